From an optimization exercise on the open Yosys and OpenROAD flow, aimed at small area, a short achievable clock period and few clock cycles per item; shortcuts taken in it are not production practice. Function was checked by simulation only, so behaviour that the tests miss may differ from the original. Order is by start time. A run may have started before the one above it ended, and the first run may already hold edits. Not every run is shown, and edits may drop behaviour that the tests do not exercise. Power is estimated from default activity; no workload was simulated.

### flow/run.sh
#!/bin/bash
# synth_recipe.tcl (not shown) runs the flow's synth.tcl, then flattens the netlist and writes it again
# the make line also repeats each setting of config.mk as NAME=value (left out here)
make -C /OpenROAD-flow-scripts/flow DESIGN_CONFIG=/design/flow/config.mk WORK_HOME=/design/flow/orfs CLKGATE_MAP_FILE= SYNTH_SCRIPT=/design/flow/synth_recipe.tcl finish
### flow/constraint.sdc
create_clock -name core_clock -period 9.0 [get_ports {clk}]
set_input_delay 1.8000 -clock core_clock [delete_from_list [all_inputs] [get_ports {clk}]]
set_output_delay 1.8000 -clock core_clock [all_outputs]
set_load 0.01 [all_outputs]
### flow/config.mk
export PLATFORM = sky130hd
export DESIGN_NAME = conditional_output_channel_controller
export DESIGN_NICKNAME = conditional_output_channel_controller
export VERILOG_FILES = /design/flow/design.v
export SDC_FILE = /design/flow/constraint.sdc
export NUM_CORES = 4
export LEC_CHECK = 0
export CAP_MARGIN = 20
export CORE_MARGIN = 2
export CORE_UTILIZATION = 40
export SLEW_MARGIN = 20
### flow/design.v
`timescale 1ns / 1ps
`default_nettype none
package cocc_pkg;
  localparam int NUM_CHANNELS = 6;
  localparam int SAMPLE_BITS  = 10;
  localparam int OP_W     = 3;
  localparam int CH_W     = 3;
  localparam int RULE_W   = 3;
  localparam int DATA_W   = 32;
  localparam int SAMPLE_W = 10;
  localparam int LEFT_W   = 10;
  localparam int IDX_W = (NUM_CHANNELS > 1) ? $clog2(NUM_CHANNELS) : 1;
  localparam int                 MS_PER_SEC = 1000;
  localparam logic [DATA_W-1:0]  DIV_MAGIC  = 32'h10624DD3;
  localparam int                 DIV_SHIFT  = 38;
  localparam int                 Q_W        = 23;
  localparam logic [SAMPLE_W-1:0] SAMPLE_MASK =
    SAMPLE_W'((33'd1 << SAMPLE_BITS) - 33'd1);
  typedef enum logic [OP_W-1:0] {
    OP_EVAL   = 3'd0,
    OP_SET    = 3'd1,
    OP_TOGGLE = 3'd2,
    OP_KILL   = 3'd3,
    OP_READ   = 3'd4
  } op_t;
  localparam logic [RULE_W-1:0] RULE_TIMER  = 3'd0;
  localparam logic [RULE_W-1:0] RULE_PULSE  = 3'd1;
  localparam logic [RULE_W-1:0] RULE_RISING = 3'd2;
  localparam logic [RULE_W-1:0] RULE_ABOVE  = 3'd3;
  localparam logic [RULE_W-1:0] RULE_BELOW  = 3'd4;
  typedef struct packed {
    logic capture;
    logic load;
    logic exec;
    logic pin;
    logic elap;
    logic mul;
    logic apply;
    logic check;
    logic respond;
    logic phase;
  } cocc_cmd_t;
  typedef struct packed {
    logic op_eval;
    logic in_range;
    logic enabled;
    logic on_off;
    logic rule_timer;
    logic out_free;
  } cocc_stat_t;
endpackage
`default_nettype wire
`timescale 1ns / 1ps
`default_nettype none
module cocc_ctrl (
  input  wire logic clk,
  input  wire logic rst_n,
  input  wire logic in_valid,
  output logic      in_ready,
  input  wire logic out_ready,
  output logic      out_valid,
  input  wire logic need_step,    
  output logic      accept,       
  output logic      step,         
  output logic      slow          
);
  logic out_valid_r;
  logic slow_r;
  logic out_free;
  assign out_free  = !out_valid_r || out_ready;
  assign in_ready  = out_free && !need_step;
  assign accept    = in_valid && in_ready;
  assign step      = in_valid && out_free && need_step;
  assign out_valid = out_valid_r;
  assign slow      = slow_r;
  always_ff @(posedge clk) begin
    if (!rst_n) begin
      out_valid_r <= 1'b0;
      slow_r      <= 1'b0;
    end else begin
      if (accept)         out_valid_r <= 1'b1;
      else if (out_ready) out_valid_r <= 1'b0;
      if (accept)         slow_r <= 1'b0;
      else if (step)      slow_r <= 1'b1;
    end
  end
endmodule
`default_nettype wire
`timescale 1ns / 1ps
`default_nettype none
module cocc_dp (
  input  wire logic                          clk,
  input  wire logic                          rst_n,
  input  wire logic                          accept,
  input  wire logic                          step,
  input  wire logic                          slow,
  output logic                               need_step,
  input  wire logic [cocc_pkg::OP_W-1:0]     in_op,
  input  wire logic [cocc_pkg::CH_W-1:0]     in_channel,
  input  wire logic [cocc_pkg::DATA_W-1:0]   in_now_ms,
  input  wire logic                          in_pin_level,
  input  wire logic [cocc_pkg::SAMPLE_W-1:0] in_analog_sample,
  input  wire logic [cocc_pkg::RULE_W-1:0]   in_cond_on,
  input  wire logic [cocc_pkg::RULE_W-1:0]   in_cond_off,
  input  wire logic [cocc_pkg::DATA_W-1:0]   in_value_on,
  input  wire logic [cocc_pkg::DATA_W-1:0]   in_value_off,
  input  wire logic                          in_initial_state,
  output logic [cocc_pkg::CH_W-1:0]          out_channel_out,
  output logic                               out_active,
  output logic                               out_out_level,
  output logic                               out_cur_state,
  output logic [cocc_pkg::RULE_W-1:0]        out_rule_on,
  output logic [cocc_pkg::RULE_W-1:0]        out_rule_off,
  output logic [cocc_pkg::DATA_W-1:0]        out_target_on,
  output logic [cocc_pkg::DATA_W-1:0]        out_target_off,
  output logic [cocc_pkg::DATA_W-1:0]        out_progress
);
  localparam int NCH = cocc_pkg::NUM_CHANNELS;
  localparam int DW  = cocc_pkg::DATA_W;
  localparam int RW  = cocc_pkg::RULE_W;
  localparam int LW  = cocc_pkg::LEFT_W;
  localparam int SW  = cocc_pkg::SAMPLE_W;
  localparam int EW  = 22;                   
  localparam logic [DW-1:0] SAT_MAX = '1;
  logic          vld_m  [NCH];
  logic          en_m   [NCH];
  logic          on_m   [NCH];
  logic          pin_m  [NCH];
  logic          lvl_m  [NCH];
  logic [RW-1:0] ron_m  [NCH];
  logic [RW-1:0] roff_m [NCH];
  logic [DW-1:0] ton_m  [NCH];
  logic [DW-1:0] toff_m [NCH];
  logic [DW-1:0] prog_m [NCH];
  logic [DW-1:0] last_m [NCH];
  logic [LW-1:0] left_m [NCH];
  logic [EW-1:0]          ecur_r;
  logic [cocc_pkg::CH_W-1:0] ch_o_r;
  logic [NCH-1:0] sel_i;
  logic           in_range;
  logic          c_en, c_on, c_pin, c_lvl;
  logic [RW-1:0] c_ron, c_roff;
  logic [DW-1:0] c_ton, c_toff, c_prog, c_last;
  logic [LW-1:0] c_left;
  assign in_range = (in_channel < 3'(NCH));
  always_comb begin
    c_en = 1'b0; c_on = 1'b0; c_pin = 1'b0; c_lvl = 1'b0;
    c_ron = '0; c_roff = '0; c_ton = '0; c_toff = '0; c_prog = '0; c_last = '0; c_left = '0;
    for (int c = 0; c < NCH; c++) begin
      sel_i[c] = (in_channel == 3'(c)) && vld_m[c];
      c_en   |= sel_i[c] & en_m[c];
      c_on   |= sel_i[c] & on_m[c];
      c_pin  |= sel_i[c] & pin_m[c];
      c_lvl  |= sel_i[c] & lvl_m[c];
      c_ron  |= {RW{sel_i[c]}} & ron_m[c];
      c_roff |= {RW{sel_i[c]}} & roff_m[c];
      c_ton  |= {DW{sel_i[c]}} & ton_m[c];
      c_toff |= {DW{sel_i[c]}} & toff_m[c];
      c_prog |= {DW{sel_i[c]}} & prog_m[c];
      c_last |= {DW{sel_i[c]}} & last_m[c];
      c_left |= {LW{sel_i[c]}} & left_m[c];
    end
  end
  logic          op_eval, op_set, op_toggle, op_kill;
  logic [RW-1:0] rule;
  logic [DW-1:0] tgt;
  logic [SW-1:0] smp;
  logic          pin_in;
  assign op_eval   = (in_op == 3'd0);
  assign op_set    = (in_op == 3'd1);
  assign op_toggle = (in_op == 3'd2);
  assign op_kill   = (in_op == 3'd3);
  assign rule      = c_on ? c_roff : c_ron;
  assign tgt       = c_on ? c_toff : c_ton;
  assign smp       = in_analog_sample;
  assign pin_in    = in_pin_level;
  logic [DW-1:0] e_comb, e_src;
  logic          e_big;
  logic [3:0]    q;
  logic [LW-1:0] r;
  logic          fire;
  logic [12:0]   e13;
  logic [12:0]   qk;
  assign e_comb = in_now_ms + DW'(c_left) - c_last;
  assign e_src  = slow ? DW'(ecur_r) : e_comb;
  assign e_big  = |e_src[DW-1:13];
  assign e13    = e_src[12:0];
  always_comb begin
    q  = '0;
    qk = '0;
    for (int k = 1; k <= 8; k++) begin
      if (e13 >= 13'(1000 * k)) begin
        q  = 4'(k);
        qk = 13'(1000 * k);
      end
    end
  end
  assign r    = LW'(e13 - qk);
  assign fire = slow || (q != 4'd0);
  logic [22:0]   q1;
  logic [DW-1:0] e_next;
  logic [DW:0]   step_sum;
  logic [DW-1:0] step_prog;
  assign q1        = 23'(e_src >> 10) + 23'(e_src >> 16) + 23'(e_src >> 17);
  assign e_next    = e_src - (DW'(q1) << 10) + (DW'(q1) << 4) + (DW'(q1) << 3);
  assign step_sum  = {1'b0, c_prog} + (DW+1)'(q1);
  assign step_prog = step_sum[DW] ? SAT_MAX : step_sum[DW-1:0];
  assign need_step = slow ? e_big
                          : (op_eval && in_range && c_en && (rule == cocc_pkg::RULE_TIMER) && e_big);
  always_ff @(posedge clk) begin
    if (step) ecur_r <= e_next[EW-1:0];
  end
  logic [3:0]    inc;
  logic [DW:0]   inc_sum;
  logic [DW-1:0] inc_prog;
  logic [DW-1:0] dm;
  logic          ge;
  logic          hit1;
  logic [DW-1:0] prog1;
  logic          lvl1;
  logic [DW-1:0] last1;
  logic [LW-1:0] left1;
  logic [DW-1:0] blw1;
  logic          bhit1;
  function automatic logic [DW-1:0] below(input logic [DW-1:0] t, input logic [SW-1:0] s);
    logic [DW:0] tw;
    logic [DW:0] d;
    tw = {t, 1'b0};
    d  = tw - (DW+1)'(s);
    if (tw <= (DW+1)'(s)) below = '0;
    else if (d[DW])       below = SAT_MAX;
    else                  below = d[DW-1:0];
  endfunction
  assign blw1  = below(tgt, smp);
  assign bhit1 = (tgt == '0) || (tgt >= DW'(smp));
  always_comb begin
    unique case (rule)
      cocc_pkg::RULE_TIMER:  inc = q;
      cocc_pkg::RULE_PULSE:  inc = {3'b0, !pin_in && c_lvl};
      cocc_pkg::RULE_RISING: inc = {3'b0, pin_in && !c_lvl};
      default:               inc = 4'd0;
    endcase
  end
  assign inc_sum  = {1'b0, c_prog} + (DW+1)'(inc);
  assign inc_prog = inc_sum[DW] ? SAT_MAX : inc_sum[DW-1:0];
  assign dm       = tgt - c_prog;
  assign ge       = (c_prog >= tgt);
  always_comb begin
    prog1 = inc_prog;
    lvl1  = c_lvl;
    last1 = c_last;
    left1 = c_left;
    hit1  = ge || ((dm[DW-1:4] == '0) && (dm[3:0] <= inc));
    unique case (rule)
      cocc_pkg::RULE_TIMER: begin
        if (fire) begin
          last1 = in_now_ms;
          left1 = r;
        end
      end
      cocc_pkg::RULE_PULSE, cocc_pkg::RULE_RISING: begin
        lvl1 = pin_in;
      end
      cocc_pkg::RULE_ABOVE: begin
        prog1 = DW'(smp);
        hit1  = (DW'(smp) >= tgt);
      end
      cocc_pkg::RULE_BELOW: begin
        prog1 = blw1;
        hit1  = bhit1;
      end
      default: ;
    endcase
  end
  logic [DW-1:0] prog2;
  logic          lvl2;
  logic          hit2;
  logic [DW-1:0] blw2;
  logic          toff0;
  assign blw2  = below(c_toff, smp);
  assign toff0 = (c_toff == '0);
  always_comb begin
    prog2 = '0;
    lvl2  = 1'b0;
    hit2  = toff0;
    unique case (c_roff)
      cocc_pkg::RULE_PULSE: begin
        lvl2 = pin_in;
      end
      cocc_pkg::RULE_RISING: begin
        lvl2  = pin_in;
        prog2 = DW'(pin_in);
        hit2  = pin_in ? (c_toff <= DW'(1)) : toff0;
      end
      cocc_pkg::RULE_ABOVE: begin
        prog2 = DW'(smp);
        hit2  = (DW'(smp) >= c_toff);
      end
      cocc_pkg::RULE_BELOW: begin
        prog2 = blw2;
        hit2  = toff0 || (c_toff >= DW'(smp));
      end
      default: ;
    endcase
  end
  logic          n_en, n_on, n_pin, n_lvl;
  logic [RW-1:0] n_ron, n_roff;
  logic [DW-1:0] n_ton, n_toff, n_prog, n_last;
  logic [LW-1:0] n_left;
  always_comb begin
    n_en = c_en; n_on = c_on; n_pin = c_pin; n_lvl = c_lvl;
    n_ron = c_ron; n_roff = c_roff; n_ton = c_ton; n_toff = c_toff;
    n_prog = c_prog; n_last = c_last; n_left = c_left;
    if (step) begin
      n_prog = step_prog;
    end else if (op_eval) begin
      if (c_en) begin
        n_pin = c_on;
        if (hit1) begin
          n_last = in_now_ms;
          n_left = '0;
          if (!c_on && !hit2) begin
            n_on   = 1'b1;
            n_prog = prog2;
            n_lvl  = lvl2;
          end else begin
            n_on   = 1'b0;
            n_prog = '0;
            n_lvl  = 1'b0;
          end
        end else begin
          n_prog = prog1;
          n_lvl  = lvl1;
          n_last = last1;
          n_left = left1;
        end
      end
    end else if (op_set) begin
      n_en   = 1'b1;
      n_ron  = in_cond_on;
      n_roff = in_cond_off;
      n_ton  = in_value_on;
      n_toff = in_value_off;
      n_on   = in_initial_state;
      n_prog = '0;
      n_last = in_now_ms;
      n_left = '0;
      n_lvl  = 1'b0;
    end else if (op_toggle) begin
      n_on   = !c_on;
      n_prog = '0;
      n_lvl  = 1'b0;
      n_last = in_now_ms;
    end else if (op_kill) begin
      n_en   = 1'b0;
      n_ron  = '0;
      n_roff = '0;
      n_ton  = '0;
      n_toff = '0;
      n_pin  = 1'b0;
      n_on   = 1'b0;
      n_prog = '0;
      n_last = in_now_ms;
      n_left = '0;
      n_lvl  = 1'b0;
    end
  end
  logic wr;
  assign wr = (accept || step) && in_range;
  always_ff @(posedge clk) begin
    if (!rst_n) begin
      for (int c = 0; c < NCH; c++) vld_m[c] <= 1'b0;
    end else begin
      for (int c = 0; c < NCH; c++) if (wr && in_channel == 3'(c)) vld_m[c] <= 1'b1;
    end
  end
  always_ff @(posedge clk) begin
    for (int c = 0; c < NCH; c++) begin
      if (wr && in_channel == 3'(c)) begin
        en_m[c]   <= n_en;
        on_m[c]   <= n_on;
        pin_m[c]  <= n_pin;
        lvl_m[c]  <= n_lvl;
        ron_m[c]  <= n_ron;
        roff_m[c] <= n_roff;
        ton_m[c]  <= n_ton;
        toff_m[c] <= n_toff;
        prog_m[c] <= n_prog;
        last_m[c] <= n_last;
        left_m[c] <= n_left;
      end
    end
  end
  logic [NCH-1:0] sel_o;
  always_ff @(posedge clk) begin
    if (accept) ch_o_r <= in_channel;
  end
  always_comb begin
    out_active = 1'b0; out_out_level = 1'b0; out_cur_state = 1'b0;
    out_rule_on = '0; out_rule_off = '0; out_target_on = '0; out_target_off = '0; out_progress = '0;
    for (int c = 0; c < NCH; c++) begin
      sel_o[c] = (ch_o_r == 3'(c)) && vld_m[c];
      out_active     |= sel_o[c] & en_m[c];
      out_out_level  |= sel_o[c] & pin_m[c];
      out_cur_state  |= sel_o[c] & on_m[c];
      out_rule_on    |= {RW{sel_o[c]}} & ron_m[c];
      out_rule_off   |= {RW{sel_o[c]}} & roff_m[c];
      out_target_on  |= {DW{sel_o[c]}} & ton_m[c];
      out_target_off |= {DW{sel_o[c]}} & toff_m[c];
      out_progress   |= {DW{sel_o[c]}} & prog_m[c];
    end
  end
  assign out_channel_out = ch_o_r;
endmodule
`default_nettype wire
`timescale 1ns / 1ps
`default_nettype none
module conditional_output_channel_controller (
  input  wire logic                          clk,
  input  wire logic                          rst_n,
  input  wire logic                          in_valid,
  output logic                               in_ready,
  input  wire logic [cocc_pkg::OP_W-1:0]     in_op,
  input  wire logic [cocc_pkg::CH_W-1:0]     in_channel,
  input  wire logic [cocc_pkg::DATA_W-1:0]   in_now_ms,
  input  wire logic                          in_pin_level,
  input  wire logic [cocc_pkg::SAMPLE_W-1:0] in_analog_sample,
  input  wire logic [cocc_pkg::RULE_W-1:0]   in_cond_on,
  input  wire logic [cocc_pkg::RULE_W-1:0]   in_cond_off,
  input  wire logic [cocc_pkg::DATA_W-1:0]   in_value_on,
  input  wire logic [cocc_pkg::DATA_W-1:0]   in_value_off,
  input  wire logic                          in_initial_state,
  output logic                               out_valid,
  input  wire logic                          out_ready,
  output logic [cocc_pkg::CH_W-1:0]          out_channel_out,
  output logic                               out_active,
  output logic                               out_out_level,
  output logic                               out_cur_state,
  output logic [cocc_pkg::RULE_W-1:0]        out_rule_on,
  output logic [cocc_pkg::RULE_W-1:0]        out_rule_off,
  output logic [cocc_pkg::DATA_W-1:0]        out_target_on,
  output logic [cocc_pkg::DATA_W-1:0]        out_target_off,
  output logic [cocc_pkg::DATA_W-1:0]        out_progress
);
  logic need_step;
  logic accept;
  logic step;
  logic slow;
  cocc_ctrl u_ctrl (
    .clk       (clk),
    .rst_n     (rst_n),
    .in_valid  (in_valid),
    .in_ready  (in_ready),
    .out_ready (out_ready),
    .out_valid (out_valid),
    .need_step (need_step),
    .accept    (accept),
    .step      (step),
    .slow      (slow)
  );
  cocc_dp u_dp (
    .clk              (clk),
    .rst_n            (rst_n),
    .accept           (accept),
    .step             (step),
    .slow             (slow),
    .need_step        (need_step),
    .in_op            (in_op),
    .in_channel       (in_channel),
    .in_now_ms        (in_now_ms),
    .in_pin_level     (in_pin_level),
    .in_analog_sample (in_analog_sample),
    .in_cond_on       (in_cond_on),
    .in_cond_off      (in_cond_off),
    .in_value_on      (in_value_on),
    .in_value_off     (in_value_off),
    .in_initial_state (in_initial_state),
    .out_channel_out  (out_channel_out),
    .out_active       (out_active),
    .out_out_level    (out_out_level),
    .out_cur_state    (out_cur_state),
    .out_rule_on      (out_rule_on),
    .out_rule_off     (out_rule_off),
    .out_target_on    (out_target_on),
    .out_target_off   (out_target_off),
    .out_progress     (out_progress)
  );
endmodule
`default_nettype wire
==> results of run 1 <==
-- sequential cells by signal, indices dropped and copies added, names as in the netlist, 18 cells and up --
| register | count |
|---|---|
| u_dp.ton_m | 192 |
| u_dp.prog_m | 192 |
| u_dp.last_m | 192 |
| u_dp.ecur_r | 22 |
| u_dp.left_m | 60 |
| u_dp.roff_m | 18 |
| u_dp.toff_m | 192 |
| u_dp.ron_m | 18 |
-- power groups by stage --
stage               registers [W]  logic [W]  clock network, W
floorplan                 0.00562    0.00933                 0
global placement          0.00560     0.0160                 0
detailed placement        0.00560     0.0162                 0
CTS                       0.00552     0.0191           0.00400
global route              0.00553     0.0225           0.00418
finish                    0.00553     0.0208           0.00397
-- area by class of cell --
class | count | area, um2
diodes | 2 | 5.00
clock buffers | 113 | 2550
clock inverters | 68 | 633
fillers | 11200 | 60200
inverters | 232 | 886
multi-input cells | 3211 | 24700
flip-flops and latches | 921 | 27600
well taps | 1742 | 2180
repair buffers | 1269 | 10800
-- metal layers --
| layer | global-route usage | part of all wire | vias up |
|---|---|---|---|
| met1 | 0.392 | 0.40 | 22500 |
| li1 | - | - | 20300 |
| met3 | 0.0465 | 0.093 | 494 |
| met5 | 0 | 0.00021 | - |
| met4 | 0.123 | 0.045 | 6 |
| met2 | 0.473 | 0.46 | 2683 |
-- how the worst max path moves through the flow --
stage                       start            endpoint  slack, ns  cells past startpoint
floorplan           in_channel[1]  u_dp.prog_m[0][18]      -3.15                     45
global placement    in_channel[1]  u_dp.prog_m[0][31]      -2.94                     43
detailed placement  in_channel[2]  u_dp.prog_m[5][31]      -3.06                     44
CTS                 in_channel[1]     u_dp.ecur_r[21]      -0.76                     44
global route        in_channel[0]     u_dp.ecur_r[20]      -1.23                     44
finish              in_channel[0]     u_dp.ecur_r[20]      -0.86                     42
-- through the flow --
step	setup WS, ns	power [W]	utilization
4_1_cts	-0.756	0.0287	0.530
3_5_place_dp	-3.06	0.0218	0.486
6_report	-0.864	0.0303	0.535
3_3_place_gp	-2.94	0.0216	0.486
2_1_floorplan	-3.15	0.0150	-
5_1_grt	-1.23	0.0322	0.535
-- what timing repair did --
action / in CTS / in global routing
endpoints found under the hold margin: 0 / 0
pin swaps: 151 / 93
setup buffers: 84 / 29
cloned: 8 / 0
gates resized for setup: 349 / 95
setup endpoints to repair: 470 / 468
-- placed cells by master, fill, tap and decap left out, types with 27 or more instances in the layout --
master	n
sky130_fd_sc_hd__xor2_1	36
sky130_fd_sc_hd__nor2_1	285
sky130_fd_sc_hd__nand4_1	33
sky130_fd_sc_hd__clkdlybuf4s50_1	230
sky130_fd_sc_hd__nor2b_1	41
sky130_fd_sc_hd__edfxtp_1	913
sky130_fd_sc_hd__clkbuf_16	100
sky130_fd_sc_hd__nor3_1	75
sky130_fd_sc_hd__ha_1	181
sky130_fd_sc_hd__xnor2_1	106
sky130_fd_sc_hd__inv_1	209
sky130_fd_sc_hd__buf_4	961
sky130_fd_sc_hd__nand2_1	257
sky130_fd_sc_hd__buf_6	35
sky130_fd_sc_hd__nand2b_1	31
sky130_fd_sc_hd__a22oi_1	715
sky130_fd_sc_hd__mux2i_1	37
sky130_fd_sc_hd__nand3_1	267
sky130_fd_sc_hd__a221oi_1	27
sky130_fd_sc_hd__o21ai_0	91
sky130_fd_sc_hd__buf_12	36
sky130_fd_sc_hd__a21o_1	58
sky130_fd_sc_hd__and3_1	27
sky130_fd_sc_hd__o21a_1	34
sky130_fd_sc_hd__fa_1	52
sky130_fd_sc_hd__a21oi_1	239
-- cell families (layout without fill, tap and decap cells) --
logic type / Yosys count / in the layout
AOI/OAI and AO/OA: 1529 / 1529
xor gates and xnor gates: 158 / 158
adders and majority gates: 269 / 269
buffers and inverters: 503 / 1682
DFF: 921 / 921
muxes: 62 / 62
other: 0 / 2
and+or+nand+nor: 1191 / 1193
-- worst max-delay path, delay by kind of cell --
kind	cells	cell delay [ns]
buffers and inverters	13	1.55
xor gates and xnor gates	2	0.27
adders and majority gates	7	2.89
AOI/OAI and AO/OA	16	3.08
and+or+nand+nor	4	0.69
==> notes.md, run 1 <==
- The flow ran to the end, but the layout failed its checks.
- In this run the layout check failures are negative setup slack.
- Setup violations remaining at the end of the flow were counted as 459.
- TritonCTS built the clock tree.
- The proportion of register bits with asynchronous set or reset after synthesis is 0.
- The first global-routing pass estimated 290000 um of wire.
- The largest total area in the synthesized netlist belongs to sky130_fd_sc_hd__edfxtp_1.
- Dividing the detail-routed via count by the number of cells gives 6.09.
- Timing would allow up to 0.101 GHz.
- Summing over every cut layer, the via total after detailed routing is 46000.
- The worst setup path is captured at a register.
- After the first detailed-routing iteration, the DRC count stood at 6400.
- The biggest fanout along the worst timing path is 7.
- Once layout is complete, the cells apart from fillers number 7558.
- The clock-pin transition on the worst setup and hold timing paths is 0.06 ns.
- The compound-cell area share of the yosys netlist was 0.207.
- The simple logic cell fraction of the synthesized area is 0.111.
- The first TritonRoute pass finished after 7 iterations.
- The number of clock buffers added by TritonCTS is 98.
- The via count of the first global-routing pass is 44700.
- The critical-path cell with the highest stage delay is sky130_fd_sc_hd__fa_2.
- In this run the number of H-tree levels came out at 3.
- The netlist uses 110 different library cells.
- The effective utilization at floorplan is 0.403.
- The sequential group share of total power is 0.182.
- The mean instance size in the synthesized netlist is 11.3 um2.
- After synthesis the netlist holds a flip-flop and latch count of 921.
- The internal power consumption is 0.0184 W.
- The end point of the worst hold path is u_dp.vld_m[2].
- After detailed routing, the average wire length per cell comes to 26.6 um.
- For this run, design rule violations remaining after detail routing come to 0.
- The number of warnings issued by yosys is 14.
- The largest family of logic cells by synthesized area is compound AO/OA/AOI/OAI gates.
- The setup slack of the most critical reg-to-reg path is 0 ns.
- The total standard cell area after synthesis is 52200 um2.
- The floorplan step set the die height to 365 um.
- The clock reaches the later pin of the worst-skew pair after 0.77 ns.
- Of the total synthesized cell area, the portion taken by XOR and XNOR cells is 0.0268.
- The placed instance area is 62900 um2.
- Of the total power, the share spent switching nets is 0.392.
- The die is 365 um wide.
- Summed over all nets, the switching power comes to 0.0119 W.
- The final net count is 6126.
- The fraction of the mapped netlist area in adder cells is 0.0729.
- In this run the static leakage power is 26.4 nW.
- The floorplan step defined a die boundary enclosing 133000 um2.
- VDD sags by at most 1.42 mV.
- The tree is rooted in a sky130_fd_sc_hd__clkbuf_16.
- The final count of pins violating max slew is 0.
- The predominant post-synthesis flop cell is sky130_fd_sc_hd__edfxtp_1.
- The worst stage delay on the critical path is 0.57 ns.
- In this run the worst hold path is classified as reg -> reg.
- The finished cells cover 69300 um2.
- The mux share of post-synthesis cell area is 0.0126.
- The launch point of the worst reg-to-reg path is u_dp.vld_m[1].
- The worst register-to-register path ends at u_dp.ecur_r[20].
- 234 I/O pins were placed.
- Setup repair after global routing could not meet its margin everywhere.
- The commonest cells after synthesis are sky130_fd_sc_hd__edfxtp_1 (913), sky130_fd_sc_hd__a22oi_1 (725), sky130_fd_sc_hd__nor2_1 (299), sky130_fd_sc_hd__nand3_1 (271), sky130_fd_sc_hd__nand2_1 (265).
- The final weighted congestion in routability-driven placement is 1.01.
- The initial antenna violation count is 11.
- The instance count of the mapped netlist is 4633.
- The cell count after placement is 7271.
- The number of buffers added to fix hold violations after cts is 0.
- The worst setup path is launched from an input pin.
- The post-synth net total is 5026.
- The share of post-route cells with drive strength above 1 is 0.260.
- After routing, the total negative slack on setup checks comes to -220.04 ns.
- The instance count along the most critical hold path is 2.
- Once routing completed, OpenROAD measured the worst setup slack at -0.864 ns.
- For the worst setup path, the data required time is 9.45 ns.
- STA puts the critical path data arrival time at 10.31 ns.
- The sequential fraction of the synthesis area is 0.528.
- The final hold violation count is 0.
- In this run the most critical hold path is launched from u_dp.vld_m[2].
- Counting along the longest clock path gives a buffer depth of 3.
- The global-route usage over all layers is 0.293.
- At the pin with the least slew margin, the transition time is 1.10 ns.
- For this design the ratio of total power to cell area is 438 nW/um2.
- In the post-synthesis netlist, the biggest area contributors are sky130_fd_sc_hd__edfxtp_1 (52%), sky130_fd_sc_hd__a22oi_1 (10%), sky130_fd_sc_hd__ha_1 (5.0%), sky130_fd_sc_hd__nand3_1 (2.6%), sky130_fd_sc_hd__a21oi_1 (2.5%).
- The number of I/O port buffers is 233.
- The number of synthesized flops with an enable pin is 913.
- The total area inside the core boundary comes to 129000 um2.
- The most used cell along the critical path is sky130_fd_sc_hd__buf_4.
- The final hold slack is 0.582 ns.
- The most common cell in the synthesized netlist is sky130_fd_sc_hd__edfxtp_1.
- For this block, the routed nets add up to 201000 um of wire.
- The setup path with the least slack is of type in -> reg.
- The share of total power dissipated in combinational logic is 0.687.
- The number of sinks on the clock net is 921.
- The headroom to the max-slew limit is 0.264.
- The share of the cycle needed by the critical path after routing is 1.10.
- The post-layout minimum cycle time is 9.86 ns.
- The path depth of the worst reg2reg path is 40.
- The share of total power dissipated in the clock network is 0.131.
- The wire-length estimate of the detail-placed layout is 135000 um.
- The pin count of the biggest net entering global routing is 118.
- The max-capacitance violation count is 0.
- The total grt overflow is 0.
- The post-synthesis to final-layout area growth is 32.6%.
- Once detail routing completed, the nets flagged for antenna violations numbered 0.
- The floorplan has 132 rows.
- Of the post-synthesis cell area, the dominant cell type holds 0.525.
- The worst clock skew on the final layout is 0.0764 ns.
Testbench counts, summed over its fixed seeds: cycles 8,279, items 8,037.
==> run 2: changes to the inputs <==
--- a/flow/design.v
+++ b/flow/design.v
@@ -62,6 +62,8 @@
   input  wire logic need_step,    
-  output logic      accept,       
-  output logic      step,         
+  output logic      load,         
+  output logic      go,           
+  output logic      done,         
   output logic      slow          
 );
+  logic s_valid_r;
   logic out_valid_r;
@@ -70,5 +72,6 @@
   assign out_free  = !out_valid_r || out_ready;
-  assign in_ready  = out_free && !need_step;
-  assign accept    = in_valid && in_ready;
-  assign step      = in_valid && out_free && need_step;
+  assign go        = s_valid_r && out_free;
+  assign done      = go && !need_step;
+  assign in_ready  = !s_valid_r || done;
+  assign load      = in_valid && in_ready;
   assign out_valid = out_valid_r;
@@ -77,2 +80,3 @@
     if (!rst_n) begin
+      s_valid_r   <= 1'b0;
       out_valid_r <= 1'b0;
@@ -80,6 +84,8 @@
     end else begin
-      if (accept)         out_valid_r <= 1'b1;
+      if (load)           s_valid_r <= 1'b1;
+      else if (done)      s_valid_r <= 1'b0;
+      if (done)           out_valid_r <= 1'b1;
       else if (out_ready) out_valid_r <= 1'b0;
-      if (accept)         slow_r <= 1'b0;
-      else if (step)      slow_r <= 1'b1;
+      if (done)           slow_r <= 1'b0;
+      else if (go)        slow_r <= 1'b1;
     end
@@ -93,4 +99,5 @@
   input  wire logic                          rst_n,
-  input  wire logic                          accept,
-  input  wire logic                          step,
+  input  wire logic                          load,
+  input  wire logic                          go,
+  input  wire logic                          done,
   input  wire logic                          slow,
@@ -122,4 +129,26 @@
   localparam int SW  = cocc_pkg::SAMPLE_W;
-  localparam int EW  = 22;                   
+  localparam int CW  = cocc_pkg::CH_W;
   localparam logic [DW-1:0] SAT_MAX = '1;
+  logic [cocc_pkg::OP_W-1:0] s_op;
+  logic [CW-1:0]             s_ch;
+  logic [DW-1:0]             s_now;
+  logic                      s_pin;
+  logic [SW-1:0]             s_smp;
+  logic [RW-1:0]             s_con, s_coff;
+  logic [DW-1:0]             s_von, s_voff;
+  logic                      s_init;
+  always_ff @(posedge clk) begin
+    if (load) begin
+      s_op   <= in_op;
+      s_ch   <= in_channel;
+      s_now  <= in_now_ms;
+      s_pin  <= in_pin_level;
+      s_smp  <= in_analog_sample;
+      s_con  <= in_cond_on;
+      s_coff <= in_cond_off;
+      s_von  <= in_value_on;
+      s_voff <= in_value_off;
+      s_init <= in_initial_state;
+    end
+  end
   logic          vld_m  [NCH];
@@ -136,4 +165,2 @@
   logic [LW-1:0] left_m [NCH];
-  logic [EW-1:0]          ecur_r;
-  logic [cocc_pkg::CH_W-1:0] ch_o_r;
   logic [NCH-1:0] sel_i;
@@ -144,3 +171,3 @@
   logic [LW-1:0] c_left;
-  assign in_range = (in_channel < 3'(NCH));
+  assign in_range = (s_ch < CW'(NCH));
   always_comb begin
@@ -149,3 +176,3 @@
     for (int c = 0; c < NCH; c++) begin
-      sel_i[c] = (in_channel == 3'(c)) && vld_m[c];
+      sel_i[c] = (s_ch == CW'(c)) && vld_m[c];
       c_en   |= sel_i[c] & en_m[c];
@@ -166,23 +193,26 @@
   logic [DW-1:0] tgt;
-  logic [SW-1:0] smp;
-  logic          pin_in;
-  assign op_eval   = (in_op == 3'd0);
-  assign op_set    = (in_op == 3'd1);
-  assign op_toggle = (in_op == 3'd2);
-  assign op_kill   = (in_op == 3'd3);
+  assign op_eval   = (s_op == 3'd0);
+  assign op_set    = (s_op == 3'd1);
+  assign op_toggle = (s_op == 3'd2);
+  assign op_kill   = (s_op == 3'd3);
   assign rule      = c_on ? c_roff : c_ron;
   assign tgt       = c_on ? c_toff : c_ton;
-  assign smp       = in_analog_sample;
-  assign pin_in    = in_pin_level;
-  logic [DW-1:0] e_comb, e_src;
+  logic          bw;
+  logic [DW-1:0] dm;
+  logic          ge;
+  logic [8:1]    dm_is;
+  assign {bw, dm} = {1'b0, tgt} - {1'b0, c_prog};
+  assign ge       = bw || (dm == '0);
+  always_comb for (int k = 1; k <= 8; k++) dm_is[k] = (dm == DW'(k));
+  logic [DW-1:0] e_comb;
   logic          e_big;
+  logic [12:0]   e13;
+  logic [8:1]    cmp;
   logic [3:0]    q;
+  logic [12:0]   qk;
   logic [LW-1:0] r;
   logic          fire;
-  logic [12:0]   e13;
-  logic [12:0]   qk;
-  assign e_comb = in_now_ms + DW'(c_left) - c_last;
-  assign e_src  = slow ? DW'(ecur_r) : e_comb;
-  assign e_big  = |e_src[DW-1:13];
-  assign e13    = e_src[12:0];
+  assign e_comb = s_now + DW'(c_left) - c_last;
+  assign e_big  = |e_comb[DW-1:13];
+  assign e13    = e_comb[12:0];
   always_comb begin
@@ -191,3 +221,4 @@
     for (int k = 1; k <= 8; k++) begin
-      if (e13 >= 13'(1000 * k)) begin
+      cmp[k] = (e13 >= 13'(1000 * k));
+      if (cmp[k]) begin
         q  = 4'(k);
@@ -198,3 +229,5 @@
   assign r    = LW'(e13 - qk);
-  assign fire = slow || (q != 4'd0);
+  assign fire = slow || cmp[1];
+  logic [DW-1:0] ecur_r;
+  logic          ecur_big;
   logic [22:0]   q1;
@@ -203,11 +236,20 @@
   logic [DW-1:0] step_prog;
-  assign q1        = 23'(e_src >> 10) + 23'(e_src >> 16) + 23'(e_src >> 17);
-  assign e_next    = e_src - (DW'(q1) << 10) + (DW'(q1) << 4) + (DW'(q1) << 3);
-  assign step_sum  = {1'b0, c_prog} + (DW+1)'(q1);
-  assign step_prog = step_sum[DW] ? SAT_MAX : step_sum[DW-1:0];
-  assign need_step = slow ? e_big
-                          : (op_eval && in_range && c_en && (rule == cocc_pkg::RULE_TIMER) && e_big);
+  logic [DW-1:0] step_last;
+  logic          slow_step;
+  logic          capture;
+  logic          timer_eval;
+  assign ecur_big   = |ecur_r[DW-1:13];
+  assign q1         = 23'(ecur_r >> 10) + 23'(ecur_r >> 16) + 23'(ecur_r >> 17);
+  assign e_next     = ecur_r - (DW'(q1) << 10) + (DW'(q1) << 4) + (DW'(q1) << 3);
+  assign step_sum   = {1'b0, c_prog} + (DW+1)'(q1);
+  assign step_prog  = step_sum[DW] ? SAT_MAX : step_sum[DW-1:0];
+  assign step_last  = s_now - e_next;
+  assign slow_step  = slow && ecur_big;
+  assign timer_eval = op_eval && in_range && c_en && (rule == cocc_pkg::RULE_TIMER);
+  assign capture    = !slow && timer_eval && e_big;
+  assign need_step  = slow_step || capture;
   always_ff @(posedge clk) begin
-    if (step) ecur_r <= e_next[EW-1:0];
+    if (go) ecur_r <= slow ? e_next : e_comb;
   end
+  logic          ev;
   logic [3:0]    inc;
@@ -215,4 +257,2 @@
   logic [DW-1:0] inc_prog;
-  logic [DW-1:0] dm;
-  logic          ge;
   logic          hit1;
@@ -220,6 +260,3 @@
   logic          lvl1;
-  logic [DW-1:0] last1;
-  logic [LW-1:0] left1;
-  logic [DW-1:0] blw1;
-  logic          bhit1;
+  logic          upd_t;
   function automatic logic [DW-1:0] below(input logic [DW-1:0] t, input logic [SW-1:0] s);
@@ -233,10 +270,12 @@
   endfunction
-  assign blw1  = below(tgt, smp);
-  assign bhit1 = (tgt == '0) || (tgt >= DW'(smp));
+  logic [DW-1:0] blw_on, blw_off;
+  assign blw_on  = below(c_ton, s_smp);
+  assign blw_off = below(c_toff, s_smp);
+  assign ev = (rule == cocc_pkg::RULE_PULSE)  ? (!s_pin && c_lvl) :
+              (rule == cocc_pkg::RULE_RISING) ? (s_pin && !c_lvl) : 1'b0;
   always_comb begin
     unique case (rule)
-      cocc_pkg::RULE_TIMER:  inc = q;
-      cocc_pkg::RULE_PULSE:  inc = {3'b0, !pin_in && c_lvl};
-      cocc_pkg::RULE_RISING: inc = {3'b0, pin_in && !c_lvl};
-      default:               inc = 4'd0;
+      cocc_pkg::RULE_TIMER:                         inc = q;
+      cocc_pkg::RULE_PULSE, cocc_pkg::RULE_RISING:  inc = {3'b0, ev};
+      default:                                      inc = 4'd0;
     endcase
@@ -245,4 +284,3 @@
   assign inc_prog = inc_sum[DW] ? SAT_MAX : inc_sum[DW-1:0];
-  assign dm       = tgt - c_prog;
-  assign ge       = (c_prog >= tgt);
+  assign upd_t    = (rule == cocc_pkg::RULE_TIMER) && fire;
   always_comb begin
@@ -250,22 +288,18 @@
     lvl1  = c_lvl;
-    last1 = c_last;
-    left1 = c_left;
-    hit1  = ge || ((dm[DW-1:4] == '0) && (dm[3:0] <= inc));
+    hit1  = ge;
     unique case (rule)
       cocc_pkg::RULE_TIMER: begin
-        if (fire) begin
-          last1 = in_now_ms;
-          left1 = r;
-        end
+        for (int k = 1; k <= 8; k++) if (dm_is[k] && cmp[k]) hit1 = 1'b1;
       end
       cocc_pkg::RULE_PULSE, cocc_pkg::RULE_RISING: begin
-        lvl1 = pin_in;
+        lvl1 = s_pin;
+        if (ev && dm_is[1]) hit1 = 1'b1;
       end
       cocc_pkg::RULE_ABOVE: begin
-        prog1 = DW'(smp);
-        hit1  = (DW'(smp) >= tgt);
+        prog1 = DW'(s_smp);
+        hit1  = (DW'(s_smp) >= tgt);
       end
       cocc_pkg::RULE_BELOW: begin
-        prog1 = blw1;
-        hit1  = bhit1;
+        prog1 = c_on ? blw_off : blw_on;
+        hit1  = (tgt == '0) || (tgt >= DW'(s_smp));
       end
@@ -277,5 +311,3 @@
   logic          hit2;
-  logic [DW-1:0] blw2;
   logic          toff0;
-  assign blw2  = below(c_toff, smp);
   assign toff0 = (c_toff == '0);
@@ -287,16 +319,16 @@
       cocc_pkg::RULE_PULSE: begin
-        lvl2 = pin_in;
+        lvl2 = s_pin;
       end
       cocc_pkg::RULE_RISING: begin
-        lvl2  = pin_in;
-        prog2 = DW'(pin_in);
-        hit2  = pin_in ? (c_toff <= DW'(1)) : toff0;
+        lvl2  = s_pin;
+        prog2 = DW'(s_pin);
+        hit2  = s_pin ? (c_toff <= DW'(1)) : toff0;
       end
       cocc_pkg::RULE_ABOVE: begin
-        prog2 = DW'(smp);
-        hit2  = (DW'(smp) >= c_toff);
+        prog2 = DW'(s_smp);
+        hit2  = (DW'(s_smp) >= c_toff);
       end
       cocc_pkg::RULE_BELOW: begin
-        prog2 = blw2;
-        hit2  = toff0 || (c_toff >= DW'(smp));
+        prog2 = blw_off;
+        hit2  = toff0 || (c_toff >= DW'(s_smp));
       end
@@ -313,4 +345,7 @@
     n_prog = c_prog; n_last = c_last; n_left = c_left;
-    if (step) begin
+    if (slow_step) begin
       n_prog = step_prog;
+      n_last = step_last;
+      n_left = '0;
+    end else if (capture) begin
     end else if (op_eval) begin
@@ -319,3 +354,3 @@
         if (hit1) begin
-          n_last = in_now_ms;
+          n_last = s_now;
           n_left = '0;
@@ -333,4 +368,6 @@
           n_lvl  = lvl1;
-          n_last = last1;
-          n_left = left1;
+          if (upd_t) begin
+            n_last = s_now;
+            n_left = r;
+          end
         end
@@ -339,9 +376,9 @@
       n_en   = 1'b1;
-      n_ron  = in_cond_on;
-      n_roff = in_cond_off;
-      n_ton  = in_value_on;
-      n_toff = in_value_off;
-      n_on   = in_initial_state;
+      n_ron  = s_con;
+      n_roff = s_coff;
+      n_ton  = s_von;
+      n_toff = s_voff;
+      n_on   = s_init;
       n_prog = '0;
-      n_last = in_now_ms;
+      n_last = s_now;
       n_left = '0;
@@ -352,3 +389,3 @@
       n_lvl  = 1'b0;
-      n_last = in_now_ms;
+      n_last = s_now;
     end else if (op_kill) begin
@@ -362,3 +399,3 @@
       n_prog = '0;
-      n_last = in_now_ms;
+      n_last = s_now;
       n_left = '0;
@@ -368,3 +405,3 @@
   logic wr;
-  assign wr = (accept || step) && in_range;
+  assign wr = go && in_range;
   always_ff @(posedge clk) begin
@@ -373,3 +410,3 @@
     end else begin
-      for (int c = 0; c < NCH; c++) if (wr && in_channel == 3'(c)) vld_m[c] <= 1'b1;
+      for (int c = 0; c < NCH; c++) if (wr && s_ch == CW'(c)) vld_m[c] <= 1'b1;
     end
@@ -378,3 +415,3 @@
     for (int c = 0; c < NCH; c++) begin
-      if (wr && in_channel == 3'(c)) begin
+      if (wr && s_ch == CW'(c)) begin
         en_m[c]   <= n_en;
@@ -393,5 +430,6 @@
   end
+  logic [CW-1:0]  ch_o_r;
   logic [NCH-1:0] sel_o;
   always_ff @(posedge clk) begin
-    if (accept) ch_o_r <= in_channel;
+    if (done) ch_o_r <= s_ch;
   end
@@ -401,3 +439,3 @@
     for (int c = 0; c < NCH; c++) begin
-      sel_o[c] = (ch_o_r == 3'(c)) && vld_m[c];
+      sel_o[c] = (ch_o_r == CW'(c)) && vld_m[c];
       out_active     |= sel_o[c] & en_m[c];
@@ -445,4 +483,5 @@
   logic need_step;
-  logic accept;
-  logic step;
+  logic load;
+  logic go;
+  logic done;
   logic slow;
@@ -456,4 +495,5 @@
     .need_step (need_step),
-    .accept    (accept),
-    .step      (step),
+    .load      (load),
+    .go        (go),
+    .done      (done),
     .slow      (slow)
@@ -463,4 +503,5 @@
     .rst_n            (rst_n),
-    .accept           (accept),
-    .step             (step),
+    .load             (load),
+    .go               (go),
+    .done             (done),
     .slow             (slow),
==> notes.md, run 2 <==
- The number of distinct library cells after synthesis was 107 (-2.7%).
- The share of Yosys cell area claimed by the top area cell type is 0.526 (+0.000744).
- The final hold violation count was 0 (unchanged).
- The setup slack of the most critical reg-to-reg path is 0.42 ns (+0.42 ns).
- The final net count is 6115 (-0.18%).
- The slack of the critical path is 0.182 ns (+1.05 ns).
- The post-layout minimum cycle time came to 8.82 ns (-1.05 ns).
- The startpoint-to-endpoint class of the critical path is reg -> out.
- The number of buffers added to fix hold violations after cts is 0 (unchanged).
- The maximum count of clock buffers along a single path is 3 (unchanged).
- The effective utilization at floorplan is 0.403 (about the same).
- The global-route wire length before repair is 315000 um (+8.4%).
- The max-capacitance violation count is 0 (unchanged).
- Setup repair after global routing could not meet its margin everywhere.
- The highest attainable clock frequency came to 0.113 GHz (+12%).
- The number of I/O port buffers is 233 (unchanged).
- The compound-cell area share of the yosys netlist is 0.207 (+0.000306).
- The cell area after layout was 69600 um2 (+0.55%).
- The H-tree depth is 3 (unchanged).
- The path depth of the worst reg2reg path was 26 (-35%).
- The clock tree from TritonCTS is done.
- The post-route antenna net violation count came to 0 (unchanged).
- The via density per instance came to 6.38 (+4.7%).
- The total wirelength of the detailed-routed design was 218000 um (+8.3%).
- The mux share of post-synthesis cell area is 0.00458 (-0.00802).
- The worst clock skew on the final layout is 0.102 ns (+0.0258 ns).
- The total die area is 152000 um2 (+14%).
- The proportion of register bits with asynchronous set or reset after synthesis was 0 (unchanged).
- The number of CTS-inserted buffers is 110 (+12%).
- The setup violation total in the final timing report came to 0 (-100%).
- Tracing the worst setup path back leads to its startpoint at u_dp.s_ch[0].
- The biggest fanout along the worst timing path is 21 (+14).
- The area share of xor/xnor cells in the synthesized design came to 0.0323 (+0.00558).
- The share of post-route cells with drive strength above 1 came to 0.105 (-0.155).
- The number of filler cells placed in the layout is 13400 (+20%).
- The initial antenna violation count was 1 (-10).
- The predominant post-synthesis flop cell is sky130_fd_sc_hd__edfxtp_1.
- The number of synthesized flops with an enable pin came to 1043 (+14%).
- The mean instance size in the synthesized netlist was 11.3 um2 (about the same).
- The endpoint class of the critical path is a primary output.
- The worst setup slack after placement is 0.332 ns (+3.39 ns).
- The total half-perimeter wirelength after legalization and detailed placement is 149000 um (+10%).
- The worst setup path is launched from a register.
- The horizontal extent of the die is 390 um (+6.7%).
- The clock-pin transition on the worst setup and hold timing paths is 0.06 ns (about the same).
- The fraction of the mapped netlist area in adder cells is 0.0776 (+0.00473).
- The number of iterations in the first detailed-routing pass was 6 (-1).
- The final hold slack is 0.517 ns (-0.0656 ns).
- The buffer type at the clock tree root is sky130_fd_sc_hd__clkbuf_16.
- The worst path arrival time is 7.02 ns (-3.29 ns).
- The post-synthesis to final-layout area growth is 16.9%.
- The simple logic cell fraction of the synthesized area is 0.115 (+0.00368).
- Leaving out fill and tap cells, the most frequent cells in the layout are sky130_fd_sc_hd__edfxtp_1 (1043), sky130_fd_sc_hd__a22oi_1 (747), sky130_fd_sc_hd__nor2_1 (345).
- The total grt overflow is 0 (unchanged).
- The instance count along the most critical hold path is 1 (-1).
- The post-route DRC violation count is 0 (unchanged).
- The placed instance area came to 65800 um2 (+4.6%).
- Ranked by total cell area, the synthesized netlist is headed by sky130_fd_sc_hd__edfxtp_1 (53%), sky130_fd_sc_hd__a22oi_1 (9.4%), sky130_fd_sc_hd__ha_1 (5.3%), sky130_fd_sc_hd__a21oi_1 (2.8%), sky130_fd_sc_hd__nand3_1 (2.5%).
- The die outline height is 390 um (+6.7%).
- The number of warnings issued by yosys is 14 (unchanged).
- The endpoint of the worst-slack reg-to-reg timing path is u_dp.prog_m[5][12].
- The global-route usage over all layers is 0.277 (-0.0162).
- The share of the cycle needed by the critical path after routing is 0.980 (-0.116).
- The final count of pins violating max slew is 0 (unchanged).
- The number of I/O pins is 234 (unchanged).
- The number of sinks on the clock net is 1052 (+14%).
- The headroom to the max-slew limit is 0.194 (-0.0694).
- The startpoint identified for the worst register-to-register timing path is u_dp.s_ch[0].
- The later-pin clock latency in the skew report was 0.80 ns (+0.03 ns).
- The worst hold path terminates at u_dp.vld_m[0].
- The number of core rows is 141 (+6.8%).
- The via count of the first global-routing pass is 46600 (+4.1%).
- The library cell used most frequently in the layout, excluding fill and tap cells, is sky130_fd_sc_hd__edfxtp_1.
- The total number of vias was 49000 (+6.4%).
- The slew of the pin with the lowest slew margin is 1.20 ns (+0.107 ns).
- The average wire per cell in the routed design is 28.3 um (+6.5%).
- The flow ran to the end and the layout has no timing, DRC or antenna violations.
- The final cell utilization of the core is 0.471 (-0.0638).
- The post-synth net total is 5730 (+14%).
- The pin count of the biggest net entering global routing is 105 (-11%).
- The number of flip-flops and latches in the synthesized netlist is 1052 (+14%).
- The number of DRC markers in iteration 0 is 6544 (+2.3%).
- The start point of the worst min-delay path is u_dp.vld_m[0].
- The tightest min-delay check is of the reg -> reg type.
- Among all cell types in the netlist, the one instantiated most often is sky130_fd_sc_hd__edfxtp_1.
- The critical path required time is 7.20 ns (-2.25 ns).
- The sequential fraction of the synthesis area is 0.529 (+0.000702).
- sky130_fd_sc_hd__edfxtp_1 takes more of the synthesized area than any other cell.
- After synthesis, the largest family of logic cells by area is compound AO/OA/AOI/OAI gates.
- The commonest cells after synthesis are sky130_fd_sc_hd__edfxtp_1 (1043), sky130_fd_sc_hd__a22oi_1 (747), sky130_fd_sc_hd__nor2_1 (349), sky130_fd_sc_hd__a21oi_1 (331), sky130_fd_sc_hd__nand2_1 (310).
- The area of the placeable core is 148000 um2 (+14%).
- The total standard cell area after synthesis is 59600 um2 (+14%).
- The final weighted congestion in routability-driven placement is 1.02 (+1.9%).
- The instance count of the mapped netlist is 5280 (+14%).
[run 2: cells by family (layout without fill, tap and decap cells)]
| group | count (synthesis) | after routing |
|---|---|---|
| flops | 1052 | 1052 |
| mux | 27 | 27 |
| xor+xnor | 220 | 220 |
| buf+inv | 479 | 945 |
| other cells | 0 | 3 |
| compound gates | 1777 | 1777 |
| simple gates | 1399 | 1404 |
| fa+ha+maj | 326 | 326 |
[run 2: worst max-delay path by stage]
stage                    endpoint  slack [ns]  depth (start not counted)
2_1_floorplan        u_dp.en_m[2]       -1.84                          3
3_3_place_gp   u_dp.prog_m[5][12]        0.32                         25
3_5_place_dp   u_dp.prog_m[4][12]        0.33                         25
4_1_cts                  in_ready       0.004                         23
5_1_grt                  in_ready       -0.07                         22
6_report                 in_ready        0.18                         19
[run 2: per-stage QoR]
stage	setup TNS, ns	instances
3_5_place_dp	0	7466
6_report	0	7684
3_3_place_gp	0	7466
5_1_grt	-0.135	7681
4_1_cts	0	7675
2_1_floorplan	-673.80	5280
[run 2: timing repair]
| item | CTS | global route |
|---|---|---|
| gates cloned | 4 | 2 |
| resized for setup | 1 | 29 |
| pin swaps | 3 | 3 |
| setup buffers | 7 | 4 |
| setup endpoints to repair | 1 | 153 |
[run 2: layout make-up]
class	count	area, um2	area share
tap	1930	2410	0.0347
timing repair buffer	560	5050	0.0726
sequential	1052	31500	0.452
clock inverter	58	656	0.00941
clock buffer	140	2890	0.0414
multi-input combinational	3754	26400	0.379
antenna	3	7.51	0.000108
inverter	187	702	0.0101
[run 2: per-layer routing]
metal  global-route usage  wire, um  up-vias
met5                    0         0        -
met4                0.106      8540        0
met2                0.423     96900     2811
li1                     -         -    21500
met3               0.0448     21200      383
met1                0.395     91100    24300
[run 2: critical path: stages (launching register included)]
cell and delay, ns:
sky130_fd_sc_hd__edfxtp_1 0.42, sky130_fd_sc_hd__buf_4 0.21, sky130_fd_sc_hd__and4b_4 0.27, sky130_fd_sc_hd__buf_4 0.17
sky130_fd_sc_hd__buf_4 0.23, sky130_fd_sc_hd__a221oi_1 0.71, sky130_fd_sc_hd__ha_1 0.37, sky130_fd_sc_hd__ha_1 0.39
sky130_fd_sc_hd__and2_1 0.20, sky130_fd_sc_hd__a311o_1 0.33, sky130_fd_sc_hd__o211a_1 0.33, sky130_fd_sc_hd__o211ai_1 0.34
sky130_fd_sc_hd__and3_2 0.23, sky130_fd_sc_hd__o21ai_0 0.09, sky130_fd_sc_hd__or4_4 0.52, sky130_fd_sc_hd__o41ai_4 0.34
sky130_fd_sc_hd__buf_4 0.22, sky130_fd_sc_hd__nand3_1 0.12, sky130_fd_sc_hd__nand2_2 0.20, sky130_fd_sc_hd__clkdlybuf4s50_1 0.57
Testbench counts for the RTL of run 2, summed over its fixed seeds: cycles 8,432, items 8,037.
Power of run 2 is not shown: default switching activity piles up to over one toggle a cycle in this logic, so the estimate is an artifact.
==> run 3: changes to the inputs <==
--- a/flow/config.mk
+++ b/flow/config.mk
@@ -10,2 +10,3 @@
 export CORE_UTILIZATION = 40
+export SETUP_SLACK_MARGIN = 1.0
 export SLEW_MARGIN = 20
==> notes.md, run 3 <==
- The worst clock skew on the final layout was 0.0688 ns (-0.0334 ns).
- The total buffers and inverters traversed by the critical path is 6 (+1).
- The post-layout minimum cycle time was 7.98 ns (-0.840 ns).
- The top cell family by delay on the critical path is compound AO/OA/AOI/OAI gates.
- The final net count is 6180 (+1.1%).
- The total standard cell area after synthesis is 59600 um2 (unchanged).
- The top cell types in the final layout, fill and taps aside, are sky130_fd_sc_hd__edfxtp_1 (1043), sky130_fd_sc_hd__a22oi_1 (745), sky130_fd_sc_hd__nor2_1 (336).
- The post-route antenna net violation count is 0 (unchanged).
- The final weighted congestion in routability-driven placement was 1.07 (+4.0%).
- The number of CTS-inserted buffers came to 109 (-0.91%).
- The post-route DRC violation count is 0 (unchanged).
- The worst setup path is of the reg -> out kind.
- The post-synth net total is 5730 (unchanged).
- The total wirelength of the detailed-routed design is 223000 um (+2.5%).
- The via density per instance is 6.39 (+0.28%).
- The average wire per cell in the routed design came to 28.8 um (+1.6%).
- The biggest fanout along the worst timing path is 14 (-33%).
- The area of the placeable core came to 148000 um2 (unchanged).
- The proportion of register bits with asynchronous set or reset after synthesis is 0 (unchanged).
- The headroom to the max-slew limit is 0.218 (+0.0237).
- The number of DRC markers in iteration 0 is 6315 (-3.5%).
- The final count of pins violating max slew is 0 (unchanged).
- The path type of the worst min-delay path is reg -> reg.
- The cell count after placement is 7434 (-0.43%).
- The total number of vias is 49500 (+1.1%).
- The number of I/O pins was 234 (unchanged).
- The register cell area after layout is 31500 um2 (unchanged).
- The signal on the critical path passes through buf_6 > nor4b_4 > buf_6 > buf_4 > bufbuf_16 > a22oi_1 > nand3_2 > fa_1 > ha_1 > a21oi_2 > o21ai_2 > a311o_1 > o211a_4 > o21a_1 > o211ai_1 > nand4_1 > or4_4 > o41ai_4 > buf_6 > nand3_2 > nand2_4 > buf_6.
- The number of synthesized flops with an enable pin is 1043 (unchanged).
- The number of core rows is 141 (unchanged).
- The area taken by multi-input logic gates is 27800 um2 (+5.1%).
- The worst path arrival time is 6.18 ns (-0.84 ns).
- The sequential fraction of the synthesis area came to 0.529 (unchanged).
- The global-route usage over all layers is 0.278 (+0.00158).
- The critical-path cell with the highest stage delay is sky130_fd_sc_hd__or4_4.
- The max-capacitance violation count is 0 (unchanged).
- The share of the cycle needed by the critical path after routing is 0.886 (-0.0933).
- The mean instance size in the synthesized netlist is 11.3 um2 (unchanged).
- The number of antenna repair diodes came to 0 (-3).
- The slew of the pin with the lowest slew margin is 1.17 ns (-0.0315 ns).
- After synthesis, the cell types taking the most area are sky130_fd_sc_hd__edfxtp_1 (53%), sky130_fd_sc_hd__a22oi_1 (9.4%), sky130_fd_sc_hd__ha_1 (5.3%), sky130_fd_sc_hd__a21oi_1 (2.8%), sky130_fd_sc_hd__nand3_1 (2.5%).
- The worst stage delay on the critical path is 0.60 ns (-0.11 ns).
- The H-tree depth is 3 (unchanged).
- The total grt overflow is 0 (unchanged).
- The instance count of the mapped netlist is 5280 (unchanged).
- By instance count, the leading cell after synthesis is sky130_fd_sc_hd__edfxtp_1.
- TritonCTS built the clock tree.
- The total die area is 152000 um2 (unchanged).
- The library cell used most frequently in the layout, excluding fill and tap cells, is sky130_fd_sc_hd__edfxtp_1.
- The initial antenna violation count is 2 (+1).
- The maximum count of clock buffers along a single path is 3 (unchanged).
- The effective utilization at floorplan is 0.403 (unchanged).
- The global-route wire length before repair is 317000 um (+0.59%).
- The final hold violation count is 0 (unchanged).
- The later-pin clock latency in the skew report is 0.76 ns (-0.04 ns).
- The number of I/O port buffers is 233 (unchanged).
- The most area-hungry cell type in the Yosys netlist is sky130_fd_sc_hd__edfxtp_1.
- The critical path required time is 7.20 ns (about the same).
- The die outline height is 390 um (unchanged).
- The clock-pin transition on the worst setup and hold timing paths is 0.06 ns (about the same).
- The total half-perimeter wirelength after legalization and detailed placement was 147000 um (-0.93%).
- The number of warnings issued by yosys is 14 (unchanged).
- The number of sinks on the clock net was 1052 (unchanged).
- Counting instances in the post-synthesis netlist gives the leading cell types as sky130_fd_sc_hd__edfxtp_1 (1043), sky130_fd_sc_hd__a22oi_1 (747), sky130_fd_sc_hd__nor2_1 (349), sky130_fd_sc_hd__a21oi_1 (331), sky130_fd_sc_hd__nand2_1 (310).
- The share of Yosys cell area claimed by the top area cell type is 0.526 (unchanged).
- The number of filler cells placed in the layout came to 13300 (-0.30%).
- The highest attainable clock frequency was 0.125 GHz (+11%).
- In the synthesized netlist the dominant register cell turns out to be sky130_fd_sc_hd__edfxtp_1.
- The via count of the first global-routing pass was 47300 (+1.6%).
- STA classifies the critical path endpoint as a primary output.
- From synthesis to final layout, the design area changed by 20.6%.
- The pin count of the biggest net entering global routing is 108 (+2.9%).
- The filler-free cell count of the finished design was 7750 (+0.86%).
- The number of flip-flops and latches in the synthesized netlist is 1052 (unchanged).
- STA classifies the critical path startpoint as a register.
- The most used cell along the critical path is sky130_fd_sc_hd__buf_6.
- The number of buffers added to fix hold violations after cts is 0 (unchanged).
- The share of post-route cells with drive strength above 1 is 0.149 (+0.0443).
- The number of iterations in the first detailed-routing pass is 8 (+2).
- The horizontal extent of the die is 390 um (unchanged).
- The flow ran to the end and the layout has no timing, DRC or antenna violations.
- The setup violation total in the final timing report is 0 (unchanged).
- The buffer type at the clock tree root is sky130_fd_sc_hd__clkbuf_16.
- Setup repair after global routing could not meet its margin everywhere.
- The number of distinct library cells after synthesis was 107 (unchanged).
[run 3: cell count changes in the layout (fill, tap and decap cells not counted), moves of 11 or more]
| cell | change |
|---|---|
| sky130_fd_sc_hd__o21ai_2 | +13 |
| sky130_fd_sc_hd__clkinv_2 | +11 |
| sky130_fd_sc_hd__a21oi_1 | -30 |
| sky130_fd_sc_hd__buf_4 | +22 |
| sky130_fd_sc_hd__a21oi_2 | +27 |
| sky130_fd_sc_hd__buf_6 | +25 |
| sky130_fd_sc_hd__ha_1 | -23 |
| sky130_fd_sc_hd__o21ai_0 | -15 |
| sky130_fd_sc_hd__xnor2_2 | +12 |
| sky130_fd_sc_hd__xnor2_1 | -14 |
| sky130_fd_sc_hd__ha_4 | +19 |
[run 3: final cells by class]
type,count,area share
multi-input combinational,3756,0.387
clock buffer,132,0.0395
inverter,187,0.00977
timing repair buffer,624,0.0824
tap,1930,0.0336
sequential,1052,0.438
clock inverter,69,0.00987
[run 3: logic make-up (layout without fill, tap and decap cells)]
family,count (synthesis),in the layout,synth area share
AO/OA/AOI/OAI,1777,1777,0.207
XOR/XNOR,220,220,0.0323
adder cells (fa/ha/maj),326,326,0.0776
buffers and inverters,479,1012,0.0348
flip-flops,1052,1052,0.529
multiplexers,27,27,0.00458
AND/OR/NAND/NOR,1399,1406,0.115
[run 3: final timing paths]
kind | start | end | slack, ns | depth (start not counted)
setup / recovery | u_dp.s_ch[0] | in_ready | 1.02 | 22
hold / removal | u_dp.vld_m[0] | u_dp.vld_m[0] | 0.51 | 1
setup reg to reg | u_dp.ecur_r[18] | u_dp.last_m[4][28] | 1.06 | 35
hold reg to reg | u_dp.vld_m[0] | u_dp.vld_m[0] | 0.51 | 1
[run 3: layer usage]
metal | part of all wire | vias up | track usage | wire length (um)
met3 | 0.10 | 473 | 0.0485 | 22600
met5 | 0.000090 | - | 0 | 20
met1 | 0.41 | 24600 | 0.386 | 90700
met4 | 0.045 | 4 | 0.117 | 10100
met2 | 0.45 | 2840 | 0.430 | 99700
li1 | - | 21600 | - | -
[run 3: repair_timing]
item	in CTS	in global routing
cloned	8	5
pin swaps	38	94
setup buffers	42	60
gates resized for setup	116	205
setup endpoints to repair	445	451
[run 3: stage by stage]
step                utilization  instance area (um2)  TNS (ns)  setup slack [ns]  hold slack (ns)
finish                    0.486                71900         0              1.02            0.508
global route              0.486                71900         0             0.625            0.523
CTS                       0.475                70200         0             0.908            0.499
detailed placement        0.444                65600         0             0.336            0.485
global placement          0.444                65600         0             0.442            0.483
floorplan                     -                59700   -171.18            -0.853            0.446
Power of run 3 is left out for the same reason.
==> run 4: changes to the inputs <==
--- a/flow/design.v
+++ b/flow/design.v
@@ -131,2 +131,7 @@
   localparam logic [DW-1:0] SAT_MAX = '1;
+  function automatic logic [2*DW-1:0] csa(input logic [DW-1:0] a, input logic [DW-1:0] b,
+                                          input logic [DW-1:0] c, input logic ci);
+    csa = {a ^ b ^ c,
+           (a[DW-2:0] & b[DW-2:0]) | (a[DW-2:0] & c[DW-2:0]) | (b[DW-2:0] & c[DW-2:0]), ci};
+  endfunction
   logic [cocc_pkg::OP_W-1:0] s_op;
@@ -139,4 +144,9 @@
   logic                      s_init;
+  logic [5:0] s_sel;
+  logic       wr;
+  logic       vld_m [NCH];    
   always_ff @(posedge clk) begin
     if (load) begin
+      for (int c = 0; c < 6; c++)
+        s_sel[c] <= (in_channel == CW'(c)) && (vld_m[c] || (wr && s_ch == CW'(c)));
       s_op   <= in_op;
@@ -153,3 +163,2 @@
   end
-  logic          vld_m  [NCH];
   logic          en_m   [NCH];
@@ -176,3 +185,3 @@
     for (int c = 0; c < NCH; c++) begin
-      sel_i[c] = (s_ch == CW'(c)) && vld_m[c];
+      sel_i[c] = s_sel[c];
       c_en   |= sel_i[c] & en_m[c];
@@ -199,10 +208,18 @@
   assign tgt       = c_on ? c_toff : c_ton;
-  logic          bw;
-  logic [DW-1:0] dm;
+  logic          bw_on, bw_off;
+  logic [DW-1:0] dm_on, dm_off;
   logic          ge;
   logic [8:1]    dm_is;
-  assign {bw, dm} = {1'b0, tgt} - {1'b0, c_prog};
-  assign ge       = bw || (dm == '0);
-  always_comb for (int k = 1; k <= 8; k++) dm_is[k] = (dm == DW'(k));
-  logic [DW-1:0] e_comb;
+  assign {bw_on, dm_on}   = {1'b0, c_ton} - {1'b0, c_prog};
+  assign {bw_off, dm_off} = {1'b0, c_toff} - {1'b0, c_prog};
+  always_comb begin
+    if (c_on) begin
+      ge = bw_off || (dm_off == '0);
+      for (int k = 1; k <= 8; k++) dm_is[k] = (dm_off == DW'(k));
+    end else begin
+      ge = bw_on || (dm_on == '0);
+      for (int k = 1; k <= 8; k++) dm_is[k] = (dm_on == DW'(k));
+    end
+  end
+  logic [DW-1:0] e_s_r;
   logic          e_big;
@@ -214,5 +231,4 @@
   logic          fire;
-  assign e_comb = s_now + DW'(c_left) - c_last;
-  assign e_big  = |e_comb[DW-1:13];
-  assign e13    = e_comb[12:0];
+  assign e_big = |e_s_r[DW-1:13];
+  assign e13   = e_s_r[12:0];
   always_comb begin
@@ -230,4 +246,2 @@
   assign fire = slow || cmp[1];
-  logic [DW-1:0] ecur_r;
-  logic          ecur_big;
   logic [22:0]   q1;
@@ -236,19 +250,23 @@
   logic [DW-1:0] step_prog;
-  logic [DW-1:0] step_last;
-  logic          slow_step;
-  logic          capture;
   logic          timer_eval;
-  assign ecur_big   = |ecur_r[DW-1:13];
-  assign q1         = 23'(ecur_r >> 10) + 23'(ecur_r >> 16) + 23'(ecur_r >> 17);
-  assign e_next     = ecur_r - (DW'(q1) << 10) + (DW'(q1) << 4) + (DW'(q1) << 3);
+  logic [DW-1:0] ea, eb, ec;
+  logic [DW-1:0] q1_s, q1_c;
+  logic [DW-1:0] t_s1, t_c1, t_s2, t_c2, t_s3, t_c3, t_s4, t_c4, t_s5, t_c5, t_s6, t_c6, t_s7, t_c7;
+  assign ea = e_s_r >> 10;
+  assign eb = e_s_r >> 16;
+  assign ec = e_s_r >> 17;
+  assign {q1_s, q1_c} = csa(ea, eb, ec, 1'b0);
+  assign q1           = 23'(q1_s + q1_c);
+  assign {t_s1, t_c1} = csa(DW'(e_s_r[9:0]), ea << 4, ea << 3, 1'b1);
+  assign {t_s2, t_c2} = csa(~(eb << 10), eb << 4, eb << 3, 1'b1);
+  assign {t_s3, t_c3} = csa(~(ec << 10), ec << 4, ec << 3, 1'b0);
+  assign {t_s4, t_c4} = csa(t_s1, t_c1, t_s2, 1'b0);
+  assign {t_s5, t_c5} = csa(t_c2, t_s3, t_c3, 1'b0);
+  assign {t_s6, t_c6} = csa(t_s4, t_c4, t_s5, 1'b0);
+  assign {t_s7, t_c7} = csa(t_c5, t_s6, t_c6, 1'b0);
+  assign e_next       = DW'(22'(t_s7 + t_c7));
   assign step_sum   = {1'b0, c_prog} + (DW+1)'(q1);
   assign step_prog  = step_sum[DW] ? SAT_MAX : step_sum[DW-1:0];
-  assign step_last  = s_now - e_next;
-  assign slow_step  = slow && ecur_big;
   assign timer_eval = op_eval && in_range && c_en && (rule == cocc_pkg::RULE_TIMER);
-  assign capture    = !slow && timer_eval && e_big;
-  assign need_step  = slow_step || capture;
-  always_ff @(posedge clk) begin
-    if (go) ecur_r <= slow ? e_next : e_comb;
-  end
+  assign need_step  = timer_eval && e_big;
   logic          ev;
@@ -270,5 +288,6 @@
   endfunction
-  logic [DW-1:0] blw_on, blw_off;
-  assign blw_on  = below(c_ton, s_smp);
-  assign blw_off = below(c_toff, s_smp);
+  logic          bhit_on;
+  logic [DW-1:0] blw;
+  assign bhit_on = (c_ton == '0) || (c_ton >= DW'(s_smp));
+  assign blw     = below((!c_on && (c_ron == cocc_pkg::RULE_BELOW) && !bhit_on) ? c_ton : c_toff, s_smp);
   assign ev = (rule == cocc_pkg::RULE_PULSE)  ? (!s_pin && c_lvl) :
@@ -302,3 +321,3 @@
       cocc_pkg::RULE_BELOW: begin
-        prog1 = c_on ? blw_off : blw_on;
+        prog1 = blw;
         hit1  = (tgt == '0) || (tgt >= DW'(s_smp));
@@ -331,3 +350,3 @@
       cocc_pkg::RULE_BELOW: begin
-        prog2 = blw_off;
+        prog2 = blw;
         hit2  = toff0 || (c_toff >= DW'(s_smp));
@@ -345,7 +364,4 @@
     n_prog = c_prog; n_last = c_last; n_left = c_left;
-    if (slow_step) begin
+    if (need_step) begin
       n_prog = step_prog;
-      n_last = step_last;
-      n_left = '0;
-    end else if (capture) begin
     end else if (op_eval) begin
@@ -404,3 +420,36 @@
   end
-  logic wr;
+  logic [NCH-1:0] sel_n;
+  logic [DW-1:0]  p_last;
+  logic [LW-1:0]  p_left;
+  logic [DW-1:0]  e_pre;
+  logic [DW-1:0]  d_now;
+  logic [DW-1:0]  e_fwd;
+  logic [DW-1:0]  e_fwd_r;
+  logic [DW-1:0]  e_fwd_l;
+  logic           same_ch;
+  logic           chg_t;
+  logic           keep_left;
+  always_comb begin
+    p_last = '0;
+    p_left = '0;
+    for (int c = 0; c < NCH; c++) begin
+      sel_n[c] = (in_channel == CW'(c)) && vld_m[c];
+      p_last |= {DW{sel_n[c]}} & last_m[c];
+      p_left |= {LW{sel_n[c]}} & left_m[c];
+    end
+  end
+  logic [DW-1:0]  pre_s, pre_c;
+  assign {pre_s, pre_c} = csa(in_now_ms, DW'(p_left), ~p_last, 1'b1);
+  assign e_pre   = pre_s + pre_c;
+  assign d_now   = in_now_ms - s_now;
+  assign keep_left = op_toggle;
+  assign chg_t     = op_set || op_kill || op_toggle || (op_eval && c_en && (hit1 || upd_t));
+  assign same_ch = done && in_range && (in_channel == s_ch);
+  assign e_fwd_r = d_now + DW'(r);
+  assign e_fwd_l = d_now + DW'(c_left);
+  assign e_fwd   = keep_left ? e_fwd_l : (op_eval && c_en && upd_t && !hit1) ? e_fwd_r : d_now;
+  always_ff @(posedge clk) begin
+    if (load)    e_s_r <= (same_ch && chg_t) ? e_fwd : e_pre;
+    else if (go) e_s_r <= e_next;
+  end
   assign wr = go && in_range;
--- a/flow/config.mk
+++ b/flow/config.mk
@@ -10,3 +10,3 @@
 export CORE_UTILIZATION = 40
-export SETUP_SLACK_MARGIN = 1.0
+export SETUP_SLACK_MARGIN = 2.5
 export SLEW_MARGIN = 20
==> notes.md, run 4 <==
- The run finished with no timing, DRC or antenna violations.
- The via density per instance is 6.43 (+0.52%).
- The number of core rows was 145 (+2.8%).
- The area of the placeable core came to 157000 um2 (+5.9%).
- The simple logic cell fraction of the synthesized area is 0.105 (-0.0102).
- The compound-cell area share of the yosys netlist is 0.218 (+0.0105).
- The instance count of the mapped netlist came to 5673 (+7.4%).
- The filler-free cell count of the finished design is 8143 (+5.1%).
- Leaving out fill and tap cells, the most frequent cell in the layout is sky130_fd_sc_hd__edfxtp_1.
- The via count of the first global-routing pass is 50500 (+6.8%).
- The commonest cells after synthesis are sky130_fd_sc_hd__edfxtp_1 (1049), sky130_fd_sc_hd__a22oi_1 (696), sky130_fd_sc_hd__nor2_1 (368), sky130_fd_sc_hd__a21oi_1 (364), sky130_fd_sc_hd__inv_1 (326).
- The worst clock skew on the final layout came to 0.0540 ns (-0.0149 ns).
- The highest attainable clock frequency was 0.152 GHz (+21%).
- The critical-path cell with the highest stage delay is sky130_fd_sc_hd__nor3b_1.
- The fraction of the mapped netlist area in adder cells is 0.0979 (+0.0202).
- The average wire per cell in the routed design came to 28.9 um (+0.36%).
- In the layout the commonest cells are sky130_fd_sc_hd__edfxtp_1 (1049), sky130_fd_sc_hd__a22oi_1 (691), sky130_fd_sc_hd__nor2_1 (353).
- The horizontal extent of the die is 401 um (+2.9%).
- The tightest min-delay check is of the reg -> reg type.
- The mean instance size in the synthesized netlist came to 11.1 um2 (-1.3%).
- The detailed-routing wirelength on met1 came to 94000 um (+3.6%).
- The post-route DRC violation count was 0 (unchanged).
- The sequential fraction of the synthesis area is 0.501 (-0.0273).
- The total grt overflow is 0 (unchanged).
- The number of DRC markers in iteration 0 is 7811 (+24%).
- The effective utilization at floorplan is 0.404 (+0.000518).
- The startpoint-to-endpoint class of the critical path is reg -> reg.
- The later-pin clock latency in the skew report was 0.77 ns (about the same).
- The total number of vias is 52300 (+5.6%).
- The total die area came to 161000 um2 (+6.0%).
- The number of sinks on the clock net came to 1058 (+0.57%).
- The largest voltage drop on the vdd net is 1.04 mV.
- The final count of pins violating max slew was 0 (unchanged).
- The share of post-route cells with drive strength above 1 is 0.132 (-0.0173).
- The post-route antenna net violation count is 0 (unchanged).
- The internal power consumption is 0.0153 W.
- The pin count of the biggest net entering global routing is 116 (+7.4%).
- Of the total power, registers draw 0.234.
- The synthesized design spends more area on one cell type than any other, namely sky130_fd_sc_hd__edfxtp_1.
- The final net count was 6541 (+5.8%).
- The share of total power dissipated in the clock network is 0.172.
- The critical path required time was 9.62 ns (+2.42 ns).
- The headroom to the max-slew limit is 0.237 (+0.0191).
- The H-tree depth is 3 (unchanged).
- The net load switching power is 0.0112 W.
- The proportion of register bits with asynchronous set or reset after synthesis was 0 (unchanged).
- The biggest fanout along the worst timing path is 18 (+4).
- The final weighted congestion in routability-driven placement is 0.993 (-6.8%).
- The endpoint class of the critical path is a register.
- Walking the worst path, the cells encountered are buf_12 > buf_6 > a22oi_1 > nand2_1 > a221oi_1 > buf_4 > ha_1 > inv_1 > fa_2 > xnor2_1 > o21ai_0 > nor3b_1 > nand4_1 > or2_2 > o21bai_4 > buf_4 > buf_4 > o21ai_0 > nor4_1 > a21oi_1 > o21ai_0 > buf_4.
- The number of flip-flops and latches in the synthesized netlist is 1058 (+0.57%).
- The worst path arrival time came to 7.20 ns (+1.02 ns).
- The setup total negative slack is 0 ns (unchanged).
- The post-layout minimum cycle time is 6.58 ns (-1.40 ns).
- The total standard cell area after synthesis is 63200 um2 (+6.0%).
- Of the total power, the share spent switching nets is 0.424.
- The cell count after placement came to 7805 (+5.0%).
- The number of distinct library cells after synthesis was 108 (+0.93%).
- The share of the cycle needed by the critical path after routing was 0.731 (-0.155).
- The post-synth net total was 6221 (+8.6%).
- The detailed-routed wire length on met3 is 22500 um (-0.31%).
- The top routing layer in use is met5.
- The initial antenna violation count came to 3 (+1).
- The total wirelength of the detailed-routed design is 235000 um (+5.5%).
- The number of synthesized flops with an enable pin is 1049 (+0.58%).
- The clock-pin transition on the worst setup and hold timing paths is 0.06 ns (about the same).
- The buffer type at the clock tree root is sky130_fd_sc_hd__clkbuf_16.
- The number of I/O pins is 234 (unchanged).
- The number of warnings issued by yosys was 14 (unchanged).
- The type of element launching the critical path is a register.
- The max-capacitance violation count is 0 (unchanged).
- The share of Yosys cell area claimed by the top area cell type is 0.499 (-0.0271).
- Setup repair after global routing could not meet its margin everywhere.
- The most numerous cell in the Yosys netlist is sky130_fd_sc_hd__edfxtp_1.
- The most used cell along the critical path is sky130_fd_sc_hd__buf_4.
- The global-route wire length before repair is 339000 um (+7.2%).
- The final hold violation count came to 0 (unchanged).
- The maximum count of clock buffers along a single path is 3 (unchanged).
- For this design the ratio of total power to cell area is 355 nW/um2.
- The predominant post-synthesis flop cell is sky130_fd_sc_hd__edfxtp_1.
- The number of CTS-inserted buffers came to 114 (+4.6%).
- Ranked by total cell area, the synthesized netlist is headed by sky130_fd_sc_hd__edfxtp_1 (50%), sky130_fd_sc_hd__a22oi_1 (8.3%), sky130_fd_sc_hd__ha_1 (6.1%), sky130_fd_sc_hd__fa_1 (3.7%), sky130_fd_sc_hd__a21oi_1 (2.9%).
- TritonCTS built the clock tree.
- The die outline height is 401 um (+2.9%).
- The number of iterations in the first detailed-routing pass is 14 (+6).
- After synthesis, the largest family of logic cells by area is compound AO/OA/AOI/OAI gates.
- The global-route usage over all layers is 0.280 (+0.00116).
- The setup violation total in the final timing report was 0 (unchanged).
- Of the total power, combinational logic draws 0.594.
- The post-synthesis to final-layout area growth is 18.4%.
- The mux share of post-synthesis cell area came to 0.00410 (-0.000479).
- The final hold slack was 0.552 ns (+0.0436 ns).
- The met2 layer wire length in the routed design is 107000 um (+7.8%).
- The area share of xor/xnor cells in the synthesized design is 0.0326 (+0.000237).
- The number of I/O port buffers came to 233 (unchanged).
- The slew of the pin with the lowest slew margin is 1.14 ns (-0.0299 ns).
- Summed over all cells, the static leakage comes to 26.6 nW.
- The total half-perimeter wirelength after legalization and detailed placement is 155000 um (+5.3%).
- The worst stage delay on the critical path is 0.62 ns (+0.02 ns).
run 4: cell types whose count changed after synthesis, sizes merged, moves of 30 or more:
cell	before	now
inv	187	328
a222oi	0	84
ha	253	307
a22oi	747	696
fa	73	117
a221oi	25	68
nand3	306	266
a21oi	331	370
a22o	1	33
and2	14	46
nand2	310	278
clkbuf	173	203
run 4: layer usage:
metal  global-route usage  up-vias
met1                0.376    25900
met3               0.0465      508
met2                0.441     3119
li1                     -    22800
met4                0.130        4
met5                    0        -
run 4: final cells by class:
type / count / area [um2]
well taps: 2058 / 2570
diodes: 2 / 5.00
repair buffers: 514 / 5010
inverters: 329 / 1280
clock inverters: 70 / 639
multi-input cells: 3976 / 30600
clock buffers: 136 / 2960
flip-flops and latches: 1058 / 31700
fillers: 14100 / 81800
run 4: power by group through the flow:
stage | Combinational [W] | Sequential (W) | Clock, W
global placement | 0.0148 | 0.00632 | 0
detailed placement | 0.0149 | 0.00633 | 0
finish | 0.0158 | 0.00620 | 0.00456
global route | 0.0177 | 0.00622 | 0.00481
CTS | 0.0154 | 0.00620 | 0.00463
floorplan | 0.0115 | 0.00623 | 0
run 4: logic make-up after synthesis:
| family | Yosys count |
|---|---|
| and+or+nand+nor | 1344 |
| DFF | 1058 |
| adders and majority gates | 424 |
| AOI/OAI and AO/OA | 1942 |
| muxes | 24 |
| xor gates and xnor gates | 235 |
| buffers and inverters | 646 |
run 4: per-stage QoR:
stage | cell area, um2 | utilization | worst slack, ns | power (W)
6_report | 74800 | 0.478 | 2.42 | 0.0265
3_5_place_dp | 68400 | 0.437 | 0.789 | 0.0213
5_1_grt | 74800 | 0.478 | 2.43 | 0.0288
3_3_place_gp | 68400 | 0.437 | 0.910 | 0.0212
4_1_cts | 73200 | 0.468 | 2.50 | 0.0262
2_1_floorplan | 63400 | - | 1.60 | 0.0177
run 4: path summary, 6_finish.rpt:
check,start,endpoint,slack (ns),cells past startpoint
worst max-delay path,u_dp.s_sel[1],u_dp.on_m[4],2.42,22
worst min-delay path,u_ctrl.slow_r,u_ctrl.slow_r,0.55,2
worst max register to register,u_dp.s_sel[1],u_dp.on_m[4],2.42,22
worst min register to register,u_ctrl.slow_r,u_ctrl.slow_r,0.55,2
run 4: worst max-delay path, delay by kind of cell (launching register included):
family | cells | cell delay (ns)
and+or+nand+nor | 5 | 1.70
DFF | 1 | 0.50
AOI/OAI and AO/OA | 7 | 1.82
adders and majority gates | 2 | 0.64
xor gates and xnor gates | 1 | 0.56
buffers and inverters | 7 | 1.19
run 4: timing repair:
| item | in CTS | in global routing |
|---|---|---|
| hold buffers | 0 | 0 |
| setup buffers | 54 | 64 |
| setup endpoints to repair | 534 | 488 |
| gates resized for setup | 162 | 218 |
| gates cloned | 9 | 3 |
| pin swaps | 34 | 75 |
Testbench counts for the RTL of run 4, summed over its fixed seeds: cycles 8,287, items 8,037.
==> run 5: changes to the inputs <==
--- a/flow/design.v
+++ b/flow/design.v
@@ -178,3 +178,3 @@
   logic [RW-1:0] c_ron, c_roff;
-  logic [DW-1:0] c_ton, c_toff, c_prog, c_last;
+  logic [DW-1:0] c_ton, c_toff, c_prog;
   logic [LW-1:0] c_left;
@@ -183,3 +183,3 @@
     c_en = 1'b0; c_on = 1'b0; c_pin = 1'b0; c_lvl = 1'b0;
-    c_ron = '0; c_roff = '0; c_ton = '0; c_toff = '0; c_prog = '0; c_last = '0; c_left = '0;
+    c_ron = '0; c_roff = '0; c_ton = '0; c_toff = '0; c_prog = '0; c_left = '0;
     for (int c = 0; c < NCH; c++) begin
@@ -195,3 +195,2 @@
       c_prog |= {DW{sel_i[c]}} & prog_m[c];
-      c_last |= {DW{sel_i[c]}} & last_m[c];
       c_left |= {LW{sel_i[c]}} & left_m[c];
@@ -248,4 +247,2 @@
   logic [DW-1:0] e_next;
-  logic [DW:0]   step_sum;
-  logic [DW-1:0] step_prog;
   logic          timer_eval;
@@ -267,4 +264,2 @@
   assign e_next       = DW'(22'(t_s7 + t_c7));
-  assign step_sum   = {1'b0, c_prog} + (DW+1)'(q1);
-  assign step_prog  = step_sum[DW] ? SAT_MAX : step_sum[DW-1:0];
   assign timer_eval = op_eval && in_range && c_en && (rule == cocc_pkg::RULE_TIMER);
@@ -301,3 +296,3 @@
   end
-  assign inc_sum  = {1'b0, c_prog} + (DW+1)'(inc);
+  assign inc_sum  = {1'b0, c_prog} + (need_step ? (DW+1)'(q1) : (DW+1)'(inc));
   assign inc_prog = inc_sum[DW] ? SAT_MAX : inc_sum[DW-1:0];
@@ -356,12 +351,10 @@
   end
-  logic          n_en, n_on, n_pin, n_lvl;
-  logic [RW-1:0] n_ron, n_roff;
-  logic [DW-1:0] n_ton, n_toff, n_prog, n_last;
+  logic          n_on, n_pin, n_lvl;
+  logic [DW-1:0] n_prog;
   logic [LW-1:0] n_left;
+  logic          cfg_w, last_w, left_w;
   always_comb begin
-    n_en = c_en; n_on = c_on; n_pin = c_pin; n_lvl = c_lvl;
-    n_ron = c_ron; n_roff = c_roff; n_ton = c_ton; n_toff = c_toff;
-    n_prog = c_prog; n_last = c_last; n_left = c_left;
+    n_on = c_on; n_pin = c_pin; n_lvl = c_lvl; n_prog = c_prog;
     if (need_step) begin
-      n_prog = step_prog;
+      n_prog = inc_prog;
     end else if (op_eval) begin
@@ -370,4 +363,2 @@
         if (hit1) begin
-          n_last = s_now;
-          n_left = '0;
           if (!c_on && !hit2) begin
@@ -384,6 +375,2 @@
           n_lvl  = lvl1;
-          if (upd_t) begin
-            n_last = s_now;
-            n_left = r;
-          end
         end
@@ -391,11 +378,4 @@
     end else if (op_set) begin
-      n_en   = 1'b1;
-      n_ron  = s_con;
-      n_roff = s_coff;
-      n_ton  = s_von;
-      n_toff = s_voff;
       n_on   = s_init;
       n_prog = '0;
-      n_last = s_now;
-      n_left = '0;
       n_lvl  = 1'b0;
@@ -405,9 +385,3 @@
       n_lvl  = 1'b0;
-      n_last = s_now;
     end else if (op_kill) begin
-      n_en   = 1'b0;
-      n_ron  = '0;
-      n_roff = '0;
-      n_ton  = '0;
-      n_toff = '0;
       n_pin  = 1'b0;
@@ -415,4 +389,2 @@
       n_prog = '0;
-      n_last = s_now;
-      n_left = '0;
       n_lvl  = 1'b0;
@@ -420,2 +392,6 @@
   end
+  assign cfg_w  = op_set || op_kill;
+  assign last_w = !need_step && chg_t;
+  assign left_w = !need_step && (op_set || op_kill || (op_eval && c_en && (hit1 || upd_t)));
+  assign n_left = (op_eval && !hit1) ? r : '0;
   logic [NCH-1:0] sel_n;
@@ -426,4 +402,3 @@
   logic [DW-1:0]  e_fwd;
-  logic [DW-1:0]  e_fwd_r;
-  logic [DW-1:0]  e_fwd_l;
+  logic [DW-1:0]  e_fwd_a;
   logic           same_ch;
@@ -447,5 +422,4 @@
   assign same_ch = done && in_range && (in_channel == s_ch);
-  assign e_fwd_r = d_now + DW'(r);
-  assign e_fwd_l = d_now + DW'(c_left);
-  assign e_fwd   = keep_left ? e_fwd_l : (op_eval && c_en && upd_t && !hit1) ? e_fwd_r : d_now;
+  assign e_fwd_a = d_now + DW'(keep_left ? c_left : r);
+  assign e_fwd   = (keep_left || (op_eval && c_en && upd_t && !hit1)) ? e_fwd_a : d_now;
   always_ff @(posedge clk) begin
@@ -465,3 +439,2 @@
       if (wr && s_ch == CW'(c)) begin
-        en_m[c]   <= n_en;
         on_m[c]   <= n_on;
@@ -469,10 +442,13 @@
         lvl_m[c]  <= n_lvl;
-        ron_m[c]  <= n_ron;
-        roff_m[c] <= n_roff;
-        ton_m[c]  <= n_ton;
-        toff_m[c] <= n_toff;
         prog_m[c] <= n_prog;
-        last_m[c] <= n_last;
-        left_m[c] <= n_left;
       end
+      if (wr && s_ch == CW'(c) && (cfg_w || !vld_m[c])) begin
+        en_m[c]   <= op_set;
+        ron_m[c]  <= op_set ? s_con  : '0;
+        roff_m[c] <= op_set ? s_coff : '0;
+        ton_m[c]  <= op_set ? s_von  : '0;
+        toff_m[c] <= op_set ? s_voff : '0;
+      end
+      if (wr && s_ch == CW'(c) && last_w) last_m[c] <= s_now;
+      if (wr && s_ch == CW'(c) && left_w) left_m[c] <= n_left;
     end
--- a/flow/config.mk
+++ b/flow/config.mk
@@ -9,4 +9,5 @@
 export CORE_MARGIN = 2
-export CORE_UTILIZATION = 40
-export SETUP_SLACK_MARGIN = 2.5
+export CORE_UTILIZATION = 60
+export CTS_BUF_LIST = sky130_fd_sc_hd__clkbuf_8 sky130_fd_sc_hd__clkbuf_4
+export SETUP_SLACK_MARGIN = 3.0
 export SLEW_MARGIN = 20
==> notes.md, run 5 <==
- The filler-free cell count of the finished design is 7212 (-11%).
- The final hold slack came to 0.564 ns (+0.0120 ns).
- The predominant post-synthesis flop cell is sky130_fd_sc_hd__edfxtp_1.
- The number of I/O port buffers is 233 (unchanged).
- The setup total negative slack was 0 ns (unchanged).
- For this design, the slowest cell found on the critical path is sky130_fd_sc_hd__or4_1.
- The highest attainable clock frequency is 0.152 GHz (+0.26%).
- The global-route wire length before repair was 319000 um (-6.0%).
- The number of flip-flops and latches in the synthesized netlist is 1058 (unchanged).
- The power per standard cell area is 333 nW/um2 (-6.2%).
- Relative to the synthesized area, the layout overhead comes to 23.4%.
- The total number of vias is 51200 (-2.2%).
- The cell area after layout is 74600 um2 (-0.26%).
- The cell that appears most often on the critical path is sky130_fd_sc_hd__a21oi_1.
- The number of sinks on the clock net is 1058 (unchanged).
- The buffer type at the clock tree root is sky130_fd_sc_hd__clkbuf_8.
- The cell count after placement is 6601 (-15%).
- The total wirelength of the detailed-routed design was 224000 um (-4.9%).
- STA classifies the critical path startpoint as a register.
- The via count of the first global-routing pass is 48700 (-3.5%).
- The share of the cycle needed by the critical path after routing was 0.729 (-0.00192).
- Setup repair after global routing could not meet its margin everywhere.
- The largest voltage drop on the vdd net is 0.803 mV (-23%).
- The horizontal extent of the die is 321 um (-20%).
- In the layout the commonest cells are sky130_fd_sc_hd__edfxtp_1 (1049), sky130_fd_sc_hd__a22oi_1 (684), sky130_fd_sc_hd__inv_1 (299).
- The final net count is 6305 (-3.6%).
- The proportion of register bits with asynchronous set or reset after synthesis is 0 (unchanged).
- The total half-perimeter wirelength after legalization and detailed placement is 140000 um (-9.9%).
- The sequential fraction of the synthesis area is 0.524 (+0.0226).
- The instance count of the mapped netlist came to 5234 (-7.7%).
- The area of the placeable core is 100000 um2 (-36%).
- The worst setup path is captured at a register.
- The number of filler cells placed in the layout is 6606 (-53%).
- The most area-hungry cell type in the Yosys netlist is sky130_fd_sc_hd__edfxtp_1.
- The total grt overflow is 0 (unchanged).
- The initial antenna violation count was 16 (+13).
- The headroom to the max-slew limit is 0.174 (-0.0634).
- Among all cell types in the netlist, the one instantiated most often is sky130_fd_sc_hd__edfxtp_1.
- The average wire per cell in the routed design is 31.0 um (+7.4%).
- The effective utilization at floorplan came to 0.605 (+0.201).
- The global-route usage over all layers is 0.419 (+0.140).
- The pin count of the biggest net entering global routing is 106 (-8.6%).
- The number of core rows is 116 (-20%).
- The final count of pins violating max slew is 0 (unchanged).
- The share of Yosys cell area claimed by the top area cell type is 0.521 (+0.0225).
- The biggest fanout along the worst timing path came to 31 (+13).
- The worst clock skew on the final layout is 0.0665 ns (+0.0126 ns).
- By count the netlist is led by sky130_fd_sc_hd__edfxtp_1 (1049), sky130_fd_sc_hd__a22oi_1 (718), sky130_fd_sc_hd__inv_1 (331), sky130_fd_sc_hd__ha_1 (293), sky130_fd_sc_hd__nor2_1 (291).
- After synthesis, the cell types taking the most area are sky130_fd_sc_hd__edfxtp_1 (52%), sky130_fd_sc_hd__a22oi_1 (8.9%), sky130_fd_sc_hd__ha_1 (6.1%), sky130_fd_sc_hd__fa_1 (3.8%), sky130_fd_sc_hd__nand3_1 (2.3%).
- The worst stage delay on the critical path was 0.54 ns (-0.08 ns).
- The startpoint-to-endpoint class of the critical path is reg -> reg.
- The mean instance size in the synthesized netlist is 11.6 um2 (+3.7%).
- The post-route DRC violation count came to 0 (unchanged).
- The max-capacitance violation count is 0 (unchanged).
- The share of post-route cells with drive strength above 1 is 0.210 (+0.0781).
- The number of CTS-inserted buffers is 168 (+47%).
- The flow ran to the end and the layout has no timing, DRC or antenna violations.
- The via density per instance is 7.10 (+10%).
- The total die area is 103000 um2 (-36%).
- The cell leakage power was 26.7 nW (+0.34%).
- The later-pin clock latency in the skew report is 0.91 ns (+0.14 ns).
- The clock tree from TritonCTS is done.
- The number of I/O pins came to 234 (unchanged).
- The slew of the pin with the lowest slew margin was 1.23 ns (+0.0861 ns).
- The H-tree depth is 4 (+1).
- The critical path required time is 9.74 ns (+0.12 ns).
- The clock-pin transition on the worst setup and hold timing paths is 0.09 ns (+0.03 ns).
- The setup violation total in the final timing report is 0 (unchanged).
- The number of iterations in the first detailed-routing pass is 8 (-6).
- The post-synth net total is 5766 (-7.3%).
- The number of warnings issued by yosys came to 14 (unchanged).
- The number of distinct library cells after synthesis is 107 (-0.93%).
- The maximum count of clock buffers along a single path is 3 (unchanged).
- The most common cell after layout, fill and taps aside is sky130_fd_sc_hd__edfxtp_1.
- The total standard cell area after synthesis is 60500 um2 (-4.3%).
- The worst hold path belongs to the class reg -> reg.
- The number of buffers added to fix hold violations after cts was 0 (unchanged).
- The total buffers and inverters traversed by the critical path is 7 (unchanged).
- The number of DRC markers in iteration 0 is 7091 (-9.2%).
- The worst path arrival time is 7.30 ns (+0.10 ns).
- The post-route antenna net violation count is 0 (unchanged).
- The number of synthesized flops with an enable pin is 1049 (unchanged).
- The final weighted congestion in routability-driven placement is 1.07 (+7.8%).
- The die outline height came to 321 um (-20%).
- The placed instance area is 65000 um2 (-5.0%).
- The post-layout minimum cycle time is 6.56 ns (-0.0173 ns).
- Broken down by cell family, the worst path's largest delay share belongs to compound AO/OA/AOI/OAI gates.
- The final hold violation count was 0 (unchanged).
[run 5: cell types whose count changed in the layout (fill, tap and decap cells not counted), moves of 40 or more]
| cell | before | now |
|---|---|---|
| sky130_fd_sc_hd__buf_6 | 19 | 68 |
| sky130_fd_sc_hd__o21ai_0 | 180 | 97 |
| sky130_fd_sc_hd__a21oi_1 | 330 | 174 |
| sky130_fd_sc_hd__ha_1 | 291 | 245 |
| sky130_fd_sc_hd__clkbuf_16 | 116 | 5 |
| sky130_fd_sc_hd__a222oi_1 | 84 | 1 |
| sky130_fd_sc_hd__clkbuf_4 | 0 | 46 |
| sky130_fd_sc_hd__nor2_1 | 353 | 255 |
| sky130_fd_sc_hd__and2_1 | 46 | 86 |
| sky130_fd_sc_hd__nand2_1 | 272 | 213 |
| sky130_fd_sc_hd__clkbuf_8 | 0 | 168 |
[run 5: path summary, 6_finish.rpt]
path / slack [ns] / depth (start not counted) / end / from
max: 2.44 / 30 / u_dp.prog_m[4][3] / u_dp.s_sel[1]
min: 0.56 / 0 / u_dp.last_m[3][26] / u_dp.s_now[26]
max reg2reg: 2.44 / 30 / u_dp.prog_m[4][3] / u_dp.s_sel[1]
min reg2reg: 0.56 / 0 / u_dp.last_m[3][26] / u_dp.s_now[26]
[run 5: cell families (layout without fill, tap and decap cells)]
group           count (synthesis)  count (layout)  synth area share
other cells                     0               8                 0
compound gates               1668            1673             0.198
buf+inv                       602            1263            0.0387
xor+xnor                      182             182            0.0264
flops                        1058            1058             0.524
simple gates                 1270            1276             0.106
fa+ha+maj                     408             408            0.0987
mux                            46              46           0.00815
[run 5: metrics by stage]
| stage | utilization | setup slack (ns) | power [W] |
|---|---|---|---|
| 3_5_place_dp | 0.650 | 1.19 | 0.0192 |
| 2_1_floorplan | - | 2.64 | 0.0161 |
| 4_1_cts | 0.731 | 2.59 | 0.0239 |
| 3_3_place_gp | 0.650 | 1.26 | 0.0190 |
| 6_report | 0.746 | 2.44 | 0.0248 |
| 5_1_grt | 0.746 | 2.33 | 0.0263 |
[run 5: cell type report]
class	count	area, um2	share of cell area
flip-flops and latches	1058	31700	0.425
multi-input cells	3585	29900	0.401
repair buffers	625	6740	0.0903
clock buffers	214	2660	0.0356
well taps	1298	1620	0.0218
inverters	335	1300	0.0174
clock inverters	89	679	0.00911
diodes	8	20.0	0.000268
[run 5: where the power goes]
group	total, W	switching [W]	leakage [nW]	internal, W
registers	0.00613	0.000211	9.34	0.00592
clock network	0.00416	0.00202	1.74	0.00214
logic	0.0145	0.00832	15.6	0.00622
[run 5: what timing repair did]
item                                    4_1_cts  5_1_grt
endpoints found under the setup margin      677      549
cloned                                       31        8
resized for setup                           502      211
setup buffers                               219       41
pin swaps                                   135      138
[run 5: routing by layer]
layer,wire (um),global-route usage,up-vias
li1,-,-,21500
met1,78900,0.529,24900
met2,100000,0.649,3859
met3,27300,0.104,885
met4,17300,0.268,10
met5,55,0,-
Testbench counts for the RTL of run 5, summed over its fixed seeds: cycles 8,287, items 8,037.
==> run 6: changes to the inputs <==
--- a/flow/design.v
+++ b/flow/design.v
@@ -131,2 +131,18 @@
   localparam logic [DW-1:0] SAT_MAX = '1;
+  function automatic logic [2*DW+1:0] csa33(input logic [DW:0] a, input logic [DW:0] b,
+                                            input logic [DW:0] c);
+    csa33 = {a ^ b ^ c, (a[DW-1:0] & b[DW-1:0]) | (a[DW-1:0] & c[DW-1:0]) | (b[DW-1:0] & c[DW-1:0]), 1'b0};
+  endfunction
+  function automatic logic uge(input logic [DW-1:0] a, input logic [DW-1:0] b);
+    logic [DW-1:0] g, e;
+    g = a & ~b;
+    e = ~(a ^ b);
+    for (int w = 1; w < DW; w = w * 2) begin
+      for (int i = 0; i + w < DW; i = i + 2 * w) begin
+        g[i] = g[i + w] | (e[i + w] & g[i]);
+        e[i] = e[i + w] & e[i];
+      end
+    end
+    uge = g[0] | e[0];
+  endfunction
   function automatic logic [2*DW-1:0] csa(input logic [DW-1:0] a, input logic [DW-1:0] b,
@@ -207,17 +223,16 @@
   assign tgt       = c_on ? c_toff : c_ton;
-  logic          bw_on, bw_off;
-  logic [DW-1:0] dm_on, dm_off;
   logic          ge;
   logic [8:1]    dm_is;
-  assign {bw_on, dm_on}   = {1'b0, c_ton} - {1'b0, c_prog};
-  assign {bw_off, dm_off} = {1'b0, c_toff} - {1'b0, c_prog};
-  always_comb begin
-    if (c_on) begin
-      ge = bw_off || (dm_off == '0);
-      for (int k = 1; k <= 8; k++) dm_is[k] = (dm_off == DW'(k));
-    end else begin
-      ge = bw_on || (dm_on == '0);
-      for (int k = 1; k <= 8; k++) dm_is[k] = (dm_on == DW'(k));
-    end
-  end
+  logic [27:0]   t_hi, p_hi, pn_hi;
+  logic          eq0, eq1, dz_hi;
+  logic [4:0]    d4;
+  assign t_hi  = tgt[31:4];
+  assign p_hi  = c_prog[31:4];
+  assign pn_hi = ~p_hi;
+  assign eq0   = (t_hi == p_hi);
+  assign eq1   = ((t_hi ^ pn_hi) == {t_hi[26:0] | pn_hi[26:0], 1'b0});
+  assign d4    = {1'b0, tgt[3:0]} - {1'b0, c_prog[3:0]};
+  assign dz_hi = d4[4] ? eq1 : eq0;
+  assign ge    = uge(c_prog, tgt);
+  always_comb for (int k = 1; k <= 8; k++) dm_is[k] = dz_hi && (d4[3:0] == 4'(k));
   logic [DW-1:0] e_s_r;
@@ -245,3 +260,2 @@
   assign fire = slow || cmp[1];
-  logic [22:0]   q1;
   logic [DW-1:0] e_next;
@@ -249,3 +263,2 @@
   logic [DW-1:0] ea, eb, ec;
-  logic [DW-1:0] q1_s, q1_c;
   logic [DW-1:0] t_s1, t_c1, t_s2, t_c2, t_s3, t_c3, t_s4, t_c4, t_s5, t_c5, t_s6, t_c6, t_s7, t_c7;
@@ -254,4 +267,2 @@
   assign ec = e_s_r >> 17;
-  assign {q1_s, q1_c} = csa(ea, eb, ec, 1'b0);
-  assign q1           = 23'(q1_s + q1_c);
   assign {t_s1, t_c1} = csa(DW'(e_s_r[9:0]), ea << 4, ea << 3, 1'b1);
@@ -296,4 +307,11 @@
   end
-  assign inc_sum  = {1'b0, c_prog} + (need_step ? (DW+1)'(q1) : (DW+1)'(inc));
-  assign inc_prog = inc_sum[DW] ? SAT_MAX : inc_sum[DW-1:0];
+  logic [DW:0]   ps1, pc1, ps2, pc2;
+  logic [DW:0]   step_sum;
+  logic [DW-1:0] step_prog;
+  assign inc_sum    = {1'b0, c_prog} + (DW+1)'(inc);
+  assign inc_prog   = inc_sum[DW] ? SAT_MAX : inc_sum[DW-1:0];
+  assign {ps1, pc1} = csa33({1'b0, c_prog}, (DW+1)'(ea), (DW+1)'(eb));
+  assign {ps2, pc2} = csa33(ps1, pc1, (DW+1)'(ec));
+  assign step_sum   = ps2 + pc2;
+  assign step_prog  = step_sum[DW] ? SAT_MAX : step_sum[DW-1:0];
   assign upd_t    = (rule == cocc_pkg::RULE_TIMER) && fire;
@@ -358,3 +376,3 @@
     if (need_step) begin
-      n_prog = inc_prog;
+      n_prog = step_prog;
     end else if (op_eval) begin
@@ -457,4 +475,8 @@
   logic [NCH-1:0] sel_o;
+  logic [NCH-1:0] sel_o_r;
   always_ff @(posedge clk) begin
-    if (done) ch_o_r <= s_ch;
+    if (done) begin
+      ch_o_r <= s_ch;
+      for (int c = 0; c < NCH; c++) sel_o_r[c] <= (s_ch == CW'(c));
+    end
   end
@@ -464,3 +486,3 @@
     for (int c = 0; c < NCH; c++) begin
-      sel_o[c] = (ch_o_r == CW'(c)) && vld_m[c];
+      sel_o[c] = sel_o_r[c];
       out_active     |= sel_o[c] & en_m[c];
==> notes.md, run 6 <==
- The number of CTS-inserted buffers is 169 (+0.60%).
- The predominant post-synthesis flop cell is sky130_fd_sc_hd__edfxtp_1.
- The worst path arrival time is 6.63 ns (-0.67 ns).
- The cell family contributing the most delay on the critical path is compound AO/OA/AOI/OAI gates.
- The number of flip-flops and latches in the synthesized netlist came to 1064 (+0.57%).
- The sequential fraction of the synthesis area is 0.538 (+0.0145).
- The post-synth net total is 5464 (-5.2%).
- The worst stage delay on the critical path came to 0.58 ns (+0.04 ns).
- The share of post-route cells with drive strength above 1 was 0.145 (-0.0642).
- The critical path goes through buf_4 > buf_4 > a22oi_2 > buf_4 > nand3_4 > buf_4 > buf_4 > o21ai_0 > ha_1 > xnor2_1 > nor4_1 > nand4_1 > o22a_2 > a2111o_1 > a22oi_2 > a211o_4 > o211a_4 > o21ai_4 > buf_4 > nor3_4 > buf_6 > a2111oi_4 > a221oi_4.
- The via count of the first global-routing pass is 44400 (-8.9%).
- The proportion of register bits with asynchronous set or reset after synthesis is 0 (unchanged).
- Leaving out fill and tap cells, the most frequent cell in the layout is sky130_fd_sc_hd__edfxtp_1.
- The biggest fanout along the worst timing path is 19 (-39%).
- The fraction of the mapped netlist area in adder cells is 0.105 (+0.00613).
- By count the netlist is led by sky130_fd_sc_hd__edfxtp_1 (1055), sky130_fd_sc_hd__a22oi_1 (721), sky130_fd_sc_hd__inv_1 (351), sky130_fd_sc_hd__nand3_1 (275), sky130_fd_sc_hd__ha_1 (267).
- The via density per instance came to 6.84 (-3.6%).
- The area of the placeable core is 98100 um2 (-1.9%).
- The post-route DRC violation count was 0 (unchanged).
- The total standard cell area after synthesis is 59200 um2 (-2.1%).
- The max-capacitance violation count is 0 (unchanged).
- The number of I/O pins is 234 (unchanged).
- The total number of vias is 46000 (-10%).
- The largest voltage drop on the vdd net is 1.04 mV (+29%).
- The number of distinct library cells after synthesis is 108 (+0.93%).
- The area share of xor/xnor cells in the synthesized design is 0.0272 (+0.000872).
- The share of the cycle needed by the critical path after routing is 0.669 (-0.0597).
- The final net count is 5833 (-7.5%).
- The worst clock skew on the final layout was 0.0378 ns (-0.0288 ns).
- The effective utilization at floorplan came to 0.603 (-0.00165).
- The worst setup path is of the reg -> reg kind.
- The pin count of the biggest net entering global routing is 91 (-14%).
- The instance count of the mapped netlist is 4930 (-5.8%).
- STA classifies the critical path startpoint as a register.
- The mean instance size in the synthesized netlist is 12.0 um2 (+3.9%).
- The setup violation total in the final timing report was 0 (unchanged).
- The total grt overflow was 0 (unchanged).
- The biggest area contributor in the post-synthesis netlist is sky130_fd_sc_hd__edfxtp_1.
- The final count of pins violating max slew is 0 (unchanged).
- The compound-cell area share of the yosys netlist is 0.183 (-0.0150).
- The post-layout minimum cycle time is 6.02 ns (-0.538 ns).
- The area growth from synthesis to layout is 16.7%.
- The mux share of post-synthesis cell area is 0.00478 (-0.00337).
- The number of buffers added to fix hold violations after cts is 0 (unchanged).
- The number of synthesized flops with an enable pin is 1055 (+0.57%).
- The slew of the pin with the lowest slew margin is 1.11 ns (-0.121 ns).
- The total half-perimeter wirelength after legalization and detailed placement is 129000 um (-7.5%).
- The later-pin clock latency in the skew report is 0.87 ns (-0.04 ns).
- The highest attainable clock frequency came to 0.166 GHz (+8.9%).
- The total wirelength of the detailed-routed design is 196000 um (-12%).
- The critical path required time is 9.61 ns (-0.13 ns).
- The buffer type at the clock tree root is sky130_fd_sc_hd__clkbuf_8.
- The post-route antenna net violation count is 0 (unchanged).
- The filler-free cell count of the finished design is 6732 (-6.7%).
- The number of warnings issued by yosys came to 14 (unchanged).
- The average wire per cell in the routed design is 29.1 um (-6.1%).
- The clock-pin transition on the worst setup and hold timing paths is 0.06 ns (-0.03 ns).
- The horizontal extent of the die was 318 um (-1.1%).
- The most numerous cell in the Yosys netlist is sky130_fd_sc_hd__edfxtp_1.
- The most used cell along the critical path is sky130_fd_sc_hd__buf_4.
- The total buffers and inverters traversed by the critical path is 7 (unchanged).
- The final hold slack is 0.576 ns (+0.0123 ns).
- The initial antenna violation count was 5 (-11).
- The number of iterations in the first detailed-routing pass is 9 (+1).
- The H-tree depth is 4 (unchanged).
- The number of sinks on the clock net is 1064 (+0.57%).
- The tightest min-delay check is of the reg -> reg type.
- Setup repair after global routing could not meet its margin everywhere.
- The setup total negative slack is 0 ns (unchanged).
- The global-route wire length before repair was 284000 um (-11%).
- The cell count after placement came to 6271 (-5.0%).
- The number of I/O port buffers came to 233 (unchanged).
- The number of core rows is 115 (-0.86%).
- The critical-path cell with the highest stage delay is sky130_fd_sc_hd__nor4_1.
- The global-route usage over all layers was 0.378 (-0.0415).
- The final hold violation count is 0 (unchanged).
- After synthesis, the largest family of logic cells by area is compound AO/OA/AOI/OAI gates.
- The headroom to the max-slew limit is 0.261 (+0.0874).
- The power per standard cell area is 352 nW/um2 (+5.7%).
- The flow ran to the end and the layout has no timing, DRC or antenna violations.
- The number of DRC markers in iteration 0 is 6330 (-11%).
- The total die area is 101000 um2 (-2.1%).
- The cell leakage power came to 24.9 nW (-6.6%).
- The simple logic cell fraction of the synthesized area came to 0.0955 (-0.0105).
- The final weighted congestion in routability-driven placement came to 1.01 (-6.0%).
- The share of Yosys cell area claimed by the top area cell type is 0.535 (+0.0144).
- The die outline height is 318 um (-1.1%).
- The maximum count of clock buffers along a single path came to 3 (unchanged).
- Ranked by total cell area, the synthesized netlist is headed by sky130_fd_sc_hd__edfxtp_1 (54%), sky130_fd_sc_hd__a22oi_1 (9.1%), sky130_fd_sc_hd__ha_1 (5.6%), sky130_fd_sc_hd__fa_1 (4.8%), sky130_fd_sc_hd__nand3_1 (2.3%).
- TritonCTS built the clock tree.
- In the layout the commonest cells are sky130_fd_sc_hd__edfxtp_1 (1055), sky130_fd_sc_hd__a22oi_1 (702), sky130_fd_sc_hd__inv_1 (332).
- The endpoint class of the critical path is a register.
-- run 6: changes by cell type after synthesis, moves of 26 or more --
cell,before,now
sky130_fd_sc_hd__ha_1,293,267
sky130_fd_sc_hd__nor2_1,291,260
sky130_fd_sc_hd__a21oi_1,225,186
sky130_fd_sc_hd__o21bai_1,41,14
sky130_fd_sc_hd__o21ai_0,131,159
sky130_fd_sc_hd__fa_1,115,143
sky130_fd_sc_hd__buf_6,1,52
-- run 6: timing repair --
item	in CTS	in global routing
pin swaps	31	38
resized for setup	172	166
setup buffers	56	69
cloned	10	8
endpoints found under the setup margin	549	495
-- run 6: power breakdown --
group	leakage, nW	switching [W]	total, W	internal [W]
sequential	9.39	0.000203	0.00617	0.00597
combinational	13.7	0.00794	0.0139	0.00601
clock	1.79	0.00199	0.00418	0.00219
total	24.9	0.0101	0.0243	0.0142
-- run 6: path summary, 6_finish.rpt --
| check | from | endpoint | slack (ns) | cells after the start |
|---|---|---|---|---|
| min reg2reg | u_dp.s_now[9] | u_dp.last_m[1][9] | 0.58 | 0 |
| max reg2reg | u_dp.s_sel[1] | u_dp.prog_m[1][11] | 2.98 | 23 |
| min | u_dp.s_now[9] | u_dp.last_m[1][9] | 0.58 | 0 |
| max | u_dp.s_sel[1] | u_dp.prog_m[1][11] | 2.98 | 23 |
-- run 6: area by class of cell --
type                            count  area [um2]
Sequential cell                  1064       31900
Fill cell                        7008       29000
Multi-Input combinational cell   3260       26000
Timing Repair Buffer              452        4820
Clock buffer                      214        2690
Tap cell                         1287        1610
Inverter                          352        1340
Clock inverter                     99         711
Antenna cell                        4        10.0
-- run 6: cell families (layout without fill, tap and decap cells) --
group | Yosys count | count (layout)
buffers and inverters | 612 | 1117
DFF | 1064 | 1064
adders and majority gates | 410 | 410
and+or+nand+nor | 1127 | 1132
muxes | 27 | 27
xor gates and xnor gates | 184 | 184
AOI/OAI and AO/OA | 1506 | 1507
other | 0 | 4
-- run 6: per-layer routing --
metal	vias to the layer above	GRT usage	wire (um)
met4	4	0.194	10600
met1	22500	0.507	75000
li1	19800	-	-
met5	-	0	30
met3	627	0.0844	21100
met2	3139	0.581	89500
-- run 6: stage by stage --
step	util	instance area [um2]	total power, W	worst slack [ns]
finish	0.704	69100	0.0243	2.98
global route	0.704	69100	0.0263	2.83
CTS	0.689	67600	0.0238	3.00
detailed placement	0.638	62600	0.0193	1.42
global placement	0.638	62600	0.0192	1.48
floorplan	-	59400	0.0165	2.71
Testbench counts for the RTL of run 6, summed over its fixed seeds: cycles 8,287, items 8,037.
==> run 7: changes to the inputs <==
--- a/flow/config.mk
+++ b/flow/config.mk
@@ -11,3 +11,5 @@
 export CTS_BUF_LIST = sky130_fd_sc_hd__clkbuf_8 sky130_fd_sc_hd__clkbuf_4
-export SETUP_SLACK_MARGIN = 3.0
+export CTS_CLUSTER_DIAMETER = 80
+export CTS_CLUSTER_SIZE = 12
+export SETUP_SLACK_MARGIN = 3.3
 export SLEW_MARGIN = 20
==> notes.md, run 7 <==
- Yosys instantiated no cell more often than sky130_fd_sc_hd__edfxtp_1.
- The H-tree depth is 3 (-1).
- The pin count of the biggest net entering global routing is 87 (-4.4%).
- The cell area after layout was 69900 um2 (+1.2%).
- The slew of the pin with the lowest slew margin was 1.05 ns (-0.0551 ns).
- The final count of pins violating max slew was 0 (unchanged).
- The total die area came to 101000 um2 (unchanged).
- The proportion of register bits with asynchronous set or reset after synthesis is 0 (unchanged).
- The horizontal extent of the die was 318 um (unchanged).
- The maximum count of clock buffers along a single path is 3 (unchanged).
- The largest total area in the synthesized netlist belongs to sky130_fd_sc_hd__edfxtp_1.
- The initial antenna violation count is 6 (+1).
- The die outline height is 318 um (unchanged).
- The area share of xor/xnor cells in the synthesized design was 0.0272 (unchanged).
- The power per standard cell area is 343 nW/um2 (-2.6%).
- The number of distinct library cells after synthesis is 108 (unchanged).
- In the layout the commonest cells are sky130_fd_sc_hd__edfxtp_1 (1055), sky130_fd_sc_hd__a22oi_1 (703), sky130_fd_sc_hd__inv_1 (316).
- CTS placed an instance of sky130_fd_sc_hd__clkbuf_8 at the clock tree root.
- The later-pin clock latency in the skew report is 0.85 ns (-0.02 ns).
- The path depth of the worst reg2reg path is 23 (unchanged).
- The clock tree from TritonCTS is done.
- The sequential fraction of the synthesis area is 0.538 (unchanged).
- The total number of vias is 46300 (+0.62%).
- The number of synthesized flops with an enable pin came to 1055 (unchanged).
- In the synthesized netlist the dominant register cell turns out to be sky130_fd_sc_hd__edfxtp_1.
- The instance count of the mapped netlist is 4930 (unchanged).
- The simple logic cell fraction of the synthesized area is 0.0955 (unchanged).
- The mux share of post-synthesis cell area came to 0.00478 (unchanged).
- The filler-free cell count of the finished design came to 6705 (-0.40%).
- The setup total negative slack came to 0 ns (unchanged).
- The post-route antenna net violation count was 0 (unchanged).
- The register cell area after layout is 31900 um2 (unchanged).
- The placed instance area came to 62900 um2 (+0.59%).
- The cell leakage power is 25.1 nW (+0.60%).
- The post-layout minimum cycle time is 5.98 ns (-0.0387 ns).
- The global-route wire length before repair is 288000 um (+1.3%).
- The setup slack of the most critical reg-to-reg path is 3.02 ns (+0.04 ns).
- The cell count after placement came to 6290 (+0.30%).
- After synthesis, the most frequently instantiated cells are sky130_fd_sc_hd__edfxtp_1 (1055), sky130_fd_sc_hd__a22oi_1 (721), sky130_fd_sc_hd__inv_1 (351), sky130_fd_sc_hd__nand3_1 (275), sky130_fd_sc_hd__ha_1 (267).
- The final hold violation count was 0 (unchanged).
- The fraction of the mapped netlist area in adder cells is 0.105 (unchanged).
- The post-route DRC violation count is 0 (unchanged).
- The total standard cell area after synthesis came to 59200 um2 (unchanged).
- The via density per instance is 6.91 (+1.0%).
- The number of I/O port buffers is 233 (unchanged).
- The post-synth net total is 5464 (unchanged).
- The largest voltage drop on the vdd net came to 1.15 mV (+11%).
- The worst path arrival time is 6.63 ns (about the same).
- The number of I/O pins is 234 (unchanged).
- In this run the worst hold path is classified as reg -> reg.
- The average wire per cell in the routed design is 29.9 um (+2.5%).
- The compound-cell area share of the yosys netlist is 0.183 (unchanged).
- The run finished with no timing, DRC or antenna violations.
- The slack of the critical path is 3.02 ns (+0.0387 ns).
- The area taken by multi-input logic gates is 27200 um2 (+4.4%).
- By area the synthesized netlist is led by sky130_fd_sc_hd__edfxtp_1 (54%), sky130_fd_sc_hd__a22oi_1 (9.1%), sky130_fd_sc_hd__ha_1 (5.6%), sky130_fd_sc_hd__fa_1 (4.8%), sky130_fd_sc_hd__nand3_1 (2.3%).
- The area of the placeable core was 98100 um2 (unchanged).
- The max-capacitance violation count came to 0 (unchanged).
- The instance count along the most critical hold path is 2 (+2).
- The number of iterations in the first detailed-routing pass is 8 (-1).
- The number of filler cells placed in the layout is 6911 (-1.4%).
- Following the worst setup path forward leads to its endpoint at u_dp.prog_m[3][14].
- The number of flip-flops and latches in the synthesized netlist is 1064 (unchanged).
- The worst clock skew on the final layout is 0.0695 ns (+0.0317 ns).
- The largest family of logic cells by synthesized area is compound AO/OA/AOI/OAI gates.
- In this run the critical register-to-register path is captured at u_dp.prog_m[3][14].
- The highest attainable clock frequency is 0.167 GHz (+0.65%).
- The share of the cycle needed by the critical path after routing is 0.665 (-0.00430).
- The headroom to the max-slew limit is 0.298 (+0.0368).
- The share of Yosys cell area claimed by the top area cell type is 0.535 (unchanged).
- The final weighted congestion in routability-driven placement is 0.996 (-1.1%).
- The effective utilization at floorplan is 0.603 (unchanged).
- The startpoint-to-endpoint class of the critical path is reg -> reg.
- The total grt overflow was 0 (unchanged).
- The setup violation total in the final timing report is 0 (unchanged).
- The number of core rows is 115 (unchanged).
- The number of CTS-inserted buffers was 100 (-41%).
- The worst setup slack after placement is 1.41 ns (-0.0186 ns).
- The number of warnings issued by yosys is 14 (unchanged).
- In this run the worst setup path begins at u_dp.s_sel[4].
- The post-synthesis to final-layout area growth is 18.2%.
- The worst setup path is captured at a register.
- STA classifies the critical path startpoint as a register.
- The mean instance size in the synthesized netlist is 12.0 um2 (unchanged).
- The total half-perimeter wirelength after legalization and detailed placement was 130000 um (+0.87%).
- Setup repair after global routing could not meet its margin everywhere.
- The global-route usage over all layers was 0.381 (+0.00367).
- The number of sinks on the clock net came to 1064 (unchanged).
- The number of DRC markers in iteration 0 was 6103 (-3.6%).
- The via count of the first global-routing pass is 44900 (+1.1%).
- The launch point of the worst reg-to-reg path is u_dp.s_sel[4].
- The critical path required time is 9.65 ns (+0.04 ns).
- The biggest fanout along the worst timing path came to 7 (-12).
- The clock-pin transition on the worst setup and hold timing paths is 0.08 ns (+0.02 ns).
- The share of post-route cells with drive strength above 1 was 0.178 (+0.0325).
- The final net count is 5919 (+1.5%).
- The total wirelength of the detailed-routed design is 200000 um (+2.1%).
- The most common cell after layout, fill and taps aside is sky130_fd_sc_hd__edfxtp_1.
- The final cell utilization of the core was 0.713 (+0.00875).
## run 7: cell counts after synthesis
No cell type changed its count.
## run 7: kinds of logic (layout without fill, tap and decap cells)
family,after synthesis,count (layout)
flops,1064,1064
mux,27,27
xor+xnor,184,184
simple gates,1127,1134
compound gates,1506,1512
fa+ha+maj,410,410
buf+inv,612,1083
other cells,0,4
## run 7: what timing repair did
item / in CTS / in global routing
setup buffers: 158 / 94
hold buffers: 0 / 0
pin swaps: 87 / 144
hold endpoints to repair: 0 / 0
setup endpoints to repair: 613 / 534
gates resized for setup: 315 / 291
cloned: 22 / 6
## run 7: how the worst min path moves through the flow
stage / start / end
final: u_ctrl.s_valid_r / u_ctrl.s_valid_r
after global routing: u_dp.s_now[7] / u_dp.last_m[0][7]
after CTS: u_dp.s_now[7] / u_dp.last_m[0][7]
after detailed placement: u_dp.s_now[7] / u_dp.last_m[5][7]
after global placement: u_dp.s_now[7] / u_dp.last_m[2][7]
after floorplan: u_dp.s_ch[1] / u_dp.ch_o_r[1]
## run 7: worst max-delay path, cell delays in order, from the launching register on
cell                       delay (ns)
sky130_fd_sc_hd__edfxtp_1        0.56
sky130_fd_sc_hd__buf_6           0.21
sky130_fd_sc_hd__buf_12          0.14
sky130_fd_sc_hd__buf_4           0.16
sky130_fd_sc_hd__a22oi_2         0.23
sky130_fd_sc_hd__nand3_4         0.18
sky130_fd_sc_hd__mux2_4          0.33
sky130_fd_sc_hd__or4_4           0.51
sky130_fd_sc_hd__a31oi_4         0.23
sky130_fd_sc_hd__ha_4            0.17
sky130_fd_sc_hd__inv_2           0.04
sky130_fd_sc_hd__fa_2            0.36
sky130_fd_sc_hd__nor2b_2         0.14
sky130_fd_sc_hd__o21a_1          0.19
sky130_fd_sc_hd__o211ai_1        0.14
sky130_fd_sc_hd__or3_4           0.38
sky130_fd_sc_hd__or4_4           0.56
sky130_fd_sc_hd__nor2_4          0.27
sky130_fd_sc_hd__buf_4           0.16
sky130_fd_sc_hd__buf_6           0.09
sky130_fd_sc_hd__a21oi_1         0.03
sky130_fd_sc_hd__o221a_1         0.26
sky130_fd_sc_hd__o221ai_2        0.17
sky130_fd_sc_hd__o221a_4         0.27
## run 7: layout make-up
| cell class | count | area share |
|---|---|---|
| inverter | 352 | 0.0194 |
| clock buffer | 120 | 0.0220 |
| antenna | 4 | 0.000143 |
| clock inverter | 11 | 0.00222 |
| sequential | 1064 | 0.456 |
| multi-input combinational | 3267 | 0.389 |
| tap | 1287 | 0.0230 |
| timing repair buffer | 600 | 0.0892 |
## run 7: layer usage
layer,routed length [um],share of wire,GRT usage
met3,22100,0.11,0.0799
met1,75700,0.38,0.514
met5,42,0.00021,0
met2,90600,0.45,0.584
met4,12000,0.060,0.205
## run 7: where the power goes
group	switching [W]	internal (W)
combinational	0.00847	0.00657
sequential	0.000181	0.00596
clock	0.00166	0.00112
## run 7: through the flow
step / power [W] / hold WS, ns
after global placement: 0.0193 / 0.551
after detailed placement: 0.0194 / 0.554
final: 0.0240 / 0.582
after global routing: 0.0259 / 0.586
after CTS: 0.0229 / 0.547
after floorplan: 0.0165 / 0.424
==> run 8: changes to the inputs <==
--- a/flow/config.mk
+++ b/flow/config.mk
@@ -13,3 +13,3 @@
 export CTS_CLUSTER_SIZE = 12
-export SETUP_SLACK_MARGIN = 3.3
+export SETUP_SLACK_MARGIN = 3.15
 export SLEW_MARGIN = 20
==> notes.md, run 8 <==
- The number of core rows came to 115 (unchanged).
- The setup total negative slack is 0 ns (unchanged).
- The post-synth net total came to 5464 (unchanged).
- The worst path arrival time was 6.60 ns (-0.03 ns).
- The share of the cycle needed by the critical path after routing is 0.669 (+0.00390).
- The horizontal extent of the die is 318 um (unchanged).
- The sequential fraction of the synthesis area is 0.538 (unchanged).
- The headroom to the max-slew limit was 0.220 (-0.0774).
- The number of warnings issued by yosys is 14 (unchanged).
- The share of post-route cells with drive strength above 1 is 0.166 (-0.0120).
- The share of Yosys cell area claimed by the top area cell type is 0.535 (unchanged).
- The total chip power is 0.0233 W (-3.0%).
- The average wire per cell in the routed design is 30.5 um (+2.1%).
- The filler-free cell count of the finished design is 6699 (-0.089%).
- The highest attainable clock frequency is 0.166 GHz (-0.58%).
- The post-synthesis to final-layout area growth is 17.6%.
- In the synthesized netlist, the cells that appear most often are sky130_fd_sc_hd__edfxtp_1 (1055), sky130_fd_sc_hd__a22oi_1 (721), sky130_fd_sc_hd__inv_1 (351), sky130_fd_sc_hd__nand3_1 (275), sky130_fd_sc_hd__ha_1 (267).
- The proportion of register bits with asynchronous set or reset after synthesis is 0 (unchanged).
- The H-tree depth is 3 (unchanged).
- The post-route DRC violation count is 0 (unchanged).
- The run finished with no timing, DRC or antenna violations.
- TritonCTS built the clock tree.
- The via density per instance came to 6.99 (+1.2%).
- The most area-hungry cell type in the Yosys netlist is sky130_fd_sc_hd__edfxtp_1.
- The number of flip-flops and latches in the synthesized netlist was 1064 (unchanged).
- The predominant post-synthesis flop cell is sky130_fd_sc_hd__edfxtp_1.
- In the post-synthesis netlist, the cell with the most instances is sky130_fd_sc_hd__edfxtp_1.
- The number of distinct library cells after synthesis is 108 (unchanged).
- The final weighted congestion in routability-driven placement is 1.05 (+5.7%).
- The power per standard cell area is 334 nW/um2 (-2.5%).
- The post-route antenna net violation count is 0 (unchanged).
- The number of buffers added to fix hold violations after cts was 0 (unchanged).
- In the layout the commonest cells are sky130_fd_sc_hd__edfxtp_1 (1055), sky130_fd_sc_hd__a22oi_1 (698), sky130_fd_sc_hd__inv_1 (324).
- The effective utilization at floorplan is 0.603 (unchanged).
- The number of DRC markers in iteration 0 came to 6719 (+10%).
- The library cell used most frequently in the layout, excluding fill and tap cells, is sky130_fd_sc_hd__edfxtp_1.
- The setup violation total in the final timing report came to 0 (unchanged).
- The post-layout minimum cycle time is 6.02 ns (+0.0351 ns).
- The pin count of the biggest net entering global routing is 88 (+1.1%).
- The cell area after layout is 69600 um2 (-0.52%).
- The global-route usage over all layers is 0.386 (+0.00466).
- The endpoint class of the critical path is a register.
- The instance count of the mapped netlist is 4930 (unchanged).
- The max-capacitance violation count is 0 (unchanged).
- The mean instance size in the synthesized netlist is 12.0 um2 (unchanged).
- The total wirelength of the detailed-routed design was 204000 um (+2.0%).
- The number of I/O port buffers is 233 (unchanged).
- The final hold violation count was 0 (unchanged).
- The placed instance area is 62700 um2 (-0.39%).
- The total grt overflow is 0 (unchanged).
- The biggest fanout along the worst timing path is 8 (+1).
- The slew of the pin with the lowest slew margin is 1.17 ns (+0.116 ns).
- The cell count after placement is 6275 (-0.24%).
- The number of I/O pins came to 234 (unchanged).
- The tightest min-delay check is of the reg -> reg type.
- The cell leakage power is 24.9 nW (-0.55%).
- The final cell utilization of the core is 0.709 (-0.00371).
- The number of CTS-inserted buffers is 102 (+2.0%).
- The worst clock skew on the final layout came to 0.0785 ns (+0.00909 ns).
- The number of iterations in the first detailed-routing pass was 10 (+2).
- The number of sinks on the clock net is 1064 (unchanged).
- Setup repair after global routing could not meet its margin everywhere.
- The critical path required time is 9.58 ns (-0.07 ns).
- The via count of the first global-routing pass is 44600 (-0.68%).
- The total number of vias was 46800 (+1.1%).
- The area of the placeable core came to 98100 um2 (unchanged).
- The die outline height is 318 um (unchanged).
- The total die area was 101000 um2 (unchanged).
- The total standard cell area after synthesis is 59200 um2 (unchanged).
- The worst setup path is of the reg -> reg kind.
- The later-pin clock latency in the skew report came to 0.85 ns (about the same).
- The global-route wire length before repair came to 290000 um (+0.78%).
- The type of element launching the critical path is a register.
- The buffer type at the clock tree root is sky130_fd_sc_hd__clkbuf_8.
- The total half-perimeter wirelength after legalization and detailed placement was 128000 um (-1.9%).
- The final count of pins violating max slew is 0 (unchanged).
- The initial antenna violation count was 8 (+2).
- The number of synthesized flops with an enable pin is 1055 (unchanged).
- The final net count is 5901 (-0.30%).
- The maximum count of clock buffers along a single path is 3 (unchanged).
- Sorting the synthesized cells by area gives the leading types as sky130_fd_sc_hd__edfxtp_1 (54%), sky130_fd_sc_hd__a22oi_1 (9.1%), sky130_fd_sc_hd__ha_1 (5.6%), sky130_fd_sc_hd__fa_1 (4.8%), sky130_fd_sc_hd__nand3_1 (2.3%).
- The clock-pin transition on the worst setup and hold timing paths is 0.09 ns (about the same).
- The largest voltage drop on the vdd net is 0.926 mV (-20%).
-- run 8: cell counts after synthesis --
Identical to the previous run, type by type.
-- run 8: final cells by class --
| cell class | count | area [um2] |
|---|---|---|
| multi-input cells | 3270 | 26900 |
| repair buffers | 577 | 6150 |
| diodes | 9 | 22.5 |
| well taps | 1287 | 1610 |
| flip-flops and latches | 1064 | 31900 |
| clock inverters | 12 | 115 |
| clock buffers | 128 | 1610 |
| inverters | 352 | 1350 |
| fillers | 6993 | 28600 |
-- run 8: kinds of logic after synthesis --
| kind of cell | count (synthesis) | share of synthesized area |
|---|---|---|
| AOI/OAI and AO/OA | 1506 | 0.183 |
| and+or+nand+nor | 1127 | 0.0955 |
| DFF | 1064 | 0.538 |
| buffers and inverters | 612 | 0.0461 |
| adders and majority gates | 410 | 0.105 |
| xor gates and xnor gates | 184 | 0.0272 |
| muxes | 27 | 0.00478 |
-- run 8: report_power, final --
| part | switching (W) | leakage [nW] | internal, W | total [W] |
|---|---|---|---|---|
| Clock | 0.00165 | 0.907 | 0.00116 | 0.00282 |
| Sequential | 0.000189 | 9.39 | 0.00596 | 0.00615 |
| Combinational | 0.00812 | 14.6 | 0.00616 | 0.0143 |
-- run 8: worst paths after layout --
| check | from | endpoint | slack, ns | depth (start not counted) |
|---|---|---|---|---|
| max | u_dp.s_sel[2] | u_dp.prog_m[1][30] | 2.98 | 24 |
| min | u_ctrl.slow_r | u_ctrl.slow_r | 0.58 | 3 |
| max reg2reg | u_dp.s_sel[2] | u_dp.prog_m[1][30] | 2.98 | 24 |
| min reg2reg | u_ctrl.slow_r | u_ctrl.slow_r | 0.58 | 3 |
-- run 8: repair_timing --
item / in CTS / in global routing
resized for setup: 263 / 282
endpoints found under the setup margin: 610 / 527
setup buffers: 90 / 141
pin swaps: 44 / 109
cloned: 21 / 22
-- run 8: worst max-delay path: stages (launching register included) --
cell	delay (ns)
sky130_fd_sc_hd__edfxtp_1	0.42
sky130_fd_sc_hd__buf_6	0.17
sky130_fd_sc_hd__buf_16	0.14
sky130_fd_sc_hd__a22oi_2	0.18
sky130_fd_sc_hd__buf_4	0.16
sky130_fd_sc_hd__nand3_4	0.14
sky130_fd_sc_hd__buf_6	0.17
sky130_fd_sc_hd__buf_12	0.13
sky130_fd_sc_hd__mux2i_4	0.23
sky130_fd_sc_hd__ha_2	0.22
sky130_fd_sc_hd__inv_2	0.04
sky130_fd_sc_hd__fa_1	0.47
sky130_fd_sc_hd__or4_4	0.54
sky130_fd_sc_hd__nor4_4	0.16
sky130_fd_sc_hd__nand4_1	0.15
sky130_fd_sc_hd__o22a_2	0.32
sky130_fd_sc_hd__a2111o_1	0.37
sky130_fd_sc_hd__a22oi_2	0.22
sky130_fd_sc_hd__a211o_4	0.22
sky130_fd_sc_hd__o211a_4	0.29
sky130_fd_sc_hd__buf_4	0.16
sky130_fd_sc_hd__o21ai_4	0.14
sky130_fd_sc_hd__nor2_4	0.18
sky130_fd_sc_hd__nand2_1	0.14
sky130_fd_sc_hd__a221oi_4	0.39
-- run 8: metrics by stage --
step                setup slack, ns  hold WS, ns
floorplan                      2.83        0.424
global placement               1.37        0.549
detailed placement             1.29        0.557
CTS                            3.11        0.577
global route                   2.85        0.624
finish                         2.98        0.582
-- run 8: per-layer routing --
layer / global-route usage / share of wire / up-vias
li1: - / - / 19900
met1: 0.530 / 0.37 / 22900
met2: 0.594 / 0.45 / 3369
met3: 0.0727 / 0.12 / 691
met4: 0.192 / 0.061 / 4
met5: 0 / 0.00013 / -

re-timing with driven ports:
Ports are ideal in the flow. The routed layouts listed here were re-timed in OpenROAD.
Step 1: set_driving_cell puts a clkbuf_16 on clk and a buf_2 on each other input, an assumption about the parent block.
Step 2, shift: input delay + t, output delay - t, t = (earliest + latest rising clock arrival at the registers) / 2. This alone moves slack from input paths to output paths.
a / b / c = ideal / step 1 / step 2; a / b = the first two.
run | shift t [ns] | setup slack, ns | worst hold slack (ns) | latest minus earliest clock arrival (ns)
run 1 | 0.808 | -0.864 / -0.879 / -1.687 | 0.582 / 0.582 / 0.582 | 0.076 / 0.076
run 2 | 0.826 | 0.182 / 0.103 / 0.422 | 0.517 / 0.517 / 0.517 | 0.102 / 0.102
run 3 | 0.815 | 1.022 / 0.936 / 1.059 | 0.508 / 0.508 / 0.508 | 0.069 / 0.069
run 4 | 0.831 | 2.422 / 2.422 / 1.865 | 0.552 / 0.552 / 0.552 | 0.054 / 0.055
run 5 | 0.948 | 2.439 / 2.439 / 1.930 | 0.564 / 0.564 / 0.564 | 0.068 / 0.068
run 6 | 0.924 | 2.977 / 2.977 / 2.284 | 0.576 / 0.576 / 0.576 | 0.038 / 0.038
run 7 | 0.891 | 3.015 / 3.015 / 2.544 | 0.582 / 0.582 / 0.582 | 0.070 / 0.069
run 8 | 0.891 | 2.980 / 2.980 / 2.370 | 0.582 / 0.582 / 0.582 | 0.079 / 0.078
For run 1, which loses most, drivers alone change the setup slack by -0.015 ns; drivers and shift together by -0.823 ns.
